This is an optimization exercise on Yosys and OpenROAD, whose aim is small area, not a production implementation. At most, simulation tests tie the RTL to the original design; equivalence was not proved. Order is by start time. A run may have started before the one above it ended, and the first run may already hold edits. Some runs may be left out. An edit can pass the tests and still lose a function that they never use. Function not checked in runs 2 to 4: the RTL went through the layout flow alone. Power figures rest on the tool's default switching activity, not on a simulated workload.

**design/flow/run.sh**
```bash
#!/bin/bash
# synth_recipe.tcl (not shown) runs the flow's synth.tcl, then flattens the netlist and writes it again
# the make line also repeats each setting of config.mk as NAME=value (left out here)
make -C /OpenROAD-flow-scripts/flow DESIGN_CONFIG=/design/flow/config.mk WORK_HOME=/design/flow/orfs CLKGATE_MAP_FILE= SYNTH_SCRIPT=/design/flow/synth_recipe.tcl finish
```
**design/flow/config.mk**
```make
export PLATFORM = sky130hd
export DESIGN_NAME = regfile_top
export DESIGN_NICKNAME = regfile_top
export VERILOG_FILES = /design/flow/design.v
export SDC_FILE = /design/flow/constraint.sdc
export NUM_CORES = 4
export LEC_CHECK = 0
export CAP_MARGIN = 20
export CORE_MARGIN = 2
export CORE_UTILIZATION = 40
export SETUP_SLACK_MARGIN = 0.1
export SLEW_MARGIN = 20
```
**design/flow/constraint.sdc**
```tcl
create_clock -name core_clock -period 3.6 [get_ports {clk}]
set_input_delay 0.7200 -clock core_clock [delete_from_list [all_inputs] [get_ports {clk}]]
set_output_delay 0.7200 -clock core_clock [all_outputs]
set_load 0.01 [all_outputs]
```
**design/flow/design.v**
```verilog
package regfile_pkg;
    localparam int DEF_XLEN  = 32;
    localparam int DEF_NREGS = 32;
    localparam int DEF_NRP   = 2;
    function automatic int port_lo(input int k, input int w);
        port_lo = k * w;
    endfunction
endpackage
import regfile_pkg::*;
module regfile_scoreboard
#(
    parameter int NREGS    = DEF_NREGS,
    parameter int AW       = $clog2(NREGS),
    parameter int NRP      = DEF_NRP,
    parameter int ZERO_REG = 1
) (
    input  logic              clk,
    input  logic              reset,
    input  logic              wen0,
    input  logic [AW-1:0]     waddr0,
    input  logic              wen1,
    input  logic [AW-1:0]     waddr1,
    input  logic              rsv_en,
    input  logic [AW-1:0]     rsv_addr,
    input  logic [NRP*AW-1:0] raddr,
    output logic [NRP-1:0]    rbusy,
    output logic              any_busy
);
    logic [NREGS-1:0] busy_reg;
    logic [NREGS-1:0] busy_next;
    genvar gi;
    generate
        for (gi = 0; gi < NREGS; gi++) begin : g_busy
            logic set_hit;
            logic clr_hit;
            assign set_hit = rsv_en && (rsv_addr == AW'(gi));
            assign clr_hit = (wen0 && (waddr0 == AW'(gi))) || (wen1 && (waddr1 == AW'(gi)));
            if (ZERO_REG != 0 && gi == 0) begin : g_zero
                assign busy_next[gi] = 1'b0;
            end else begin : g_norm
                assign busy_next[gi] = set_hit | (busy_reg[gi] & ~clr_hit);
            end
        end
        for (gi = 0; gi < NRP; gi++) begin : g_rport
            logic [AW-1:0] a;
            logic          b;
            assign a = raddr[gi * AW +: AW];
            always_comb begin
                b = busy_reg[a];
                if (ZERO_REG != 0 && a == '0) begin
                    b = 1'b0;
                end else if (rsv_en && rsv_addr == a) begin
                    b = 1'b1;
                end else if ((wen1 && waddr1 == a) || (wen0 && waddr0 == a)) begin
                    b = 1'b0;
                end
            end
            assign rbusy[gi] = b;
        end
    endgenerate
    always_ff @(posedge clk) begin
        if (reset) begin
            busy_reg <= '0;
        end else begin
            busy_reg <= busy_next;
        end
    end
    assign any_busy = |busy_reg;
endmodule
import regfile_pkg::*;
module regfile_mp
#(
    parameter int XLEN     = DEF_XLEN,
    parameter int NREGS    = DEF_NREGS,
    parameter int AW       = $clog2(NREGS),
    parameter int NRP      = DEF_NRP,
    parameter int ZERO_REG = 1,
    parameter int READ_REG = 0
) (
    input  logic                clk,
    input  logic                reset,
    input  logic                wen0,
    input  logic [AW-1:0]       waddr0,
    input  logic [XLEN-1:0]     wdata0,
    input  logic                wen1,
    input  logic [AW-1:0]       waddr1,
    input  logic [XLEN-1:0]     wdata1,
    input  logic [NRP*AW-1:0]   raddr,
    output logic [NRP*XLEN-1:0] rdata,
    output logic [NRP-1:0]      rbusy,
    input  logic                rsv_en,
    input  logic [AW-1:0]       rsv_addr,
    output logic                any_busy
);
    logic [XLEN-1:0]     mem [NREGS];
    logic                wr0_ok;
    logic                wr1_ok;
    logic [NRP*XLEN-1:0] fwd_data;
    logic [NRP-1:0]      fwd_busy;
    assign wr0_ok = wen0 && !(ZERO_REG != 0 && waddr0 == '0);
    assign wr1_ok = wen1 && !(ZERO_REG != 0 && waddr1 == '0);
    always_ff @(posedge clk) begin
        if (reset) begin
            for (int i = 0; i < NREGS; i++) begin
                mem[i] <= '0;
            end
        end else begin
            if (wr0_ok && !(wr1_ok && waddr1 == waddr0)) begin
                mem[waddr0] <= wdata0;
            end
            if (wr1_ok) begin
                mem[waddr1] <= wdata1;
            end
        end
    end
    genvar gi;
    generate
        for (gi = 0; gi < NRP; gi++) begin : g_fwd
            logic [AW-1:0]   a;
            logic [XLEN-1:0] d;
            assign a = raddr[gi * AW +: AW];
            always_comb begin
                d = mem[a];
                if (ZERO_REG != 0 && a == '0) begin
                    d = '0;
                end else if (wen1 && waddr1 == a) begin
                    d = wdata1;
                end else if (wen0 && waddr0 == a) begin
                    d = wdata0;
                end
            end
            assign fwd_data[gi * XLEN +: XLEN] = d;
        end
        if (READ_REG != 0) begin : g_rr
            logic [NRP*XLEN-1:0] rdata_reg;
            logic [NRP-1:0]      rbusy_reg;
            always_ff @(posedge clk) begin
                if (reset) begin
                    rdata_reg <= '0;
                    rbusy_reg <= '0;
                end else begin
                    rdata_reg <= fwd_data;
                    rbusy_reg <= fwd_busy;
                end
            end
            assign rdata = rdata_reg;
            assign rbusy = rbusy_reg;
        end else begin : g_comb
            assign rdata = fwd_data;
            assign rbusy = fwd_busy;
        end
    endgenerate
    regfile_scoreboard #(
        .NREGS    (NREGS),
        .AW       (AW),
        .NRP      (NRP),
        .ZERO_REG (ZERO_REG)
    ) u_sb (
        .clk      (clk),
        .reset    (reset),
        .wen0     (wen0),
        .waddr0   (waddr0),
        .wen1     (wen1),
        .waddr1   (waddr1),
        .rsv_en   (rsv_en),
        .rsv_addr (rsv_addr),
        .raddr    (raddr),
        .rbusy    (fwd_busy),
        .any_busy (any_busy)
    );
endmodule
module regfile_top (
    input  logic         clk,
    input  logic         reset,
    input  logic         wen0,
    input  logic [4:0]   waddr0,
    input  logic [31:0]  wdata0,
    input  logic         wen1,
    input  logic [4:0]   waddr1,
    input  logic [31:0]  wdata1,
    input  logic [19:0]  raddr,
    output logic [127:0] rdata,
    output logic [3:0]   rbusy,
    input  logic         rsv_en,
    input  logic [4:0]   rsv_addr,
    output logic         any_busy
);
    regfile_mp #(
        .XLEN     (32),
        .NREGS    (32),
        .NRP      (4),
        .ZERO_REG (1),
        .READ_REG (1)
    ) u_rf (
        .clk      (clk),
        .reset    (reset),
        .wen0     (wen0),
        .waddr0   (waddr0),
        .wdata0   (wdata0),
        .wen1     (wen1),
        .waddr1   (waddr1),
        .wdata1   (wdata1),
        .raddr    (raddr),
        .rdata    (rdata),
        .rbusy    (rbusy),
        .rsv_en   (rsv_en),
        .rsv_addr (rsv_addr),
        .any_busy (any_busy)
    );
endmodule
```
==> reports/summary.txt, run 1 <==
WORST SETUP PATH
---------------------------------------------------------------------------------
Crit. End Element                                                        register
Maximum fanout along the worst path                                            11
CP arrival                                                                4070 ps
Most frequent CP cell                                                       buf_4
Register-to-Register Path Depth                                                 6
Setup CP Type                                                              in2reg
CP required                                                               4380 ps
Worst path bufs/invs                                                            5
Chain of cells forming the critical path                             clkdlybuf4s50_1 > buf_4 > buf_12 > xor2_1 > nor4_1 > nand3_1 > nand2_2 > buf_4 > a31oi_1 > a31oi_1 > buf_4
Peak per-stage delay on the critical path                                  550 ps
Beginning of the worst register-to-register path                     u_rf.mem[3][25]
Critical path startpoint category                                      input port
Worst reg2reg endpoint                                               u_rf.g_rr.rdata_reg[25]
Setup slack on the worst flop-to-flop path                                 350 ps
Cell type of the slowest stage on the worst timing path              clkdlybuf4s50_1
Top cell family by delay on the critical path                        buffers and inverters

TIMING
---------------------------------------------------------------------------------
Hold slack final                                                           447 ps
Final number of setup-violating endpoints                                       0
Slew Limit Headroom                                                         15.8%
Number of slew-limit violations in the final report                             0
Max Clock Skew                                                            60.8 ps
Max Clk Rate                                                              304 MHz
Count of endpoints failing hold in the final timing report                      0
Worst slew pin tran                                                       1260 ps
Final worst-path cycle share                                                91.3%
Crit path time final                                                      3290 ps
Setup repair after global routing missed its margin                            no

OUTCOME
---------------------------------------------------------------------------------
Result of the run                                                    complete, no violations

FINAL LAYOUT
---------------------------------------------------------------------------------
Nets                                                                         6396
Post-layout utilization of the core                                         48.3%
Total non-filler cell area in the finished layout                     98700 sq um
Share of post-route cells with drive strength above 1                       36.0%
Number of flip-flops in the largest register                                 1024
Count of fill cells added during filler insertion                           17600
Area Overhead vs Synth                                                      20.1%

GRT
---------------------------------------------------------------------------------
Pin count of the biggest net entering global routing                           66
Wire length of the first global-routing pass                            646000 um
Global route total overflow                                                     0
Global-route usage over all layers                                          46.0%
Antenna violations before repair                                               60
Number of global-route vias before repair                                   69900

PLACEMENT
---------------------------------------------------------------------------------
DPL Wire Length                                                         326000 um
Count of buffers inserted at the top-level ports                              236
Post-place instance area                                              93900 sq um
Routability cong.                                                            1.05

SYNTH
---------------------------------------------------------------------------------
Number of distinct library cells after synthesis                               61
Area of the mapped netlist                                            82200 sq um
Cell count after synthesis                                                   5921
Async set-or-reset flop fraction in the synthesized netlist                    0%
Portion of the post-synthesis area used by sequential elements              41.4%
Avg Synthesized Cell Area                                              13.9 sq um
Syn. warnings                                                                   2
Number of storage elements in the synthesis netlist                          1187
Most area-consuming cells after synthesis                            edfxtp_1 37%, mux4_2 29%, a22o_1 11%, mux2i_1 4.1%, dfxtp_1 4.0%
Library cell with the largest summed area after synthesis                edfxtp_1
Top FF cell, synth                                                       edfxtp_1
Post-synth EDFFs                                                             1024
Area share of the leading cell type in the synthesized netlist              37.4%

ROUTING
---------------------------------------------------------------------------------
Initial detailed-routing violation count                                    15300
Vias per cell                                                                8.24
Wirelength per Cell                                                       53.7 um
Number of remaining DRC errors                                                  0
Routed wire length                                                      491000 um
Count of vias placed by the detailed router                                 75400
Number of detailed-route iterations in the first pass                           7
Number of nets with antenna violations after routing                            0

FLOORPLANNING
---------------------------------------------------------------------------------
Total I/O pin count                                                           237
Row Count                                                                     166
Vert. Die Dim                                                              457 um
Starting utilization of the core area                                       40.2%
Die extent in x                                                            457 um
Die area                                                             209000 sq um
Area of the placeable core                                           204000 sq um

JOB
---------------------------------------------------------------------------------
Max-cap viol count                                                              0

POWER
---------------------------------------------------------------------------------
Power per unit of standard cell area                                  422 nW/um^2
Part of the power in combinational logic                                    22.3%
VDD IR max                                                               0.579 mV
Proportion of total power due to net switching                              31.5%
Switching Power                                                          0.0131 W
Part of the power in the clock network                                      37.1%
Sequential share of power                                                   40.6%
Cell-internal power                                                      0.0285 W
Leakage power summed over all cells                                       34.2 nW
Sum of internal, switching and leakage power                             0.0416 W

CLOCKING
---------------------------------------------------------------------------------
Clk root buf                                                            clkbuf_16
Max H-tree Level                                                                4
Worst-case clock buffer depth                                                   3
Post-CTS setup buffers                                                          0
CTS tree                                                                    built
Clk sink count                                                               1187
Clock latency reported for the late side of the worst-skew pair            900 ps
CTS Hold Bufs                                                                   0
Clock slew seen by the registers of the worst setup and hold paths          60 ps
TritonCTS Buffers                                                             146

HOLD PATH
---------------------------------------------------------------------------------
Hold Crit Start                                                             reset
Cell count of the worst hold path                                               2
Path class of the lowest-slack min-delay path                              in2reg
Terminating pin of the worst hold path                               u_rf.mem[0][12]

[placed cells by master (no fill, tap or decap), types with 16 or more instances in the layout]
master and n:
edfxtp_1 1024, nand3_1 25, or3_2 22, mux2i_1 335, dfxtp_1 163, and3_1 44
nor2b_1 31, a31oi_1 16, buf_4 655, clkinv_2 29, diode_2 43, mux4_2 1052
conb_1 32, clkdlybuf4s50_1 212, nor3_1 47, xnor2_1 21, buf_12 202, o22ai_1 133
a22o_1 993, a21oi_1 179, clkbuf_1 31, nor4_1 62, o21ai_0 112, mux2_2 21
nor2_1 89, clkbuf_16 150, nand2_1 140, o221ai_1 29, a22oi_1 183, xor2_1 44
nor2_4 59
[stage by stage]
step	worst slack, ps	instances	setup TNS (ps)
after floorplan	364	5952	0
after global placement	-426	8832	-46030
after detailed placement	-318	8832	-54580
after CTS	118	9101	0
after global routing	370	9110	0
final	313	9144	0
[layer usage]
| layer | up-vias | global-route usage, % | share of wire, % |
|---|---|---|---|
| met5 | - | 1.01 | 0.13 |
| met4 | 56 | 38.1 | 10 |
| met3 | 2409 | 23.3 | 17 |
| met2 | 8875 | 61.8 | 40 |
| met1 | 38000 | 54.6 | 33 |
| li1 | 26000 | - | - |
[kinds of logic after synthesis]
logic type,Yosys count,synth area share [%]
AO/OA/AOI/OAI,1720,16.2
multiplexers,1408,33.2
flip-flops,1187,41.4
buffers and inverters,908,4.68
AND/OR/NAND/NOR,632,3.81
XOR/XNOR,65,0.693
other,1,0.00456
[layout make-up]
class                           instances  area (sq um)  area share [%]
Multi-Input combinational cell       3857         45100            45.7
Timing Repair Buffer                 1088         11300            11.4
Antenna cell                           43           108           0.109
Sequential cell                      1187         34000            34.4
Inverter                               12          47.5          0.0482
Clock buffer                          187          3950            4.00
Tap cell                             2688          3360            3.41
Clock inverter                         82           823           0.834
[power by group through the flow]
stage / sequential (W) / combinational (W) / clock, W
2_1_floorplan: 0.0167 / 0.00463 / 0
3_3_place_gp: 0.0170 / 0.00882 / 0
3_5_place_dp: 0.0171 / 0.00880 / 0
4_1_cts: 0.0168 / 0.00885 / 0.0153
5_1_grt: 0.0169 / 0.00924 / 0.0159
6_report: 0.0169 / 0.00929 / 0.0154
[Yosys cell counts (all sizes together), types with 12 or more instances]
cell,number
nand2b,15
a31oi,16
and2,17
nand2,145
nor2b,36
buf,371
nor4,62
a22oi,183
xnor2,21
a2111oi,16
nand4,13
clkbuf,525
mux2i,335
o21ai,113
a22o,993
and3,45
a21oi,182
nor3,58
o22ai,133
mux4,1052
mux2,21
nor2,151
edfxtp,1024
o221ai,29
or4,12
dfxtp,163
or3,35
nand3,29
xor2,44
[what timing repair did]
action / in CTS / in global routing
resized for setup: 0 / 1
endpoints found under the hold margin: 0 / 0
endpoints found under the setup margin: 0 / 1
[how the worst max path moves through the flow]
stage | from | endpoint | slack, ps | cells past startpoint
detailed placement | waddr1[3] | u_rf.g_rr.rdata_reg[90] | -320 | 12
finish | waddr0[2] | u_rf.g_rr.rdata_reg[122] | 310 | 11
global route | u_rf.u_sb.busy_reg[20] | any_busy | 370 | 4
floorplan | waddr1[4] | u_rf.mem[7][0] | 360 | 8
global placement | waddr1[3] | u_rf.g_rr.rdata_reg[41] | -430 | 12
CTS | u_rf.u_sb.busy_reg[20] | any_busy | 120 | 4
==> inputs of run 2 (changes only) <==
==> design/flow/design.v (replaced) <==
package regfile_pkg;
    localparam int DEF_XLEN  = 32;
    localparam int DEF_NREGS = 32;
    localparam int DEF_NRP   = 2;
    function automatic int port_lo(input int k, input int w);
        port_lo = k * w;
    endfunction
endpackage
import regfile_pkg::*;
module regfile_scoreboard
#(
    parameter int NREGS    = DEF_NREGS,
    parameter int AW       = $clog2(NREGS),
    parameter int NRP      = DEF_NRP
) (
    input  logic              clk,
    input  logic              reset,
    input  logic              wen0,
    input  logic [AW-1:0]     waddr0,
    input  logic              wen1,
    input  logic [AW-1:0]     waddr1,
    input  logic              rsv_en,
    input  logic [AW-1:0]     rsv_addr,
    input  logic [NRP*AW-1:0] raddr_q,
    output logic [NRP-1:0]    rbusy,
    output logic              any_busy
);
    logic [NREGS-1:1] busy_reg;
    genvar gi;
    generate
        for (gi = 1; gi < NREGS; gi++) begin : g_busy
            logic set_hit;
            logic clr_hit;
            assign set_hit = rsv_en && (rsv_addr == AW'(gi));
            assign clr_hit = (wen0 && (waddr0 == AW'(gi))) || (wen1 && (waddr1 == AW'(gi)));
            always_ff @(posedge clk) begin
                if (reset) begin
                    busy_reg[gi] <= 1'b0;
                end else begin
                    busy_reg[gi] <= set_hit | (busy_reg[gi] & ~clr_hit);
                end
            end
        end
        for (gi = 0; gi < NRP; gi++) begin : g_rport
            logic [AW-1:0] a;
            assign a = raddr_q[gi * AW +: AW];
            assign rbusy[gi] = (a != '0) && busy_reg[a];
        end
    endgenerate
    assign any_busy = |busy_reg;
endmodule
import regfile_pkg::*;
module regfile_mp
#(
    parameter int XLEN     = DEF_XLEN,
    parameter int NREGS    = DEF_NREGS,
    parameter int AW       = $clog2(NREGS),
    parameter int NRP      = DEF_NRP
) (
    input  logic                clk,
    input  logic                reset,
    input  logic                wen0,
    input  logic [AW-1:0]       waddr0,
    input  logic [XLEN-1:0]     wdata0,
    input  logic                wen1,
    input  logic [AW-1:0]       waddr1,
    input  logic [XLEN-1:0]     wdata1,
    input  logic [NRP*AW-1:0]   raddr,
    output logic [NRP*XLEN-1:0] rdata,
    output logic [NRP-1:0]      rbusy,
    input  logic                rsv_en,
    input  logic [AW-1:0]       rsv_addr,
    output logic                any_busy
);
    localparam int NG3  = (NREGS - 1) / 3;     
    localparam int NREM = (NREGS - 1) % 3;     
    localparam int NG   = NG3 + (NREM != 0 ? 1 : 0);
    logic [NREGS*XLEN-1:XLEN] mem;     
    logic [NREGS-1:1]  valid;
    logic [NREGS-1:1]  we0;
    logic [NREGS-1:1]  we1;
    logic [NREGS-1:1]  hold;
    logic [XLEN-1:0]   nwdata0;
    logic [XLEN-1:0]   nwdata1;
    logic [NRP*AW-1:0] raddr_q;
    assign nwdata0 = ~wdata0;
    assign nwdata1 = ~wdata1;
    genvar gr, gk, gb, gg;
    generate
        for (gr = 1; gr < NREGS; gr++) begin : g_reg
            assign we1[gr]  = wen1 && (waddr1 == AW'(gr));
            assign we0[gr]  = wen0 && (waddr0 == AW'(gr)) && !we1[gr];
            assign hold[gr] = !(we0[gr] || we1[gr]);
            for (gb = 0; gb < XLEN; gb++) begin : g_bit
                regfile_bit u_bit (
                    .clk  (clk),
                    .we1  (we1[gr]),
                    .nd1  (nwdata1[gb]),
                    .we0  (we0[gr]),
                    .nd0  (nwdata0[gb]),
                    .hold (hold[gr]),
                    .q    (mem[gr * XLEN + gb])
                );
            end
            always_ff @(posedge clk) begin
                if (reset) begin
                    valid[gr] <= 1'b0;
                end else if (!hold[gr]) begin
                    valid[gr] <= 1'b1;
                end
            end
        end
    endgenerate
    always_ff @(posedge clk) begin
        raddr_q <= raddr;
    end
    generate
        for (gk = 0; gk < NRP; gk++) begin : g_rport
            logic [AW-1:0]    a;
            logic [NREGS-1:1] sel;
            assign a = raddr_q[gk * AW +: AW];
            for (gr = 1; gr < NREGS; gr++) begin : g_sel
                assign sel[gr] = valid[gr] && (a == AW'(gr));
            end
            for (gb = 0; gb < XLEN; gb++) begin : g_bit
                logic [NG-1:0] n;
                for (gg = 0; gg < NG3; gg++) begin : g_grp
                    regfile_aoi222 u_aoi (
                        .a1 (sel[3*gg + 1]), .a2 (mem[(3*gg + 1) * XLEN + gb]),
                        .b1 (sel[3*gg + 2]), .b2 (mem[(3*gg + 2) * XLEN + gb]),
                        .c1 (sel[3*gg + 3]), .c2 (mem[(3*gg + 3) * XLEN + gb]),
                        .y  (n[gg])
                    );
                end
                if (NREM == 1) begin : g_last1
                    assign n[NG-1] = ~(sel[NREGS-1] & mem[(NREGS-1) * XLEN + gb]);
                end else if (NREM == 2) begin : g_last2
                    assign n[NG-1] = ~((sel[NREGS-2] & mem[(NREGS-2) * XLEN + gb])
                                     | (sel[NREGS-1] & mem[(NREGS-1) * XLEN + gb]));
                end
                regfile_nand_or #(.N(NG)) u_or (
                    .n (n),
                    .y (rdata[gk * XLEN + gb])
                );
            end
        end
    endgenerate
    regfile_scoreboard #(
        .NREGS    (NREGS),
        .AW       (AW),
        .NRP      (NRP)
    ) u_sb (
        .clk      (clk),
        .reset    (reset),
        .wen0     (wen0),
        .waddr0   (waddr0),
        .wen1     (wen1),
        .waddr1   (waddr1),
        .rsv_en   (rsv_en),
        .rsv_addr (rsv_addr),
        .raddr_q  (raddr_q),
        .rbusy    (rbusy),
        .any_busy (any_busy)
    );
endmodule
module regfile_bit (
    input  logic clk,
    input  logic we1,
    input  logic nd1,
    input  logic we0,
    input  logic nd0,
    input  logic hold,
    output logic q
);
    logic nq;
    assign nq = ~q;
    always_ff @(posedge clk) begin
        q <= ~((we1 & nd1) | (we0 & nd0) | (hold & nq));
    end
endmodule
module regfile_aoi222 (
    input  logic a1,
    input  logic a2,
    input  logic b1,
    input  logic b2,
    input  logic c1,
    input  logic c2,
    output logic y
);
    assign y = ~((a1 & a2) | (b1 & b2) | (c1 & c2));
endmodule
module regfile_nand_or
#(
    parameter int N = 11
) (
    input  logic [N-1:0] n,
    output logic         y
);
    assign y = ~&n;
endmodule
module regfile_top (
    input  logic         clk,
    input  logic         reset,
    input  logic         wen0,
    input  logic [4:0]   waddr0,
    input  logic [31:0]  wdata0,
    input  logic         wen1,
    input  logic [4:0]   waddr1,
    input  logic [31:0]  wdata1,
    input  logic [19:0]  raddr,
    output logic [127:0] rdata,
    output logic [3:0]   rbusy,
    input  logic         rsv_en,
    input  logic [4:0]   rsv_addr,
    output logic         any_busy
);
    regfile_mp #(
        .XLEN     (32),
        .NREGS    (32),
        .NRP      (4)
    ) u_rf (
        .clk      (clk),
        .reset    (reset),
        .wen0     (wen0),
        .waddr0   (waddr0),
        .wdata0   (wdata0),
        .wen1     (wen1),
        .waddr1   (waddr1),
        .wdata1   (wdata1),
        .raddr    (raddr),
        .rdata    (rdata),
        .rbusy    (rbusy),
        .rsv_en   (rsv_en),
        .rsv_addr (rsv_addr),
        .any_busy (any_busy)
    );
endmodule
--- a/design/flow/config.mk
+++ b/design/flow/config.mk
@@ -7,6 +7,8 @@
 export LEC_CHECK = 0
 export CAP_MARGIN = 20
 export CORE_MARGIN = 2
-export CORE_UTILIZATION = 40
+export CORE_UTILIZATION = 60
 export SETUP_SLACK_MARGIN = 0.1
 export SLEW_MARGIN = 20
+export SYNTH_HIERARCHICAL = 1
+export SYNTH_MINIMUM_KEEP_SIZE = 0
==> run 2 against run 1 <==
Against the previous run: the flow now stops in global routing (5_1_grt); area after synthesis decreased by 31%; synthesized cell count decreased by 1.4%.
==> reports/summary.txt, run 2 <==
OUTCOME
-----------------------------------------------------------------------------
Result of the run                                                did not finish
Last stage                                                       global routing (5_1_grt)
First error                                                      [ERROR GRT-0116] Global routing finished with congestion. Check the congestion regions in the DRC Viewer.

CLOCKING
-----------------------------------------------------------------------------
Clk root buf                                                        clkbuf_16
Max H-tree Level                                                            3   -1
Clk sink count                                                           1074   -9.5%
Worst-case clock buffer depth                                               3   unchanged
TritonCTS Buffers                                                         111   -24%
CTS Hold Bufs                                                               0   unchanged

PLACEMENT
-----------------------------------------------------------------------------
Count of buffers inserted at the top-level ports                          236   unchanged
Routability cong.                                                        1.25   +19%
DPL Wire Length                                                     238000 um   -27%

FLOORPLANNING
-----------------------------------------------------------------------------
Row Count                                                                 113   -32%
Vert. Die Dim                                                          312 um   -32%
Starting utilization of the core area                                   60.2%   +20 points
Die extent in x                                                        312 um   -32%
Total I/O pin count                                                       237   unchanged

SYNTH
-----------------------------------------------------------------------------
Area of the mapped netlist                                        57000 sq um   -31%
Portion of the post-synthesis area used by sequential elements          37.7%   -3.6 points
Most area-consuming cells after synthesis                        a222oi_1 40%, dfxtp_1 38%, inv_1 7.0%, nand4_1 2.8%, or3_1 1.4%
Number of distinct library cells after synthesis                           67   +9.8%
Area share of the leading cell type in the synthesized netlist          39.9%   +2.5 points
Cell count after synthesis                                               5839   -1.4%
Top FF cell, synth                                                    dfxtp_1
Library cell with the largest summed area after synthesis            a222oi_1
Post-synth EDFFs                                                            0   -100%
Async set-or-reset flop fraction in the synthesized netlist                0%   unchanged
Number of storage elements in the synthesis netlist                      1074   -9.5%
Avg Synthesized Cell Area                                          9.76 sq um   -30%
Post-synth top cells                                             2272 x a222oi_1, 1074 x dfxtp_1, 1067 x inv_1
Library cell with the highest instance count after synthesis         a222oi_1
Syn. warnings                                                               9   +7

GRT
-----------------------------------------------------------------------------
Global-route usage over all layers                                      84.7%
Number of global-route vias before repair                               85400
Global route total overflow                                               151
Pin count of the biggest net entering global routing                       63
Wire length of the first global-routing pass                        613000 um

[run 2: per-module statistics from Yosys, one instance, submodules excluded, a selection]
module          area (sq um)  times used  cells
regfile_aoi222          10.0        1280      1
regfile_bit             33.8         992      3
[run 2: layer usage]
layer	GRT overflow	global-route usage [%]
met2	56	94.6
met3	4	76.7
met4	80	79.3
met5	2	50.3
met1	9	86.5
[run 2: power groups by stage]
stage               logic, W  registers, W  clock network (W)
CTS                  0.00597        0.0184             0.0126
detailed placement   0.00578        0.0186                  0
global placement     0.00545        0.0184                  0
floorplan            0.00425        0.0175                  0
[run 2: per-stage QoR]
stage | worst slack (ps) | setup TNS [ps] | area [sq um] | cells | hold slack (ps)
after floorplan | 135 | 0 | 57000 | 5839 | 481
after global placement | -290 | -7230 | 70800 | 8128 | 509
after detailed placement | -234 | -5930 | 70900 | 8131 | 520
after CTS | -482 | -42460 | 78100 | 8478 | 405
[run 2: timing repair]
action / in CTS
resized for setup: 829
pin swaps: 482
setup buffers: 100
setup endpoints to repair: 132
gates cloned: 40
[run 2: kinds of logic after synthesis]
logic type	count (synthesis)	share of synthesized area, %
xor gates and xnor gates	4	0.0615
muxes	44	1.44
buffers and inverters	1142	7.77
and+or+nand+nor	1132	10.9
AOI/OAI and AO/OA	2439	42.0
DFF	1074	37.7
adders and majority gates	4	0.0879
[run 2: how the worst max path moves through the flow]
| stage | start | endpoint | slack (ps) |
|---|---|---|---|
| after floorplan | waddr1[1] | u_rf.g_reg[16].g_bit[0].u_bit.q | 130 |
| after global placement | u_rf.raddr_q[15] | rdata[108] | -290 |
| after detailed placement | u_rf.raddr_q[15] | rdata[108] | -230 |
| after CTS | u_rf.raddr_q[1] | rdata[15] | -480 |
==> inputs of run 3 (changes only) <==
==> design/flow/design.v (replaced) <==
package regfile_pkg;
    localparam int DEF_XLEN  = 32;
    localparam int DEF_NREGS = 32;
    localparam int DEF_NRP   = 2;
    function automatic int port_lo(input int k, input int w);
        port_lo = k * w;
    endfunction
endpackage
import regfile_pkg::*;
module regfile_scoreboard
#(
    parameter int NREGS    = DEF_NREGS,
    parameter int AW       = $clog2(NREGS)
) (
    input  logic             clk,
    input  logic             reset,
    input  logic [NREGS-1:1] clr_n,      
    input  logic             rsv_en,
    input  logic [AW-1:0]    rsv_addr,
    output logic [NREGS-1:1] busy,
    output logic             any_busy
);
    logic [NREGS-1:1] set_hit;
    regfile_dec #(.AW(AW), .NREGS(NREGS)) u_dec_rsv (.en(rsv_en), .a(rsv_addr), .y(set_hit));
    always_ff @(posedge clk) begin
        if (reset) begin
            busy <= '0;
        end else begin
            busy <= set_hit | (busy & clr_n);
        end
    end
    assign any_busy = |busy;
endmodule
import regfile_pkg::*;
module regfile_mp
#(
    parameter int XLEN     = DEF_XLEN,
    parameter int NREGS    = DEF_NREGS,
    parameter int AW       = $clog2(NREGS),
    parameter int NRP      = DEF_NRP
) (
    input  logic                clk,
    input  logic                reset,
    input  logic                wen0,
    input  logic [AW-1:0]       waddr0,
    input  logic [XLEN-1:0]     wdata0,
    input  logic                wen1,
    input  logic [AW-1:0]       waddr1,
    input  logic [XLEN-1:0]     wdata1,
    input  logic [NRP*AW-1:0]   raddr,
    output logic [NRP*XLEN-1:0] rdata,
    output logic [NRP-1:0]      rbusy,
    input  logic                rsv_en,
    input  logic [AW-1:0]       rsv_addr,
    output logic                any_busy
);
    logic [NREGS*XLEN-1:XLEN]    mem;       
    logic [NREGS-1:1]            valid;
    logic [NREGS-1:1]            vsel_n;    
    logic [NREGS-1:1]            d0;        
    logic [NREGS-1:1]            d1;        
    logic [NREGS-1:1]            we0;
    logic [NREGS-1:1]            hold;
    logic [NREGS-1:1]            busy;
    logic [XLEN-1:0]             nwdata0;
    logic [XLEN-1:0]             nwdata1;
    logic [NRP*XLEN-1:0]         rdata_d;
    logic [NRP-1:0]              rbusy_d;
    assign nwdata0 = ~wdata0;
    assign nwdata1 = ~wdata1;
    regfile_dec #(.AW(AW), .NREGS(NREGS)) u_dec_w0 (.en(wen0), .a(waddr0), .y(d0));
    regfile_dec #(.AW(AW), .NREGS(NREGS)) u_dec_w1 (.en(wen1), .a(waddr1), .y(d1));
    genvar gr, gk, gb;
    generate
        for (gr = 1; gr < NREGS; gr++) begin : g_reg
            assign we0[gr]  = d0[gr] & ~d1[gr];
            assign hold[gr] = ~(d0[gr] | d1[gr]);
            for (gb = 0; gb < XLEN; gb++) begin : g_bit
                regfile_bit u_bit (
                    .clk  (clk),
                    .we1  (d1[gr]),
                    .nd1  (nwdata1[gb]),
                    .we0  (we0[gr]),
                    .nd0  (nwdata0[gb]),
                    .hold (hold[gr]),
                    .q    (mem[gr * XLEN + gb])
                );
            end
            always_ff @(posedge clk) begin
                if (reset) begin
                    valid[gr] <= 1'b0;
                end else if (!hold[gr]) begin
                    valid[gr] <= 1'b1;
                end
            end
            assign vsel_n[gr] = ~(valid[gr] & ~reset);
        end
        for (gk = 0; gk < NRP; gk++) begin : g_rport
            logic [AW-1:0]    a;
            logic [NREGS-1:1] sel;      
            logic [NREGS-1:1] dec;      
            logic             nz;
            logic             h1;       
            logic             h0;       
            logic             hn;       
            logic             hs;       
            logic             bsy;
            assign a  = raddr[gk * AW +: AW];
            assign nz = ~reset & (a != '0);
            assign h1 = nz & wen1 & (waddr1 == a);
            assign h0 = nz & wen0 & (waddr0 == a) & ~h1;
            assign hn = ~(h1 | h0);
            assign hs = nz & rsv_en & (rsv_addr == a);
            regfile_rdec #(.AW(AW), .NREGS(NREGS)) u_dec_r (
                .a    (a),
                .en_n (vsel_n),
                .hn   (hn),
                .sel  (sel),
                .dec  (dec)
            );
            for (gb = 0; gb < XLEN; gb++) begin : g_bit
                logic [NREGS-1:1] col;
                for (gr = 1; gr < NREGS; gr++) begin : g_col
                    assign col[gr] = mem[gr * XLEN + gb];
                end
                regfile_rdsel_f #(.N(NREGS-1)) u_rd (
                    .sel (sel),
                    .d   (col),
                    .h1  (h1),
                    .d1  (wdata1[gb]),
                    .h0  (h0),
                    .d0  (wdata0[gb]),
                    .y   (rdata_d[gk * XLEN + gb])
                );
            end
            regfile_rdsel #(.N(NREGS-1)) u_rdb (
                .sel (dec),
                .d   (busy),
                .y   (bsy)
            );
            assign rbusy_d[gk] = hs | (hn & ~reset & bsy);
        end
    endgenerate
    always_ff @(posedge clk) begin
        rdata <= rdata_d;
        rbusy <= rbusy_d;
    end
    regfile_scoreboard #(
        .NREGS    (NREGS)
    ) u_sb (
        .clk      (clk),
        .reset    (reset),
        .clr_n    (hold),
        .rsv_en   (rsv_en),
        .rsv_addr (rsv_addr),
        .busy     (busy),
        .any_busy (any_busy)
    );
endmodule
module regfile_bit (
    input  logic clk,
    input  logic we1,
    input  logic nd1,
    input  logic we0,
    input  logic nd0,
    input  logic hold,
    output logic q
);
    logic nq;
    assign nq = ~q;
    always_ff @(posedge clk) begin
        q <= ~((we1 & nd1) | (we0 & nd0) | (hold & nq));
    end
endmodule
module regfile_dec
#(
    parameter int AW    = 5,
    parameter int NREGS = 32
) (
    input  logic             en,
    input  logic [AW-1:0]    a,
    output logic [NREGS-1:1] y
);
    genvar gr;
    generate
        for (gr = 1; gr < NREGS; gr++) begin : g_y
            assign y[gr] = en && (a == AW'(gr));
        end
    endgenerate
endmodule
module regfile_rdec
#(
    parameter int AW    = 5,
    parameter int NREGS = 32
) (
    input  logic [AW-1:0]    a,
    input  logic [NREGS-1:1] en_n,
    input  logic             hn,
    output logic [NREGS-1:1] sel,
    output logic [NREGS-1:1] dec
);
    localparam int LW = 2;                
    localparam int HW = AW - LW;          
    logic [(1<<LW)-1:0] lo_n;
    logic [(1<<HW)-1:0] hi_n;
    logic [(1<<HW)-1:0] hih_n;
    genvar gi, gr;
    generate
        for (gi = 0; gi < (1 << LW); gi++) begin : g_lo
            assign lo_n[gi] = ~(a[LW-1:0] == LW'(gi));
        end
        for (gi = 0; gi < (1 << HW); gi++) begin : g_hi
            assign hi_n[gi]  = ~(a[AW-1:LW] == HW'(gi));
            assign hih_n[gi] = ~((a[AW-1:LW] == HW'(gi)) & hn);
        end
        for (gr = 1; gr < NREGS; gr++) begin : g_y
            regfile_nor2 u_dec (
                .a (lo_n[gr % (1 << LW)]),
                .b (hi_n[gr >> LW]),
                .y (dec[gr])
            );
            regfile_nor3 u_sel (
                .a (lo_n[gr % (1 << LW)]),
                .b (hih_n[gr >> LW]),
                .c (en_n[gr]),
                .y (sel[gr])
            );
        end
    endgenerate
endmodule
module regfile_nor2 (
    input  logic a,
    input  logic b,
    output logic y
);
    assign y = ~(a | b);
endmodule
module regfile_nor3 (
    input  logic a,
    input  logic b,
    input  logic c,
    output logic y
);
    assign y = ~(a | b | c);
endmodule
module regfile_rdsel
#(
    parameter int N = 31
) (
    input  logic [N:1] sel,
    input  logic [N:1] d,
    output logic       y
);
    localparam int NG3  = N / 3;
    localparam int NREM = N % 3;
    localparam int NG   = NG3 + (NREM != 0 ? 1 : 0);
    logic [NG-1:0] n;
    genvar gg;
    generate
        for (gg = 0; gg < NG3; gg++) begin : g_grp
            regfile_aoi222 u_aoi (
                .a1 (sel[3*gg + 1]), .a2 (d[3*gg + 1]),
                .b1 (sel[3*gg + 2]), .b2 (d[3*gg + 2]),
                .c1 (sel[3*gg + 3]), .c2 (d[3*gg + 3]),
                .y  (n[gg])
            );
        end
        if (NREM == 1) begin : g_last1
            assign n[NG-1] = ~(sel[N] & d[N]);
        end else if (NREM == 2) begin : g_last2
            assign n[NG-1] = ~((sel[N-1] & d[N-1]) | (sel[N] & d[N]));
        end
    endgenerate
    regfile_nand_or #(.N(NG)) u_or (
        .n (n),
        .y (y)
    );
endmodule
module regfile_rdsel_f
#(
    parameter int N = 31
) (
    input  logic [N:1] sel,
    input  logic [N:1] d,
    input  logic       h1,
    input  logic       d1,
    input  logic       h0,
    input  logic       d0,
    output logic       y
);
    localparam int NG3  = N / 3;
    localparam int NREM = N % 3;
    localparam int NG   = NG3 + (NREM == 2 ? 1 : 0);
    logic [NG:0] n;
    genvar gg;
    generate
        for (gg = 0; gg < NG3; gg++) begin : g_grp
            regfile_aoi222 u_aoi (
                .a1 (sel[3*gg + 1]), .a2 (d[3*gg + 1]),
                .b1 (sel[3*gg + 2]), .b2 (d[3*gg + 2]),
                .c1 (sel[3*gg + 3]), .c2 (d[3*gg + 3]),
                .y  (n[gg])
            );
        end
        if (NREM == 2) begin : g_last2
            regfile_aoi22 u_last (
                .a1 (sel[N-1]), .a2 (d[N-1]),
                .b1 (sel[N]),   .b2 (d[N]),
                .y  (n[NG-1])
            );
        end
        if (NREM == 1) begin : g_fwd3
            regfile_aoi222 u_fwd (
                .a1 (h1), .a2 (d1),
                .b1 (h0), .b2 (d0),
                .c1 (sel[N]), .c2 (d[N]),
                .y  (n[NG])
            );
        end else begin : g_fwd2
            regfile_aoi22 u_fwd (
                .a1 (h1), .a2 (d1),
                .b1 (h0), .b2 (d0),
                .y  (n[NG])
            );
        end
    endgenerate
    regfile_nand_or #(.N(NG + 1)) u_or (
        .n (n),
        .y (y)
    );
endmodule
module regfile_aoi222 (
    input  logic a1,
    input  logic a2,
    input  logic b1,
    input  logic b2,
    input  logic c1,
    input  logic c2,
    output logic y
);
    assign y = ~((a1 & a2) | (b1 & b2) | (c1 & c2));
endmodule
module regfile_aoi22 (
    input  logic a1,
    input  logic a2,
    input  logic b1,
    input  logic b2,
    output logic y
);
    assign y = ~((a1 & a2) | (b1 & b2));
endmodule
module regfile_nand_or
#(
    parameter int N = 11
) (
    input  logic [N-1:0] n,
    output logic         y
);
    assign y = ~&n;
endmodule
module regfile_top (
    input  logic         clk,
    input  logic         reset,
    input  logic         wen0,
    input  logic [4:0]   waddr0,
    input  logic [31:0]  wdata0,
    input  logic         wen1,
    input  logic [4:0]   waddr1,
    input  logic [31:0]  wdata1,
    input  logic [19:0]  raddr,
    output logic [127:0] rdata,
    output logic [3:0]   rbusy,
    input  logic         rsv_en,
    input  logic [4:0]   rsv_addr,
    output logic         any_busy
);
    regfile_mp #(
        .XLEN     (32),
        .NREGS    (32),
        .NRP      (4)
    ) u_rf (
        .clk      (clk),
        .reset    (reset),
        .wen0     (wen0),
        .waddr0   (waddr0),
        .wdata0   (wdata0),
        .wen1     (wen1),
        .waddr1   (waddr1),
        .wdata1   (wdata1),
        .raddr    (raddr),
        .rdata    (rdata),
        .rbusy    (rbusy),
        .rsv_en   (rsv_en),
        .rsv_addr (rsv_addr),
        .any_busy (any_busy)
    );
endmodule
--- a/design/flow/config.mk
+++ b/design/flow/config.mk
@@ -6,8 +6,14 @@
 export NUM_CORES = 4
 export LEC_CHECK = 0
 export CAP_MARGIN = 20
+export CELL_PAD_IN_SITES_DETAIL_PLACEMENT = 1
+export CELL_PAD_IN_SITES_GLOBAL_PLACEMENT = 1
 export CORE_MARGIN = 2
-export CORE_UTILIZATION = 60
+export CORE_UTILIZATION = 35
+export CTS_BUF_LIST = sky130_fd_sc_hd__clkbuf_8 sky130_fd_sc_hd__clkbuf_16
+export CTS_CLUSTER_DIAMETER = 80
+export CTS_CLUSTER_SIZE = 30
+export GPL_TIMING_DRIVEN = 0
 export SETUP_SLACK_MARGIN = 0.1
 export SLEW_MARGIN = 20
 export SYNTH_HIERARCHICAL = 1
==> run 3 against run 2 <==
Against the previous run: the run again fails in global routing (5_1_grt); synthesized cell count is 3.6% higher; area after synthesis is 5.9% higher.
==> reports/summary.txt, run 3 <==
GRT
-----------------------------------------------------------------------------
Wire length of the first global-routing pass                        866000 um
Global route total overflow                                               128
Pin count of the biggest net entering global routing                       32
Global-route usage over all layers                                      71.0%
Number of global-route vias before repair                               92300

CLOCKING
-----------------------------------------------------------------------------
TritonCTS Buffers                                                          92   -17%
Max H-tree Level                                                            3   unchanged
Worst-case clock buffer depth                                               3   unchanged
Clk sink count                                                           1186   +10%
Clk root buf                                                        clkbuf_16

FLOORPLANNING
-----------------------------------------------------------------------------
Die extent in x                                                        419 um   +34%
Starting utilization of the core area                                   35.2%   -25 points
Row Count                                                                 152   +35%
Vert. Die Dim                                                          419 um   +34%
Total I/O pin count                                                       237   unchanged

SYNTH
-----------------------------------------------------------------------------
Portion of the post-synthesis area used by sequential elements          39.3%   +1.6 points
Library cell with the highest instance count after synthesis         a222oi_1
Area share of the leading cell type in the synthesized netlist          40.5%   +0.55 points
Library cell with the largest summed area after synthesis            a222oi_1
Async set-or-reset flop fraction in the synthesized netlist                0%   unchanged
Post-synth top cells                                             2440 x a222oi_1, 1186 x dfxtp_1, 1056 x inv_1
Cell count after synthesis                                               6049   +3.6%
Number of storage elements in the synthesis netlist                      1186   +10%
Top FF cell, synth                                                    dfxtp_1
Number of distinct library cells after synthesis                           42   -37%
Area of the mapped netlist                                        60400 sq um   +5.9%
Post-synth EDFFs                                                            0   unchanged
Avg Synthesized Cell Area                                          9.98 sq um   +2.3%
Most area-consuming cells after synthesis                        a222oi_1 40%, dfxtp_1 39%, inv_1 6.6%, nand4_1 2.9%, nor3_2 2.1%
Syn. warnings                                                               9   unchanged

PLACEMENT
-----------------------------------------------------------------------------
Count of buffers inserted at the top-level ports                          236   unchanged
Routability cong.                                                       0.959   -24%
DPL Wire Length                                                     409000 um   +72%

OUTCOME
-----------------------------------------------------------------------------
Result of the run                                                did not finish
First error                                                      [ERROR GRT-0116] Global routing finished with congestion. Check the congestion regions in the DRC Viewer.
Last stage                                                       global routing (5_1_grt)

[run 3: routing by layer]
layer / overflow / global-route usage, %
met1: 5 / 74.8
met2: 57 / 81.5
met3: 7 / 62.1
met4: 57 / 60.7
met5: 2 / 35.2
[run 3: Yosys stat by module (local to each module, per instance), a selection]
module          cells inside  flops+latches  copies in the design  area (sq um)
regfile_aoi222             1              0                  1448          10.0
regfile_nor2               1              0                   124          3.75
regfile_bit                3              1                   992          33.8
regfile_nor3               1              0                   124          10.0
[run 3: timing repair]
| action | 4_1_cts |
|---|---|
| endpoints found under the setup margin | 187 |
| hold buffers | 0 |
| gates resized for setup | 161 |
| setup buffers | 127 |
| cloned | 3 |
| pin swaps | 113 |
[run 3: cells by family after synthesis]
logic type | share of synthesized area (%)
AO/OA/AOI/OAI | 40.8
AND/OR/NAND/NOR | 12.2
flip-flops | 39.3
buffers and inverters | 6.83
XOR/XNOR | 0.842
[run 3: how the worst min path moves through the flow]
stage | slack, ps | endpoint | start
CTS | 270 | u_rf.u_sb.busy[28] | reset
floorplan | 450 | u_rf.valid[10] | u_rf.valid[10]
detailed placement | 480 | u_rf.valid[22] | u_rf.valid[22]
global placement | 460 | u_rf.valid[1] | u_rf.valid[1]
[run 3: power by group through the flow]
stage	clock, W	sequential [W]	combinational [W]
4_1_cts	0.0121	0.0196	0.00611
2_1_floorplan	0	0.0188	0.00425
3_3_place_gp	0	0.0194	0.00540
3_5_place_dp	0	0.0198	0.00601
[run 3: stage by stage]
step                      area, sq um  cells  setup slack [ps]  hold slack (ps)
after floorplan                 61000   6049             -84.2              449
after global placement          66300   8595            -12970              464
after detailed placement        80000   9319             -2270              478
after CTS                       84900   9621              92.0              268
==> inputs of run 4 (changes only) <==
--- a/design/flow/design.v
+++ b/design/flow/design.v
@@ -56,15 +56,16 @@
 );
     logic [NREGS*XLEN-1:XLEN]    mem;       
     logic [NREGS-1:1]            valid;
-    logic [NREGS-1:1]            vsel_n;    
     logic [NREGS-1:1]            d0;        
     logic [NREGS-1:1]            d1;        
     logic [NREGS-1:1]            we0;
     logic [NREGS-1:1]            hold;
-    logic [NREGS-1:1]            busy;
     logic [XLEN-1:0]             nwdata0;
     logic [XLEN-1:0]             nwdata1;
+    logic [NREGS-1:1]            vsel;      
+    logic [NRP*(NREGS-1)-1:0]    rdec;      
     logic [NRP*XLEN-1:0]         rdata_d;
+    logic [NREGS-1:1]            busy;
     logic [NRP-1:0]              rbusy_d;
     assign nwdata0 = ~wdata0;
     assign nwdata1 = ~wdata1;
@@ -93,12 +94,13 @@
                     valid[gr] <= 1'b1;
                 end
             end
-            assign vsel_n[gr] = ~(valid[gr] & ~reset);
+            assign vsel[gr] = valid[gr] & ~reset;
         end
+    endgenerate
+    generate
         for (gk = 0; gk < NRP; gk++) begin : g_rport
             logic [AW-1:0]    a;
-            logic [NREGS-1:1] sel;      
-            logic [NREGS-1:1] dec;      
+            logic [NREGS-1:1] sel;
             logic             nz;
             logic             h1;       
             logic             h0;       
@@ -111,30 +113,32 @@
             assign h0 = nz & wen0 & (waddr0 == a) & ~h1;
             assign hn = ~(h1 | h0);
             assign hs = nz & rsv_en & (rsv_addr == a);
-            regfile_rdec #(.AW(AW), .NREGS(NREGS)) u_dec_r (
-                .a    (a),
-                .en_n (vsel_n),
-                .hn   (hn),
-                .sel  (sel),
-                .dec  (dec)
+            regfile_dec #(.AW(AW), .NREGS(NREGS)) u_dec_r (
+                .en (1'b1),
+                .a  (a),
+                .y  (rdec[gk * (NREGS-1) +: NREGS-1])
             );
+            assign sel = rdec[gk * (NREGS-1) +: NREGS-1] & vsel;
             for (gb = 0; gb < XLEN; gb++) begin : g_bit
                 logic [NREGS-1:1] col;
+                logic             arr_n;
                 for (gr = 1; gr < NREGS; gr++) begin : g_col
                     assign col[gr] = mem[gr * XLEN + gb];
                 end
-                regfile_rdsel_f #(.N(NREGS-1)) u_rd (
+                regfile_rdsel_n #(.N(NREGS-1)) u_rd (
                     .sel (sel),
                     .d   (col),
-                    .h1  (h1),
-                    .d1  (wdata1[gb]),
-                    .h0  (h0),
-                    .d0  (wdata0[gb]),
-                    .y   (rdata_d[gk * XLEN + gb])
+                    .y_n (arr_n)
+                );
+                regfile_aoi222 u_fwd (
+                    .a1 (h1), .a2 (nwdata1[gb]),
+                    .b1 (h0), .b2 (nwdata0[gb]),
+                    .c1 (hn), .c2 (arr_n),
+                    .y  (rdata_d[gk * XLEN + gb])
                 );
             end
             regfile_rdsel #(.N(NREGS-1)) u_rdb (
-                .sel (dec),
+                .sel (rdec[gk * (NREGS-1) +: NREGS-1]),
                 .d   (busy),
                 .y   (bsy)
             );
@@ -188,61 +192,6 @@
         end
     endgenerate
 endmodule
-module regfile_rdec
-#(
-    parameter int AW    = 5,
-    parameter int NREGS = 32
-) (
-    input  logic [AW-1:0]    a,
-    input  logic [NREGS-1:1] en_n,
-    input  logic             hn,
-    output logic [NREGS-1:1] sel,
-    output logic [NREGS-1:1] dec
-);
-    localparam int LW = 2;                
-    localparam int HW = AW - LW;          
-    logic [(1<<LW)-1:0] lo_n;
-    logic [(1<<HW)-1:0] hi_n;
-    logic [(1<<HW)-1:0] hih_n;
-    genvar gi, gr;
-    generate
-        for (gi = 0; gi < (1 << LW); gi++) begin : g_lo
-            assign lo_n[gi] = ~(a[LW-1:0] == LW'(gi));
-        end
-        for (gi = 0; gi < (1 << HW); gi++) begin : g_hi
-            assign hi_n[gi]  = ~(a[AW-1:LW] == HW'(gi));
-            assign hih_n[gi] = ~((a[AW-1:LW] == HW'(gi)) & hn);
-        end
-        for (gr = 1; gr < NREGS; gr++) begin : g_y
-            regfile_nor2 u_dec (
-                .a (lo_n[gr % (1 << LW)]),
-                .b (hi_n[gr >> LW]),
-                .y (dec[gr])
-            );
-            regfile_nor3 u_sel (
-                .a (lo_n[gr % (1 << LW)]),
-                .b (hih_n[gr >> LW]),
-                .c (en_n[gr]),
-                .y (sel[gr])
-            );
-        end
-    endgenerate
-endmodule
-module regfile_nor2 (
-    input  logic a,
-    input  logic b,
-    output logic y
-);
-    assign y = ~(a | b);
-endmodule
-module regfile_nor3 (
-    input  logic a,
-    input  logic b,
-    input  logic c,
-    output logic y
-);
-    assign y = ~(a | b | c);
-endmodule
 module regfile_rdsel
 #(
     parameter int N = 31
@@ -276,22 +225,18 @@
         .y (y)
     );
 endmodule
-module regfile_rdsel_f
+module regfile_rdsel_n
 #(
     parameter int N = 31
 ) (
     input  logic [N:1] sel,
     input  logic [N:1] d,
-    input  logic       h1,
-    input  logic       d1,
-    input  logic       h0,
-    input  logic       d0,
-    output logic       y
+    output logic       y_n
 );
     localparam int NG3  = N / 3;
     localparam int NREM = N % 3;
-    localparam int NG   = NG3 + (NREM == 2 ? 1 : 0);
-    logic [NG:0] n;
+    localparam int NG   = NG3 + (NREM != 0 ? 1 : 0);
+    logic [NG-1:0] n;
     genvar gg;
     generate
         for (gg = 0; gg < NG3; gg++) begin : g_grp
@@ -302,33 +247,26 @@
                 .y  (n[gg])
             );
         end
-        if (NREM == 2) begin : g_last2
-            regfile_aoi22 u_last (
-                .a1 (sel[N-1]), .a2 (d[N-1]),
-                .b1 (sel[N]),   .b2 (d[N]),
-                .y  (n[NG-1])
-            );
-        end
-        if (NREM == 1) begin : g_fwd3
-            regfile_aoi222 u_fwd (
-                .a1 (h1), .a2 (d1),
-                .b1 (h0), .b2 (d0),
-                .c1 (sel[N]), .c2 (d[N]),
-                .y  (n[NG])
-            );
-        end else begin : g_fwd2
-            regfile_aoi22 u_fwd (
-                .a1 (h1), .a2 (d1),
-                .b1 (h0), .b2 (d0),
-                .y  (n[NG])
-            );
+        if (NREM == 1) begin : g_last1
+            assign n[NG-1] = ~(sel[N] & d[N]);
+        end else if (NREM == 2) begin : g_last2
+            assign n[NG-1] = ~((sel[N-1] & d[N-1]) | (sel[N] & d[N]));
         end
     endgenerate
-    regfile_nand_or #(.N(NG + 1)) u_or (
+    regfile_and #(.N(NG)) u_and (
         .n (n),
-        .y (y)
+        .y (y_n)
     );
 endmodule
+module regfile_and
+#(
+    parameter int N = 11
+) (
+    input  logic [N-1:0] n,
+    output logic         y
+);
+    assign y = &n;
+endmodule
 module regfile_aoi222 (
     input  logic a1,
     input  logic a2,
@@ -340,15 +278,6 @@
 );
     assign y = ~((a1 & a2) | (b1 & b2) | (c1 & c2));
 endmodule
-module regfile_aoi22 (
-    input  logic a1,
-    input  logic a2,
-    input  logic b1,
-    input  logic b2,
-    output logic y
-);
-    assign y = ~((a1 & a2) | (b1 & b2));
-endmodule
 module regfile_nand_or
 #(
     parameter int N = 11
--- a/design/flow/config.mk
+++ b/design/flow/config.mk
@@ -6,14 +6,15 @@
 export NUM_CORES = 4
 export LEC_CHECK = 0
 export CAP_MARGIN = 20
-export CELL_PAD_IN_SITES_DETAIL_PLACEMENT = 1
-export CELL_PAD_IN_SITES_GLOBAL_PLACEMENT = 1
+export CELL_PAD_IN_SITES_DETAIL_PLACEMENT = 2
+export CELL_PAD_IN_SITES_GLOBAL_PLACEMENT = 2
 export CORE_MARGIN = 2
-export CORE_UTILIZATION = 35
+export CORE_UTILIZATION = 30
 export CTS_BUF_LIST = sky130_fd_sc_hd__clkbuf_8 sky130_fd_sc_hd__clkbuf_16
 export CTS_CLUSTER_DIAMETER = 80
 export CTS_CLUSTER_SIZE = 30
 export GPL_TIMING_DRIVEN = 0
+export MIN_ROUTING_LAYER = met2
 export SETUP_SLACK_MARGIN = 0.1
 export SLEW_MARGIN = 20
 export SYNTH_HIERARCHICAL = 1
==> run 4 against run 3 <==
Against the previous run: the flow again stops in global routing (5_1_grt); area after synthesis increased by 0.59%; synthesized cell count rose by 1.7%.
==> reports/summary.txt, run 4 <==
OUTCOME
-----------------------------------------------------------------------------
Result of the run                                                did not finish
First error                                                      [ERROR GRT-0116] Global routing finished with congestion. Check the congestion regions in the DRC Viewer.
Last stage                                                       global routing (5_1_grt)

GRT
-----------------------------------------------------------------------------
Global route total overflow                                              3734
Wire length of the first global-routing pass                        894000 um
Number of global-route vias before repair                              129000
Pin count of the biggest net entering global routing                       36
Global-route usage over all layers                                      91.6%

FLOORPLANNING
-----------------------------------------------------------------------------
Die extent in x                                                        454 um   +8.3%
Vert. Die Dim                                                          454 um   +8.3%
Row Count                                                                 165   +8.6%
Total I/O pin count                                                       237   unchanged
Starting utilization of the core area                                   30.1%   -5.1 points

SYNTH
-----------------------------------------------------------------------------
Cell count after synthesis                                               6149   +1.7%
Top FF cell, synth                                                    dfxtp_1
Library cell with the highest instance count after synthesis         a222oi_1
Post-synth EDFFs                                                            0   unchanged
Area of the mapped netlist                                        60700 sq um   +0.59%
Async set-or-reset flop fraction in the synthesized netlist                0%   unchanged
Post-synth top cells                                             2440 x a222oi_1, 1186 x dfxtp_1, 1057 x inv_1
Library cell with the largest summed area after synthesis            a222oi_1
Most area-consuming cells after synthesis                        a222oi_1 40%, dfxtp_1 39%, inv_1 6.5%, nand4_1 2.9%, nor3_2 2.1%
Avg Synthesized Cell Area                                          9.87 sq um   -1.0%
Number of storage elements in the synthesis netlist                      1186   unchanged
Syn. warnings                                                               9   unchanged
Number of distinct library cells after synthesis                           34   -19%
Portion of the post-synthesis area used by sequential elements          39.1%   -0.23 points
Area share of the leading cell type in the synthesized netlist          40.2%   -0.24 points

PLACEMENT
-----------------------------------------------------------------------------
Count of buffers inserted at the top-level ports                          236   unchanged
Worst setup slack after placement                                    -2060 ps   +203 ps
Post-place instance area                                          76700 sq um   -4.2%
DPL Wire Length                                                     388000 um   -5.0%
Routability cong.                                                        1.16   +21%

CLOCKING
-----------------------------------------------------------------------------
Clk root buf                                                        clkbuf_16
Worst-case clock buffer depth                                               3   unchanged
TritonCTS Buffers                                                         111   +21%
CTS Hold Bufs                                                               0   unchanged
Max H-tree Level                                                            3   unchanged
Clk sink count                                                           1186   unchanged

[run 4: power groups by stage]
stage | Combinational, W | Sequential (W) | Clock (W)
2_1_floorplan | 0.00415 | 0.0188 | 0
3_5_place_dp | 0.00618 | 0.0199 | 0
4_1_cts | 0.00626 | 0.0196 | 0.0138
3_3_place_gp | 0.00548 | 0.0195 | 0
[run 4: cells by family after synthesis]
kind of cell,after synthesis,share of synthesized area [%]
DFF,1186,39.1
and+or+nand+nor,1330,12.7
xor gates and xnor gates,60,0.866
buffers and inverters,1097,6.78
AOI/OAI and AO/OA,2475,40.6
other,1,0.00618
[run 4: per-module statistics from Yosys, one instance, submodules excluded, excerpt]
| module | flip-flops and latches | cells inside |
|---|---|---|
| regfile_aoi222 | 0 | 1 |
| regfile_bit | 1 | 3 |
[run 4: what timing repair did]
action | CTS
setup buffers | 100
cloned | 12
endpoints found under the setup margin | 188
gates resized for setup | 123
pin swaps | 49
[run 4: worst max-delay path by stage]
| stage | startpoint | endpoint | slack, ps | cells past startpoint |
|---|---|---|---|---|
| 2_1_floorplan | waddr1[4] | u_rf.g_reg[3].g_bit[0].u_bit.q | -10 | 4 |
| 3_3_place_gp | reset | u_rf.rdata[64] | -11350 | 6 |
| 3_5_place_dp | reset | u_rf.rdata[70] | -2060 | 10 |
| 4_1_cts | raddr[4] | u_rf.rdata[29] | 100 | 9 |
[run 4: per-layer routing]
layer	GRT overflow	GRT usage (%)
met5	402	85.0
met1	-	-
met2	651	92.2
met4	390	79.8
met3	2291	98.8
[run 4: metrics by stage]
step	utilization (%)	std cells	hold WS [ps]
floorplan	-	6180	440
global placement	33.0	9088	455
detailed placement	38.0	9493	464
CTS	40.7	9811	390
==> inputs of run 5 (changes only) <==
--- a/design/flow/design.v
+++ b/design/flow/design.v
@@ -21,15 +21,13 @@
     output logic             any_busy
 );
     logic [NREGS-1:1] set_hit;
+    logic [NREGS-1:1] busy_nx;
     regfile_dec #(.AW(AW), .NREGS(NREGS)) u_dec_rsv (.en(rsv_en), .a(rsv_addr), .y(set_hit));
+    assign busy_nx = {(NREGS-1){~reset}} & (set_hit | (busy & clr_n));
     always_ff @(posedge clk) begin
-        if (reset) begin
-            busy <= '0;
-        end else begin
-            busy <= set_hit | (busy & clr_n);
-        end
+        busy     <= busy_nx;
+        any_busy <= |busy_nx;
     end
-    assign any_busy = |busy;
 endmodule
 import regfile_pkg::*;
 module regfile_mp
@@ -56,10 +54,12 @@
 );
     logic [NREGS*XLEN-1:XLEN]    mem;       
     logic [NREGS-1:1]            valid;
-    logic [NREGS-1:1]            d0;        
-    logic [NREGS-1:1]            d1;        
-    logic [NREGS-1:1]            we0;
-    logic [NREGS-1:1]            hold;
+    localparam int NH = 2;
+    localparam int HW = XLEN / NH;
+    logic [NH*(NREGS-1)-1:0]     d0;        
+    logic [NH*(NREGS-1)-1:0]     d1;        
+    logic [NH*(NREGS-1)-1:0]     we0;
+    logic [NH*(NREGS-1)-1:0]     hold;
     logic [XLEN-1:0]             nwdata0;
     logic [XLEN-1:0]             nwdata1;
     logic [NREGS-1:1]            vsel;      
@@ -67,30 +67,46 @@
     logic [NRP*XLEN-1:0]         rdata_d;
     logic [NREGS-1:1]            busy;
     logic [NRP-1:0]              rbusy_d;
-    assign nwdata0 = ~wdata0;
-    assign nwdata1 = ~wdata1;
-    regfile_dec #(.AW(AW), .NREGS(NREGS)) u_dec_w0 (.en(wen0), .a(waddr0), .y(d0));
-    regfile_dec #(.AW(AW), .NREGS(NREGS)) u_dec_w1 (.en(wen1), .a(waddr1), .y(d1));
-    genvar gr, gk, gb;
+    genvar gr, gk, gb, gh;
     generate
+        for (gb = 0; gb < XLEN; gb++) begin : g_nwd
+            regfile_inv u_inv0 (.a(wdata0[gb]), .y(nwdata0[gb]));
+            regfile_inv u_inv1 (.a(wdata1[gb]), .y(nwdata1[gb]));
+        end
+        for (gh = 0; gh < NH; gh++) begin : g_half
+            regfile_dec #(.AW(AW), .NREGS(NREGS)) u_dec_w0 (
+                .en (wen0), .a (waddr0), .y (d0[gh * (NREGS-1) +: NREGS-1])
+            );
+            regfile_dec #(.AW(AW), .NREGS(NREGS)) u_dec_w1 (
+                .en (wen1), .a (waddr1), .y (d1[gh * (NREGS-1) +: NREGS-1])
+            );
+            for (gr = 1; gr < NREGS; gr++) begin : g_reg
+                localparam int I = gh * (NREGS-1) + gr - 1;
+                regfile_wen u_wen (
+                    .d0   (d0[I]),
+                    .d1   (d1[I]),
+                    .we0  (we0[I]),
+                    .hold (hold[I])
+                );
+            end
+        end
         for (gr = 1; gr < NREGS; gr++) begin : g_reg
-            assign we0[gr]  = d0[gr] & ~d1[gr];
-            assign hold[gr] = ~(d0[gr] | d1[gr]);
             for (gb = 0; gb < XLEN; gb++) begin : g_bit
+                localparam int I = (gb / HW) * (NREGS-1) + gr - 1;
                 regfile_bit u_bit (
                     .clk  (clk),
-                    .we1  (d1[gr]),
+                    .we1  (d1[I]),
                     .nd1  (nwdata1[gb]),
-                    .we0  (we0[gr]),
+                    .we0  (we0[I]),
                     .nd0  (nwdata0[gb]),
-                    .hold (hold[gr]),
+                    .hold (hold[I]),
                     .q    (mem[gr * XLEN + gb])
                 );
             end
             always_ff @(posedge clk) begin
                 if (reset) begin
                     valid[gr] <= 1'b0;
-                end else if (!hold[gr]) begin
+                end else if (!hold[gr-1]) begin
                     valid[gr] <= 1'b1;
                 end
             end
@@ -100,7 +116,7 @@
     generate
         for (gk = 0; gk < NRP; gk++) begin : g_rport
             logic [AW-1:0]    a;
-            logic [NREGS-1:1] sel;
+            logic [NH*(NREGS-1)-1:0] sel;
             logic             nz;
             logic             h1;       
             logic             h0;       
@@ -118,23 +134,29 @@
                 .a  (a),
                 .y  (rdec[gk * (NREGS-1) +: NREGS-1])
             );
-            assign sel = rdec[gk * (NREGS-1) +: NREGS-1] & vsel;
+            for (gh = 0; gh < NH; gh++) begin : g_half
+                for (gr = 1; gr < NREGS; gr++) begin : g_sel
+                    regfile_and3 u_sel (
+                        .a (rdec[gk * (NREGS-1) + gr - 1]),
+                        .b (vsel[gr]),
+                        .c (hn),
+                        .y (sel[gh * (NREGS-1) + gr - 1])
+                    );
+                end
+            end
             for (gb = 0; gb < XLEN; gb++) begin : g_bit
                 logic [NREGS-1:1] col;
-                logic             arr_n;
                 for (gr = 1; gr < NREGS; gr++) begin : g_col
                     assign col[gr] = mem[gr * XLEN + gb];
                 end
-                regfile_rdsel_n #(.N(NREGS-1)) u_rd (
-                    .sel (sel),
+                regfile_rdsel_f #(.N(NREGS-1)) u_rd (
+                    .sel (sel[(gb / HW) * (NREGS-1) +: NREGS-1]),
                     .d   (col),
-                    .y_n (arr_n)
-                );
-                regfile_aoi222 u_fwd (
-                    .a1 (h1), .a2 (nwdata1[gb]),
-                    .b1 (h0), .b2 (nwdata0[gb]),
-                    .c1 (hn), .c2 (arr_n),
-                    .y  (rdata_d[gk * XLEN + gb])
+                    .h1  (h1),
+                    .d1  (wdata1[gb]),
+                    .h0  (h0),
+                    .d0  (wdata0[gb]),
+                    .y   (rdata_d[gk * XLEN + gb])
                 );
             end
             regfile_rdsel #(.N(NREGS-1)) u_rdb (
@@ -154,13 +176,35 @@
     ) u_sb (
         .clk      (clk),
         .reset    (reset),
-        .clr_n    (hold),
+        .clr_n    (hold[NREGS-2:0]),
         .rsv_en   (rsv_en),
         .rsv_addr (rsv_addr),
         .busy     (busy),
         .any_busy (any_busy)
     );
 endmodule
+module regfile_wen (
+    input  logic d0,
+    input  logic d1,
+    output logic we0,
+    output logic hold
+);
+    assign we0  = d0 & ~d1;
+    assign hold = ~(d0 | d1);
+endmodule
+module regfile_inv (
+    input  logic a,
+    output logic y
+);
+    assign y = ~a;
+endmodule
+module regfile_and2 (
+    input  logic a,
+    input  logic b,
+    output logic y
+);
+    assign y = a & b;
+endmodule
 module regfile_bit (
     input  logic clk,
     input  logic we1,
@@ -225,18 +269,22 @@
         .y (y)
     );
 endmodule
-module regfile_rdsel_n
+module regfile_rdsel_f
 #(
     parameter int N = 31
 ) (
     input  logic [N:1] sel,
     input  logic [N:1] d,
-    output logic       y_n
+    input  logic       h1,
+    input  logic       d1,
+    input  logic       h0,
+    input  logic       d0,
+    output logic       y
 );
     localparam int NG3  = N / 3;
     localparam int NREM = N % 3;
-    localparam int NG   = NG3 + (NREM != 0 ? 1 : 0);
-    logic [NG-1:0] n;
+    localparam int NG   = NG3 + (NREM == 2 ? 1 : 0);
+    logic [NG:0] n;
     genvar gg;
     generate
         for (gg = 0; gg < NG3; gg++) begin : g_grp
@@ -247,25 +295,49 @@
                 .y  (n[gg])
             );
         end
-        if (NREM == 1) begin : g_last1
-            assign n[NG-1] = ~(sel[N] & d[N]);
-        end else if (NREM == 2) begin : g_last2
-            assign n[NG-1] = ~((sel[N-1] & d[N-1]) | (sel[N] & d[N]));
+        if (NREM == 2) begin : g_last2
+            regfile_aoi22 u_last (
+                .a1 (sel[N-1]), .a2 (d[N-1]),
+                .b1 (sel[N]),   .b2 (d[N]),
+                .y  (n[NG-1])
+            );
+        end
+        if (NREM == 1) begin : g_fwd3
+            regfile_aoi222 u_fwd (
+                .a1 (h1), .a2 (d1),
+                .b1 (h0), .b2 (d0),
+                .c1 (sel[N]), .c2 (d[N]),
+                .y  (n[NG])
+            );
+        end else begin : g_fwd2
+            regfile_aoi22 u_fwd (
+                .a1 (h1), .a2 (d1),
+                .b1 (h0), .b2 (d0),
+                .y  (n[NG])
+            );
         end
     endgenerate
-    regfile_and #(.N(NG)) u_and (
+    regfile_nand_or #(.N(NG + 1)) u_or (
         .n (n),
-        .y (y_n)
+        .y (y)
     );
 endmodule
-module regfile_and
-#(
-    parameter int N = 11
-) (
-    input  logic [N-1:0] n,
-    output logic         y
+module regfile_aoi22 (
+    input  logic a1,
+    input  logic a2,
+    input  logic b1,
+    input  logic b2,
+    output logic y
+);
+    assign y = ~((a1 & a2) | (b1 & b2));
+endmodule
+module regfile_and3 (
+    input  logic a,
+    input  logic b,
+    input  logic c,
+    output logic y
 );
-    assign y = &n;
+    assign y = a & b & c;
 endmodule
 module regfile_aoi222 (
     input  logic a1,
==> design/flow/flow/run.sh (new file) <==
#!/bin/bash
# The standard layout with two changes: plain buffers (buf_2) on the ports instead of the
# delay-cell buffer that buffer_ports picks by default, and after global placement the output
# registers are moved back next to their read logic (pull_outregs.tcl). The make output goes
# to standard.log; each ORFS step writes its own log under orfs/logs.
set -euo pipefail
here=$(cd "$(dirname "$0")" && pwd)
export BUFFER_PORTS_ARGS="-buffer_cell sky130_fd_sc_hd__buf_2"
export POST_GLOBAL_PLACE_TCL="$here/pull_outregs.tcl"
bash standard.sh > standard.log 2>&1
==> design/flow/flow/pull_outregs.tcl (new file) <==
# POST_GLOBAL_PLACE_TCL: the output registers (rdata, rbusy, any_busy) sit between their read
# logic and their output port, and global placement pulls them towards the port, stretching
# the read path's last nets. Move each such register, and the gate driving its D input, to
# the centre of the cells that drive that gate, so the long wire is the one from the
# register to its port, which has slack to spare. Detailed placement legalises them later.
set block [ord::get_db_block]

proc driver_of {net} {
  foreach it [$net getITerms] {
    if {[$it isOutputSignal]} { return [$it getInst] }
  }
  return "NULL"
}

set moved 0
foreach inst [$block getInsts] {
  set n [string map {\\ ""} [$inst getName]]
  if {![string match {u_rf.rdata\[*\]$*} $n] && ![string match {u_rf.rbusy\[*\]$*} $n] &&
      ![string match {u_rf.u_sb.any_busy$*} $n]} {
    continue
  }
  set dnet ""
  foreach it [$inst getITerms] {
    if {[[$it getMTerm] getName] eq "D"} { set dnet [$it getNet] }
  }
  if {$dnet eq "" || $dnet eq "NULL"} continue
  set g [driver_of $dnet]
  if {$g eq "NULL"} continue
  set sx 0
  set sy 0
  set cnt 0
  foreach it [$g getITerms] {
    if {![$it isInputSignal]} continue
    set net [$it getNet]
    if {$net eq "NULL"} continue
    set d [driver_of $net]
    if {$d eq "NULL"} continue
    set bb [$d getBBox]
    incr sx [expr {([$bb xMin] + [$bb xMax]) / 2}]
    incr sy [expr {([$bb yMin] + [$bb yMax]) / 2}]
    incr cnt
  }
  if {$cnt == 0} continue
  set cx [expr {$sx / $cnt}]
  set cy [expr {$sy / $cnt}]
  $g setLocation $cx $cy
  $inst setLocation $cx $cy
  incr moved
}
puts "pull_outregs: moved $moved output registers next to their read logic"
==> design/flow/standard.sh (new file) <==
#!/bin/bash
# synth_recipe.tcl (not shown) runs the flow's synth.tcl, then flattens the netlist and writes it again
# the make line also repeats each setting of config.mk as NAME=value (left out here)
make -C /OpenROAD-flow-scripts/flow DESIGN_CONFIG=/design/flow/config.mk WORK_HOME=/design/flow/orfs CLKGATE_MAP_FILE= SYNTH_SCRIPT=/design/flow/synth_recipe.tcl "${@:-finish}"
--- a/design/flow/config.mk
+++ b/design/flow/config.mk
@@ -10,12 +10,11 @@
 export CELL_PAD_IN_SITES_GLOBAL_PLACEMENT = 2
 export CORE_MARGIN = 2
 export CORE_UTILIZATION = 30
-export CTS_BUF_LIST = sky130_fd_sc_hd__clkbuf_8 sky130_fd_sc_hd__clkbuf_16
+export CTS_BUF_LIST = sky130_fd_sc_hd__clkbuf_16
 export CTS_CLUSTER_DIAMETER = 80
 export CTS_CLUSTER_SIZE = 30
 export GPL_TIMING_DRIVEN = 0
-export MIN_ROUTING_LAYER = met2
-export SETUP_SLACK_MARGIN = 0.1
+export SETUP_SLACK_MARGIN = 0.15
 export SLEW_MARGIN = 20
 export SYNTH_HIERARCHICAL = 1
 export SYNTH_MINIMUM_KEEP_SIZE = 0
removed: design/flow/run.sh
==> run 5 against run 4 <==
Against the previous run: the layout now fails its checks (negative setup slack); area after synthesis rose by 1.8%; synthesized cell count rose by 2.6%.
==> reports/summary.txt, run 5 <==
OUTCOME
-------------------------------------------------------------------------------------
Result of the run                                                        finished with violations
Failing Checks                                                           negative setup slack

ROUTING
-------------------------------------------------------------------------------------
Number of remaining DRC errors                                                      0
Routed wire length                                                          508000 um
Number of nets with antenna violations after routing                                0
Number of detailed-route iterations in the first pass                              17
Vias per cell                                                                    8.22
Wirelength per Cell                                                           52.2 um
Initial detailed-routing violation count                                        23400
Count of vias placed by the detailed router                                     80000

GRT
-------------------------------------------------------------------------------------
Wire length of the first global-routing pass                                672000 um
Pin count of the biggest net entering global routing                               33
Number of global-route vias before repair                                       76800
Global route total overflow                                                         0
Antenna violations before repair                                                   41
Global-route usage over all layers                                              45.5%

FINAL LAYOUT
-------------------------------------------------------------------------------------
Nets                                                                             7036
Area Overhead vs Synth                                                          23.7%
Most used cells in the layout excluding fill and tap cells               2440 x a222oi_1, 1187 x dfxtp_1, 1031 x inv_1
Most frequent standard cell in the layout excluding fill and tap cells       a222oi_1
Number of flip-flops in the largest register                                      992
Count of fill cells added during filler insertion                               21800
Share of post-route cells with drive strength above 1                           17.7%
Seq. cell area                                                            23800 sq um
Most flop-heavy register                                                 u_rf.g.g_bit.u_bit.q
Area taken by multi-input logic gates                                     36000 sq um

TIMING
-------------------------------------------------------------------------------------
Hold slack final                                                               310 ps
Max Clk Rate                                                                  271 MHz
Setup repair after global routing missed its margin                               yes
Worst slew pin tran                                                           1260 ps
Max Clock Skew                                                                40.6 ps
Slew Limit Headroom                                                             16.3%
Number of slew-limit violations in the final report                                 0
Setup TNS Final                                                               -138 ps
Crit path time final                                                          3680 ps
Count of endpoints failing hold in the final timing report                          0
Final worst-path cycle share                                                     102%
Final number of setup-violating endpoints                                           5
Smallest setup slack after layout                                            -83.7 ps

WORST SETUP PATH
-------------------------------------------------------------------------------------
Critical path startpoint category                                          input port
Maximum fanout along the worst path                                                19
CP required                                                                   4310 ps
Crit. End Element                                                            register
CP arrival                                                                    4390 ps
Setup CP Type                                                                  in2reg

POWER
-------------------------------------------------------------------------------------
Part of the power in the clock network                                          33.2%
Sequential share of power                                                       51.4%
Switching Power                                                              0.0136 W
Power per unit of standard cell area                                      511 nW/um^2
VDD IR max                                                                   0.430 mV
Cell-internal power                                                          0.0254 W
Part of the power in combinational logic                                        15.4%
Leakage power summed over all cells                                           32.7 nW
Proportion of total power due to net switching                                  34.9%

SYNTH
-------------------------------------------------------------------------------------
Number of distinct library cells after synthesis                                   34   unchanged
Post-synth EDFFs                                                                    0   unchanged
Top FF cell, synth                                                            dfxtp_1
Library cell with the largest summed area after synthesis                    a222oi_1
Avg Synthesized Cell Area                                                  9.80 sq um   -0.74%
Cell count after synthesis                                                       6308   +2.6%
Area of the mapped netlist                                                61800 sq um   +1.8%
Portion of the post-synthesis area used by sequential elements                  38.4%   -0.67 points
Library cell with the highest instance count after synthesis                 a222oi_1
Area share of the leading cell type in the synthesized netlist                  39.5%   -0.72 points
Async set-or-reset flop fraction in the synthesized netlist                        0%   unchanged
Number of storage elements in the synthesis netlist                              1187   +0.084%
Syn. warnings                                                                       9   unchanged
Post-synth top cells                                                     2440 x a222oi_1, 1187 x dfxtp_1, 1091 x inv_1
Most area-consuming cells after synthesis                                a222oi_1 40%, dfxtp_1 38%, inv_1 6.6%, nand4_1 2.9%, and3_1 2.5%

CLOCKING
-------------------------------------------------------------------------------------
Clock latency reported for the late side of the worst-skew pair                820 ps
TritonCTS Buffers                                                                 103   -7.2%
Max H-tree Level                                                                    3   unchanged
CTS tree                                                                        built
Clk root buf                                                                clkbuf_16
CTS Hold Bufs                                                                       0   unchanged
Clock slew seen by the registers of the worst setup and hold paths              80 ps
Clk sink count                                                                   1187   +0.084%
Worst-case clock buffer depth                                                       3   unchanged

JOB
-------------------------------------------------------------------------------------
Max-cap viol count                                                                  0

PLACEMENT
-------------------------------------------------------------------------------------
Count of buffers inserted at the top-level ports                                  236   unchanged
DPL Wire Length                                                             333000 um   -14%

FLOORPLANNING
-------------------------------------------------------------------------------------
Total I/O pin count                                                               237   unchanged
Row Count                                                                         166   +0.61%
Vert. Die Dim                                                                  458 um   +0.90%
Area of the placeable core                                               205000 sq um
Die area                                                                 210000 sq um
Die extent in x                                                                458 um   +0.90%
Starting utilization of the core area                                           30.2%   +0.088 points

HOLD PATH
-------------------------------------------------------------------------------------
Path class of the lowest-slack min-delay path                                  in2reg

## run 5: cell types whose count changed after synthesis, sizes merged, moves of 37 or more
cell	previous run	this run
or3	4	132
nor2	317	411
a21oi	31	68
and3	0	248
nor3	163	3
nand2	144	16
and2	124	0
## run 5: through the flow
stage	util (%)	area (sq um)	power (W)	worst slack [ps]	instances
2_1_floorplan	-	63200	0.0230	-233	6339
3_3_place_gp	33.1	67700	0.0251	-7650	9263
3_5_place_dp	34.8	71300	0.0259	-2000	9407
4_1_cts	36.7	75300	0.0387	103	9615
5_1_grt	37.3	76400	0.0405	-25.3	9713
6_report	37.3	76400	0.0391	-83.7	9735
## run 5: routing by layer
metal  GRT usage, %  vias to the layer above  share of wire (%)
met3           14.1                     1893                 13
li1               -                    30500                  -
met5              0                        -              0.048
met4           39.7                       36                 11
met2           67.7                     7268                 42
met1           52.8                    40400                 34
## run 5: final cells by class
cell class	count	share of cell area (%)
multi-input cells	4017	47.1
repair buffers	484	6.70
flip-flops and latches	1187	31.1
clock buffers	105	3.44
diodes	26	0.0851
inverters	1091	5.36
well taps	2688	4.40
clock inverters	89	1.44
plain buffers	48	0.363
## run 5: repair_timing
| item | CTS | global route |
|---|---|---|
| pin swaps | 27 | 55 |
| gates cloned | 0 | 8 |
| gates resized for setup | 40 | 33 |
| setup endpoints to repair | 129 | 80 |
| setup buffers | 14 | 85 |
## run 5: Yosys stat by module (local to each module, per instance), excerpt
module / cells inside / flip-flops and latches
regfile_bit: 3 / 1
regfile_wen: 2 / 0
regfile_aoi222: 1 / 0
regfile_and3: 1 / 0
regfile_inv: 1 / 0
## run 5: worst paths after layout
kind                                      from                 to  slack (ps)  cells past startpoint
worst max-delay path                 waddr1[4]     u_rf.rdata[99]         -80                     12
worst min-delay path                     reset  u_rf.u_sb.busy[3]         310                      2
worst max register to register  u_rf.valid[19]     u_rf.rdata[80]         590                      6
worst min register to register   u_rf.valid[2]      u_rf.valid[2]         460                      2
## run 5: cell families (layout without fill, tap and decap cells)
| family | Yosys count | count (layout) | synth area share, % |
|---|---|---|---|
| XOR/XNOR | 60 | 60 | 0.850 |
| other | 1 | 58 | 0.00607 |
| AND/OR/NAND/NOR | 1404 | 1408 | 13.5 |
| AO/OA/AOI/OAI | 2517 | 2517 | 40.2 |
| buffers and inverters | 1139 | 1817 | 6.93 |
| flip-flops | 1187 | 1187 | 38.4 |
## run 5: power by group through the flow
stage | Sequential (W) | Clock [W] | Combinational, W
global route | 0.0205 | 0.0135 | 0.00649
detailed placement | 0.0201 | 0 | 0.00581
floorplan | 0.0188 | 0 | 0.00414
global placement | 0.0197 | 0 | 0.00534
CTS | 0.0198 | 0.0130 | 0.00586
finish | 0.0201 | 0.0130 | 0.00601
## run 5: critical path, stage by stage
cell and delay, ps:
buf_16 190, clkbuf_16 210, xnor2_4 100, nand4_1 170, nor4_4 420, nor2_4 100, buf_12 180, buf_16 170
and3_4 290, a222oi_1 460, nand4_1 700, or3_1 600
==> inputs of run 6 (changes only) <==
--- a/design/flow/config.mk
+++ b/design/flow/config.mk
@@ -14,7 +14,7 @@
 export CTS_CLUSTER_DIAMETER = 80
 export CTS_CLUSTER_SIZE = 30
 export GPL_TIMING_DRIVEN = 0
-export SETUP_SLACK_MARGIN = 0.15
+export SETUP_SLACK_MARGIN = 0.5
 export SLEW_MARGIN = 20
 export SYNTH_HIERARCHICAL = 1
 export SYNTH_MINIMUM_KEEP_SIZE = 0
==> run 6 against run 5 <==
Against the previous run: sequential cell count unchanged; sequential share of layout area is 2.2 points lower; design area increased by 7.5%; final cell count increased by 5.3%; maximum frequency is 7.7% lower; via count increased by 6.3%; the layout fails its checks (max-capacitance violations, max-slew violations, negative setup slack); utilization is 2.8 points higher; clock power hardly changed; combinational power is 3.7% higher; critical endpoint is now u_rf.rdata[71]; wire length increased by 7.5%; setup slack worse by 310 ps.
==> reports/summary.txt, run 6 <==
SYNTH
-------------------------------------------------------------------------------------
Area of the mapped netlist                                                61800 sq um   unchanged
Async set-or-reset flop fraction in the synthesized netlist                        0%   unchanged
Post-synth EDFFs                                                                    0   unchanged
Library cell with the highest instance count after synthesis                 a222oi_1
Cell count after synthesis                                                       6308   unchanged
Avg Synthesized Cell Area                                                  9.80 sq um   unchanged
Top FF cell, synth                                                            dfxtp_1
Most area-consuming cells after synthesis                                a222oi_1 40%, dfxtp_1 38%, inv_1 6.6%, nand4_1 2.9%, and3_1 2.5%
Number of storage elements in the synthesis netlist                              1187   unchanged
Area share of the leading cell type in the synthesized netlist                  39.5%   unchanged
Post-synth top cells                                                     2440 x a222oi_1, 1187 x dfxtp_1, 1091 x inv_1
Library cell with the largest summed area after synthesis                    a222oi_1
Portion of the post-synthesis area used by sequential elements                  38.4%   unchanged
Syn. warnings                                                                       9   unchanged
Number of distinct library cells after synthesis                                   34   unchanged

TIMING
-------------------------------------------------------------------------------------
Final number of setup-violating endpoints                                          22   +17
Crit path time final                                                          3990 ps   +309 ps
Hold slack final                                                               256 ps   -53.9 ps
Slew Limit Headroom                                                            -23.8%   -40 points
Max Clk Rate                                                                  250 MHz   -7.7%
Smallest setup slack after layout                                             -392 ps   -309 ps
Final worst-path cycle share                                                     111%   +8.6 points
Setup repair after global routing missed its margin                               yes
Count of endpoints failing hold in the final timing report                          0   unchanged
Number of slew-limit violations in the final report                                13   +13
Worst slew pin tran                                                           1850 ps   +594 ps
Setup TNS Final                                                              -2510 ps   -2370 ps
Max Clock Skew                                                                47.7 ps   +7.09 ps

FINAL LAYOUT
-------------------------------------------------------------------------------------
Area taken by multi-input logic gates                                     36600 sq um   +1.5%
Share of post-route cells with drive strength above 1                           23.4%   +5.7 points
Seq. cell area                                                            23800 sq um   unchanged
Number of flip-flops in the largest register                                      992   unchanged
Area Overhead vs Synth                                                          32.9%
Most frequent standard cell in the layout excluding fill and tap cells       a222oi_1
Count of fill cells added during filler insertion                               21600   -0.80%
Most used cells in the layout excluding fill and tap cells               2440 x a222oi_1, 1187 x dfxtp_1, 1031 x inv_1
Nets                                                                             7531   +7.0%
Most flop-heavy register                                                 u_rf.g.g_bit.u_bit.q

ROUTING
-------------------------------------------------------------------------------------
Initial detailed-routing violation count                                        26400   +13%
Vias per cell                                                                    8.30   +1.0%
Number of detailed-route iterations in the first pass                              17   unchanged
Count of vias placed by the detailed router                                     85100   +6.3%
Number of remaining DRC errors                                                      0   unchanged
Routed wire length                                                          546000 um   +7.5%
Wirelength per Cell                                                           53.3 um   +2.1%
Number of nets with antenna violations after routing                                0   unchanged

WORST SETUP PATH
-------------------------------------------------------------------------------------
Top cell family by delay on the critical path                            simple AND/OR/NAND/NOR gates
CP arrival                                                                    4740 ps   +350 ps
Cell type of the slowest stage on the worst timing path                       nand4_1
Setup CP Type                                                                  in2reg
Setup slack on the worst flop-to-flop path                                     290 ps   -300 ps
Crit. End Element                                                            register
CP required                                                                   4350 ps   +40 ps
Maximum fanout along the worst path                                                 8   -11
Worst path bufs/invs                                                                3   -1
Chain of cells forming the critical path                                 buf_2 > nand2b_1 > clkbuf_1 > nor2_1 > and3_4 > buf_4 > a222oi_1 > nand4_1 > or3_1
Peak per-stage delay on the critical path                                      910 ps   +210 ps
Critical path startpoint category                                          input port

CLOCKING
-------------------------------------------------------------------------------------
Clock latency reported for the late side of the worst-skew pair                870 ps   +50 ps
CTS Hold Bufs                                                                       0   unchanged
CTS tree                                                                        built
Clk sink count                                                                   1187   unchanged
Max H-tree Level                                                                    3   unchanged
TritonCTS Buffers                                                                 103   unchanged
Worst-case clock buffer depth                                                       3   unchanged
Clock slew seen by the registers of the worst setup and hold paths              80 ps   about the same
Clk root buf                                                                clkbuf_16

GRT
-------------------------------------------------------------------------------------
Wire length of the first global-routing pass                                698000 um   +3.9%
Global route total overflow                                                         0   unchanged
Pin count of the biggest net entering global routing                               34   +3.0%
Global-route usage over all layers                                              47.5%   +2.0 points
Antenna violations before repair                                                   75   +83%
Number of global-route vias before repair                                       78700   +2.5%

FLOORPLANNING
-------------------------------------------------------------------------------------
Total I/O pin count                                                               237   unchanged
Die area                                                                 210000 sq um   unchanged
Area of the placeable core                                               205000 sq um   unchanged
Row Count                                                                         166   unchanged
Die extent in x                                                                458 um   unchanged
Starting utilization of the core area                                           30.2%   unchanged
Vert. Die Dim                                                                  458 um   unchanged

PLACEMENT
-------------------------------------------------------------------------------------
DPL Wire Length                                                             333000 um   unchanged
Count of buffers inserted at the top-level ports                                  236   unchanged

POWER
-------------------------------------------------------------------------------------
Power per unit of standard cell area                                      480 nW/um^2   -6.0%
VDD IR max                                                                   0.440 mV   +2.4%
Leakage power summed over all cells                                           35.8 nW   +9.7%

JOB
-------------------------------------------------------------------------------------
Max-cap viol count                                                                  2   +2

OUTCOME
-------------------------------------------------------------------------------------
Failing Checks                                                           max-capacitance violations, max-slew violations, negative setup slack
Result of the run                                                        finished with violations

HOLD PATH
-------------------------------------------------------------------------------------
Path class of the lowest-slack min-delay path                                  in2reg

[run 6: timing repair]
action / 4_1_cts / 5_1_grt
setup buffers: 147 / 388
setup endpoints to repair: 152 / 123
gates resized for setup: 126 / 146
gates cloned: 36 / 30
pin swaps: 251 / 335
[run 6: cell type report]
class,instances,area share [%]
sequential,1187,28.9
buffer,47,0.387
antenna,44,0.134
multi-input combinational,4053,44.5
timing repair buffer,944,12.4
tap,2688,4.09
clock buffer,105,3.20
clock inverter,89,1.34
inverter,1091,4.98
[run 6: final timing paths]
kind | endpoint | start | depth (start not counted)
worst max register to register | u_rf.rdata[71] | u_rf.valid[13] | 8
worst min-delay path | u_rf.u_sb.busy[3] | reset | 3
worst max-delay path | u_rf.rdata[71] | raddr[11] | 9
worst min register to register | u_rf.valid[2] | u_rf.valid[2] | 2
[run 6: cells by family after synthesis]
family | after synthesis | synth area share [%]
buffers and inverters | 1139 | 6.93
AOI/OAI and AO/OA | 2517 | 40.2
DFF | 1187 | 38.4
other | 1 | 0.00607
xor gates and xnor gates | 60 | 0.850
and+or+nand+nor | 1404 | 13.5
[run 6: per-layer routing]
metal,part of all wire [%],track usage [%],up-vias
met4,12,43.6,62
li1,-,-,31600
met3,14,16.9,2510
met5,0.12,0.413,-
met2,40,69.0,8492
met1,34,54.3,42500
[run 6: Yosys stat by module (local to each module, per instance), a selection]
module	flip-flops and latches	area, sq um
regfile_inv	0	3.75
regfile_and3	0	6.26
regfile_aoi222	0	10.0
regfile_wen	0	17.5
regfile_bit	1	33.8
[run 6: where the power goes]
group	total, W	internal [W]	leakage [nW]	switching [W]
clock	0.0131	0.00635	1.81	0.00672
sequential	0.0202	0.0160	9.89	0.00415
combinational	0.00623	0.00316	24.1	0.00308
[run 6: through the flow]
| stage | util (%) | cell area [sq um] | total power (W) | setup slack [ps] | std cells |
|---|---|---|---|---|---|
| floorplan | - | 63200 | 0.0230 | -233 | 6339 |
| global placement | 33.1 | 67700 | 0.0251 | -7650 | 9263 |
| detailed placement | 34.8 | 71300 | 0.0259 | -2000 | 9407 |
| CTS | 37.8 | 77500 | 0.0388 | 417 | 9783 |
| global route | 40.1 | 82100 | 0.0408 | -292 | 10200 |
| finish | 40.1 | 82200 | 0.0395 | -392 | 10200 |
[run 6: worst min-delay path, cell delays in order]
cell	delay, ps
buf_12	80
buf_4	140
nor2_1	110

## what the ideal ports hide
How much do the figures lean on ideal ports? The routed layouts below were timed once more, with nothing changed but the port constraints. Step 1: set_driving_cell puts a clkbuf_16 on clk and a buf_2 on each other input, an assumption about the parent block. Step 2, shift: input delay + t, output delay - t, t = (earliest + latest rising clock arrival at the registers) / 2. This alone moves slack from input paths to output paths. Slacks: no drivers / after step 1 / after step 2; pairs: no drivers / after step 1.
| run | t, ns | setup slack, ns | worst setup path at the end | worst data-port slew with drivers (ns) |
|---|---|---|---|---|
| run 1 | 0.960 | 0.313 / 0.224 / -0.610 | input to register | 0.23 |
| run 5 | 0.903 | -0.084 / -0.083 / -0.986 | input to register | 0.10 |
| run 6 | 0.941 | -0.392 / -0.495 / -1.436 | input to register | 0.31 |
Met with ideal ports but missed after step 2: setup timing in run 1. The setup slack of run 6, which loses most, moves by -0.103 ns with the drivers and by -1.044 ns with both steps.
